Source: an optimization exercise on an open RTL-to-GDS flow (aim: small area). Production flows keep margins and buffers that such runs may drop.
Function was checked by simulation only, so behaviour that the tests miss may differ from the original.
Order is by start time. A run may have started before the one above it ended, and the first run may already hold edits.
The series may have gaps, and a smaller design here may also do less where the tests do not look.
Power and IR drop assume default switching activity.

<file path="run.sh">
#!/bin/bash
# synth_recipe.tcl (not shown) runs the flow's synth.tcl, then flattens the netlist and writes it again
# the make line also repeats each setting of config.mk as NAME=value (left out here)
make -C /OpenROAD-flow-scripts/flow DESIGN_CONFIG=/design/flow/config.mk WORK_HOME=/design/flow/orfs CLKGATE_MAP_FILE= SYNTH_SCRIPT=/design/flow/synth_recipe.tcl finish
</file>
<file path="config.mk">
export PLATFORM = sky130hd
export DESIGN_NAME = regfile_sb
export DESIGN_NICKNAME = regfile_sb
export VERILOG_FILES = /design/flow/design.v
export SDC_FILE = /design/flow/constraint.sdc
export NUM_CORES = 8
export LEC_CHECK = 0
export CAP_MARGIN = 20
export CORE_MARGIN = 2
export CORE_UTILIZATION = 35
export SLEW_MARGIN = 20
</file>
<file path="constraint.sdc">
create_clock -name core_clock -period 10.0 [get_ports {clk}]
set_input_delay 2.0000 -clock core_clock [delete_from_list [all_inputs] [get_ports {clk}]]
set_output_delay 2.0000 -clock core_clock [all_outputs]
set_load 0.01 [all_outputs]
</file>
<file path="design.v">
module regfile_sb #(
  parameter int DATA_W   = 32,
  parameter int ADDR_W   = 5,
  parameter int DBG_W    = 16,
  parameter int LINK_REG = 31,
  parameter int ZERO_R0  = 1
) (
  input  logic              clk,
  input  logic              rst,
  input  logic [ADDR_W-1:0] rd_addr_a,
  input  logic [ADDR_W-1:0] rd_addr_b,
  output logic [DATA_W-1:0] rd_data_a,
  output logic [DATA_W-1:0] rd_data_b,
  output logic              rd_busy_a,
  output logic              rd_busy_b,
  input  logic              wr_en_0,
  input  logic [ADDR_W-1:0] wr_addr_0,
  input  logic [DATA_W-1:0] wr_data_0,
  input  logic              wr_en_1,
  input  logic [ADDR_W-1:0] wr_addr_1,
  input  logic [DATA_W-1:0] wr_data_1,
  input  logic              link_en,
  input  logic [DATA_W-1:0] link_data,
  input  logic              claim_en,
  input  logic [ADDR_W-1:0] claim_addr,
  output logic              claim_ok,
  output logic [ADDR_W:0]   pend_cnt,
  input  logic [ADDR_W-1:0] dbg_addr,
  output logic [DBG_W-1:0]  dbg_data
);
  localparam int DEPTH = 1 << ADDR_W;
  localparam logic [ADDR_W-1:0] LINK_A = ADDR_W'(LINK_REG);
  localparam logic [ADDR_W:0] ONE = (ADDR_W+1)'(1);
  localparam logic Z0 = (ZERO_R0 != 0);
  logic [DATA_W-1:0] regs [DEPTH];
  logic [DEPTH-1:0]  pending;
  logic [DEPTH-1:0]  pending_nxt;
  logic [ADDR_W:0]   cnt;
  logic we_l;
  logic we_0;
  logic we_1;
  logic clr_eff;
  logic claim_ok_w;
  assign we_l = link_en & ~(Z0 && (LINK_A == '0));
  assign we_0 = wr_en_0 & ~(Z0 && (wr_addr_0 == '0));
  assign we_1 = wr_en_1 & ~(Z0 && (wr_addr_1 == '0));
  assign claim_ok_w = claim_en
                    & ~pending[claim_addr]
                    & ~(Z0 && (claim_addr == '0));
  assign clr_eff = wr_en_1 & pending[wr_addr_1];
  always_ff @(posedge clk or posedge rst) begin
    if (rst) begin
      for (int i = 0; i < DEPTH; i++)
        regs[i] <= '0;
    end else begin
      for (int i = 0; i < DEPTH; i++) begin
        if (we_l && LINK_A == ADDR_W'(i))
          regs[i] <= link_data;
        else if (we_0 && wr_addr_0 == ADDR_W'(i))
          regs[i] <= wr_data_0;
        else if (we_1 && wr_addr_1 == ADDR_W'(i))
          regs[i] <= wr_data_1;
      end
    end
  end
  always_comb begin
    pending_nxt = pending;
    if (wr_en_1)
      pending_nxt[wr_addr_1] = 1'b0;
    if (claim_ok_w)
      pending_nxt[claim_addr] = 1'b1;
  end
  always_ff @(posedge clk or posedge rst) begin
    if (rst) begin
      pending <= '0;
      cnt     <= '0;
    end else begin
      pending <= pending_nxt;
      unique case ({claim_ok_w, clr_eff})
        2'b10:   cnt <= cnt + ONE;
        2'b01:   cnt <= cnt - ONE;
        default: cnt <= cnt;
      endcase
    end
  end
  logic [ADDR_W-1:0] ra [2];
  logic [DATA_W-1:0] rdata [2];
  logic              rbusy [2];
  assign ra[0] = rd_addr_a;
  assign ra[1] = rd_addr_b;
  always_comb begin
    for (int p = 0; p < 2; p++) begin
      rdata[p] = regs[ra[p]];
      rbusy[p] = pending[ra[p]];
      if (Z0 && (ra[p] == '0)) begin
        rdata[p] = '0;
        rbusy[p] = 1'b0;
      end
    end
  end
  logic [DATA_W-1:0] dbg_word;
  assign dbg_word = regs[dbg_addr];
  assign rd_data_a = rdata[0];
  assign rd_data_b = rdata[1];
  assign rd_busy_a = rbusy[0];
  assign rd_busy_b = rbusy[1];
  assign claim_ok  = claim_ok_w;
  assign pend_cnt  = cnt;
  assign dbg_data  = dbg_word[DBG_W-1:0];
endmodule
</file>
==> reports/metrics.yaml, run 1 <==
outcome:
  outcome: "no timing/DRC/antenna violations"
global_routing:
  grt_pass1_vias: 65810
  grt_pass1_wl_um: 607500
  antenna_found_initial: 39
  grt_use_total: 0.4645
  grt_max_degree: 162
  overflow: 0
placed_design:
  numPlacedInstances: 9687
  dp_slack_ps: 1574
  place_hpwl_um: 286200
  gp_congestion: 1.074
  dpl_cell_area_um2: 71200
  io_buffers: 220
layout:
  fin_area_um2: 75720
  fin_util: 0.4045
  layout-area-overhead-vs-synth_pct: 15.23
  fillers: 18360
  nets: 7477
  layout-drive-gt1-share: 0.1092
  fin_cells: 9960
floorplan:
  initial_core_util: 0.3510
  die_y_um: 437.3
  pin_count: 221
  die_area_um2: 191200
  core_um2: 187200
  die_w_um: 437.3
  std_cell_rows: 159
logic_synthesis:
  seq_area_frac_synth: 0.3983
  synth.area.top_cells: "dfrtp_1, mux2i_1, a22oi_1"
  ys_types: 86
  synthMuxAreaShare: 0.1735
  synth_top_cell_area_share: 0.3983
  synth_cells: 7467
  syn_area_um2: 65710
  synth_compound_area_frac: 0.2383
  yosys.area_share.simple: 0.1325
  synth_comb_area_leader: "compound AO/OA/AOI/OAI gates"
  synth_largest_area_cell: "dfrtp_1"
  avgSynthCellArea_um2: 8.800
  synth.ff_latch_count: 1046
  synth-xor-area-share: 0.001866
  synth-edff-count: 0
  yosys.area_share.adder: 0.003161
  synth_warnings: 5
  ys.flop_type: "dfrtp_1"
  async_flop_share: 1.000
detailed_routing:
  dr.max_layer_used: "met5"
  vias: 73090
  avgRoutedWirePerCell_um: 46.19
  dr_wl_met2_um: 177300
  drtPass1Iterations: 13
  antenna_left: 0
  wl_um: 460100
  drc: 0
  wl_met1_um: 166500
  drt_iter0_drc: 15570
  routed-wl-met3_um: 71760
  viasPerCell: 7.338
worst_setup_path:
  cp_data_required_time_ps: 8000
  regToRegStartpoint: "pending[31]"
  cp_max_fo: 22
  worstSetupPathType: "in -> out"
  rr_worst_depth: 12
  cp-start-kind: "input pin"
  cp-end-kind: "primary output"
  cp.arrival_ps: 7000
  worstSetupStartpoint: "rd_addr_b[4]"
power:
  ir_drop_v: 0.0001906
  p_comb_frac: 0.201
  p_switching_mw: 5.687
  power.density_nw_per_um2: 202.5
  seqPwrFrac: 0.464
  pwr-share-clk: 0.335
  swShare: 0.3710
  p_int_mw: 9.644
  leakage_nw: 35.40
clocking:
  cts_buffers: 134
  cts_resized: 0
  clock_sinks: 1046
  ctsHoldBuffers: 0
  cts_tree: "done"
  cts_root_buf: "clkbuf_16"
  worstSkewPairLatency_ps: 850
  htreeDepth: 4
  cts_buffer_depth: 3
  clk_pin_slew_ps: 50
  cts_setup_buffers: 0
timing:
  max-slew-margin-rel: 0.05853
  setup_viol: 0
  slew_viol_final: 0
  setup_ws_ps: 996.0
  timing_worst_slew_pin_value_ps: 1409
  hold_viol_final: 0
  finalWorstPathRequiredPeriod_ps: 9004
  max_freq_mhz: 111.1
  grt_setup_unrepaired: "false"
  period_share: 0.9004
  finClkSkew_ps: 36.80
  fin_tns_setup_ps: 0
worst_hold_path:
  min_path_cells: 0
  hold_start: "regs[0][8]"
  hold_path.class: "reg -> reg"
job:
  max_cap_violations: 0
final cells by class:
cell class                      count  area (µm²)  share of cell area
Antenna cell                       37       92.59            0.001223
Clock buffer                      198        3956             0.05225
Clock inverter                     37       504.2            0.006659
Inverter                           26       101.3            0.001338
Multi-Input combinational cell   5594       37200              0.4912
Sequential cell                  1046       26180              0.3457
Tap cell                         2495        3122             0.04123
Timing Repair Buffer              527        4574             0.06041
placed cells by master (no fill, tap or decap), types with 31 or more instances in the layout:
cell and count:
nand2_1 781, dfrtp_1 1046, buf_4 292, o21ai_0 554, nor2_4 79, nand4_1 127
nor2_1 620, diode_2 37, a21oi_1 698, nand3_1 81, buf_2 32, nor3_1 75
mux2_2 33, nand2_4 32, clkbuf_8 32, clkdlybuf4s50_1 185, a22oi_1 984, a22o_1 38
nor4_1 45, a222oi_1 43, clkbuf_16 136, mux2i_1 1018, mux4_2 31
state kept, by name, summed over array words and instances, names as in the netlist:
signal	cells
regs	1008
pending	32
cnt	6
stage by stage:
step | hold WS (ps) | power [mW]
3_3_place_gp | 366.1 | 9.898
4_1_cts | 380.7 | 15.03
3_5_place_dp | 365.9 | 9.974
2_1_floorplan | 429.6 | 8.163
6_report | 376.4 | 15.33
5_1_grt | 391.3 | 15.65
cells in the mapped netlist, drive strengths merged, types with 7 or more instances:
| master | instances |
|---|---|
| a31oi | 25 |
| nand3 | 90 |
| buf | 237 |
| inv | 25 |
| a22o | 38 |
| or3b | 9 |
| nor2 | 703 |
| nor3 | 89 |
| ha | 15 |
| a2111oi | 11 |
| clkbuf | 564 |
| a221oi | 13 |
| nand4 | 127 |
| mux2 | 41 |
| a222oi | 43 |
| nor4 | 51 |
| mux2i | 1018 |
| a21oi | 699 |
| nand3b | 22 |
| a32oi | 15 |
| nand2b | 19 |
| mux4 | 33 |
| a22oi | 985 |
| and3 | 27 |
| and2 | 9 |
| nand2 | 815 |
| xnor2 | 7 |
| a221o | 9 |
| nor2b | 16 |
| xor2 | 7 |
| dfrtp | 1046 |
| o21ai | 574 |
power groups by stage:
stage | clock network (mW) | registers [mW] | logic, mW
after global routing | 5.28 | 7.09 | 3.29
after global placement | 0 | 7.00 | 2.90
after CTS | 5.11 | 6.93 | 2.99
after detailed placement | 0 | 6.99 | 2.98
final | 5.13 | 7.12 | 3.08
after floorplan | 0 | 6.20 | 1.96
worst max-delay path: stages:
cell	delay, ps
clkdlybuf4s50_1	580
buf_4	370
nand2_1	580
nor2_4	1060
buf_4	670
a222oi_1	240
nand3_1	130
nor2_1	60
a21oi_1	610
clkdlybuf4s50_1	670
metal layers:
metal / vias up / track usage
met5: - / 0.002772
met4: 20 / 0.3612
met3: 2443 / 0.2152
met2: 7933 / 0.6153
met1: 35400 / 0.5757
li1: 27290 / -
worst paths after layout:
path	end	slack, ps
worst max-delay path	rd_data_b[28]	1000
worst min-delay path	regs[0][8]	380
worst max register to register	cnt[5]	6440
worst min register to register	regs[0][8]	380
max in group asynchronous	regs[2][20]	6480
min in group asynchronous	regs[3][5]	1530
cells by family (layout without fill, tap and decap cells):
family,count (synthesis),count (layout)
flip-flops,1046,1046
XOR/XNOR,14,14
buffers and inverters,827,788
other,0,37
multiplexers,1092,1092
AO/OA/AOI/OAI,2464,2464
AND/OR/NAND/NOR,2008,2008
adder cells (fa/ha/maj),16,16
==> run 2: changes to the inputs <==
==> design.v (replaced) <==
module regfile_sb #(
  parameter int DATA_W   = 32,
  parameter int ADDR_W   = 5,
  parameter int DBG_W    = 16,
  parameter int LINK_REG = 31,
  parameter int ZERO_R0  = 1
) (
  input  logic              clk,
  input  logic              rst,
  input  logic [ADDR_W-1:0] rd_addr_a,
  input  logic [ADDR_W-1:0] rd_addr_b,
  output logic [DATA_W-1:0] rd_data_a,
  output logic [DATA_W-1:0] rd_data_b,
  output logic              rd_busy_a,
  output logic              rd_busy_b,
  input  logic              wr_en_0,
  input  logic [ADDR_W-1:0] wr_addr_0,
  input  logic [DATA_W-1:0] wr_data_0,
  input  logic              wr_en_1,
  input  logic [ADDR_W-1:0] wr_addr_1,
  input  logic [DATA_W-1:0] wr_data_1,
  input  logic              link_en,
  input  logic [DATA_W-1:0] link_data,
  input  logic              claim_en,
  input  logic [ADDR_W-1:0] claim_addr,
  output logic              claim_ok,
  output logic [ADDR_W:0]   pend_cnt,
  input  logic [ADDR_W-1:0] dbg_addr,
  output logic [DBG_W-1:0]  dbg_data
);
  localparam int N = 32;
  logic [N-1:1][DATA_W-1:0] regs;
  logic [N-1:1]             valid;
  logic [N-1:1]             pending;
  logic [ADDR_W:0]          cnt;
  logic                     phase;
  always_ff @(posedge clk or posedge rst) begin
    if (rst)
      phase <= 1'b0;
    else
      phase <= ~phase;
  end
  logic [DATA_W-1:0] wd0_x, wd1_x, lnk_x;
  for (genvar b = 0; b < DATA_W; b++) begin : g_col
    logic x0_n, x1_n;
    rf_xnor2 u_x0 (.a(wr_data_0[b]), .b(phase), .y(x0_n));
    rf_xnor2 u_x1 (.a(wr_data_1[b]), .b(phase), .y(x1_n));
    rf_inv   u_i0 (.a(x0_n), .y(wd0_x[b]));
    rf_inv   u_i1 (.a(x1_n), .y(wd1_x[b]));
    rf_xor2  u_xl (.a(link_data[b]), .b(phase), .y(lnk_x[b]));
  end
  logic claim_ok_w;
  logic wr1_data_en;
  assign wr1_data_en = wr_en_1 & ~(wr_en_0 & (wr_addr_0 == wr_addr_1));
  logic [3:0] lo1_n, loc_n, loa_n, lob_n, lod_n;
  logic [7:0] hi1_n, hic_n, hik_n, hia_n, hib_n, hid_n;
  logic [3:0] lo0, lo1w;
  logic [7:0] hi0, hiw1;
  rf_pre2h  u_l0h (.a(wr_addr_0[1:0]), .y(lo0));
  rf_pre2h  u_l1h (.a(wr_addr_1[1:0]), .y(lo1w));
  rf_pre3eh u_h0h (.a(wr_addr_0[4:2]), .e(wr_en_0),     .y(hi0));
  rf_pre3eh u_h1h (.a(wr_addr_1[4:2]), .e(wr1_data_en), .y(hiw1));
  rf_pre2  u_lo1 (.a(wr_addr_1[1:0]),  .y_n(lo1_n));
  rf_pre2  u_loc (.a(claim_addr[1:0]), .y_n(loc_n));
  rf_pre2  u_loa (.a(rd_addr_a[1:0]),  .y_n(loa_n));
  rf_pre2  u_lob (.a(rd_addr_b[1:0]),  .y_n(lob_n));
  rf_pre2  u_lod (.a(dbg_addr[1:0]),   .y_n(lod_n));
  rf_pre3e u_hi1 (.a(wr_addr_1[4:2]),  .e(wr_en_1),     .y_n(hi1_n));
  rf_pre3e u_hik (.a(claim_addr[4:2]), .e(claim_ok_w),  .y_n(hik_n));
  rf_pre3  u_hic (.a(claim_addr[4:2]), .y_n(hic_n));
  rf_pre3  u_hia (.a(rd_addr_a[4:2]),  .y_n(hia_n));
  rf_pre3  u_hib (.a(rd_addr_b[4:2]),  .y_n(hib_n));
  rf_pre3  u_hid (.a(dbg_addr[4:2]),   .y_n(hid_n));
  logic [N-1:1] s0, s1, hold, valid_nxt;
  logic [N-1:1] raw1, raw1_n, set, pending_nxt;
  logic [N-1:1] dcl, dra, drb, ddb, sa, sb, sd;
  logic [N-1:1] sl;
  for (genvar i = 1; i < N; i++) begin : g_row
    localparam int L = i % 4;
    localparam int H = i / 4;
    logic s0_n, s1_n;
    if (i == LINK_REG) begin : g_l
      logic link_n;
      assign sl[i] = link_en;
      rf_inv   u_ln (.a(link_en), .y(link_n));
      rf_nand3 u_0n (.a(lo0[L]), .b(hi0[H]), .c(link_n), .y(s0_n));
      rf_nand3 u_1n (.a(lo1w[L]), .b(hiw1[H]), .c(link_n), .y(s1_n));
      rf_and3  u_h  (.a(s0_n), .b(s1_n), .c(link_n), .y(hold[i]));
      logic valid_n;
      rf_inv   u_vn (.a(valid[i]), .y(valid_n));
      rf_nand2 u_vx (.a(hold[i]), .b(valid_n), .y(valid_nxt[i]));
    end else begin : g_n
      assign sl[i] = 1'b0;
      rf_nand2 u_0n (.a(lo0[L]), .b(hi0[H]), .y(s0_n));
      rf_nand2 u_1n (.a(lo1w[L]), .b(hiw1[H]), .y(s1_n));
      rf_and2  u_h  (.a(s0_n), .b(s1_n), .y(hold[i]));
      rf_or3   u_vx (.a(valid[i]), .b(s0[i]), .c(s1[i]), .y(valid_nxt[i]));
    end
    rf_inv   u_s0 (.a(s0_n), .y(s0[i]));
    rf_inv   u_s1 (.a(s1_n), .y(s1[i]));
    rf_nor2  u_r1  (.a(lo1_n[L]), .b(hi1_n[H]), .y(raw1[i]));
    rf_or2   u_r1n (.a(lo1_n[L]), .b(hi1_n[H]), .y(raw1_n[i]));
    rf_nor2  u_set (.a(loc_n[L]), .b(hik_n[H]), .y(set[i]));
    rf_a21o  u_pn  (.a(pending[i]), .b(raw1_n[i]), .c(set[i]), .y(pending_nxt[i]));
    rf_nor2  u_dc  (.a(loc_n[L]), .b(hic_n[H]), .y(dcl[i]));
    rf_nor2  u_da  (.a(loa_n[L]), .b(hia_n[H]), .y(dra[i]));
    rf_nor2  u_db  (.a(lob_n[L]), .b(hib_n[H]), .y(drb[i]));
    rf_nor2  u_dd  (.a(lod_n[L]), .b(hid_n[H]), .y(ddb[i]));
    logic sa_n, sb_n, sd_n;
    rf_nand2 u_san (.a(dra[i]), .b(valid[i]), .y(sa_n));
    rf_nand2 u_sbn (.a(drb[i]), .b(valid[i]), .y(sb_n));
    rf_nand2 u_sdn (.a(ddb[i]), .b(valid[i]), .y(sd_n));
    rf_inv   u_sa  (.a(sa_n), .y(sa[i]));
    rf_inv   u_sb  (.a(sb_n), .y(sb[i]));
    rf_inv   u_sd  (.a(sd_n), .y(sd[i]));
  end
  logic [N-1:1][DATA_W-1:0] regs_nxt;
  for (genvar i = 1; i < N; i++) begin : g_reg
    for (genvar b = 0; b < DATA_W; b++) begin : g_bit
      if (i == LINK_REG) begin : g_l
        rf_wbit4 u_w (.q(regs[i][b]), .h(hold[i]), .a(wd0_x[b]), .sa(s0[i]),
                      .b(wd1_x[b]), .sb(s1[i]), .c(lnk_x[b]), .sc(sl[i]),
                      .d(regs_nxt[i][b]));
      end else begin : g_n
        rf_wbit3 u_w (.q(regs[i][b]), .h(hold[i]), .a(wd0_x[b]), .sa(s0[i]),
                      .b(wd1_x[b]), .sb(s1[i]), .d(regs_nxt[i][b]));
      end
    end
    always_ff @(posedge clk)
      regs[i] <= regs_nxt[i];
  end
  always_ff @(posedge clk or posedge rst) begin
    if (rst)
      valid <= '0;
    else
      valid <= valid_nxt;
  end
  logic clr_eff;
  logic p_claim;
  rf_mux31 u_pc (.d(pending), .s(dcl),  .y(p_claim));
  rf_mux31 u_p1 (.d(pending), .s(raw1), .y(clr_eff));
  rf_mux31 u_ba (.d(pending), .s(dra),  .y(rd_busy_a));
  rf_mux31 u_bb (.d(pending), .s(drb),  .y(rd_busy_b));
  assign claim_ok_w = claim_en & ~p_claim & (claim_addr != '0);
  always_ff @(posedge clk or posedge rst) begin
    if (rst) begin
      pending <= '0;
      cnt     <= '0;
    end else begin
      pending <= pending_nxt;
      if (claim_ok_w & ~clr_eff)
        cnt <= cnt + 1'b1;
      else if (clr_eff & ~claim_ok_w)
        cnt <= cnt - 1'b1;
    end
  end
  logic pa, pb, pd;
  rf_anyph u_pa (.s(sa), .ph(phase), .y(pa));
  rf_anyph u_pb (.s(sb), .ph(phase), .y(pb));
  rf_anyph u_pd (.s(sd), .ph(phase), .y(pd));
  for (genvar b = 0; b < DATA_W; b++) begin : g_rd
    logic [N-1:1] col;
    logic ya, yb;
    for (genvar i = 1; i < N; i++) begin : g_col
      assign col[i] = regs[i][b];
    end
    rf_mux31 u_a (.d(col), .s(sa), .y(ya));
    rf_mux31 u_b (.d(col), .s(sb), .y(yb));
    rf_xor2  u_xa (.a(ya), .b(pa), .y(rd_data_a[b]));
    rf_xor2  u_xb (.a(yb), .b(pb), .y(rd_data_b[b]));
    if (b < DBG_W) begin : g_dbg
      logic yd;
      rf_mux31 u_d (.d(col), .s(sd), .y(yd));
      rf_xor2  u_xd (.a(yd), .b(pd), .y(dbg_data[b]));
    end
  end
  assign claim_ok = claim_ok_w;
  assign pend_cnt = cnt;
endmodule
module rf_wbit3 (
  input  logic q, h, a, sa, b, sb,
  output logic d
);
  assign d = ~((q & h) | (a & sa) | (b & sb));
endmodule
module rf_wbit4 (
  input  logic q, h, a, sa, b, sb, c, sc,
  output logic d
);
  logic x, y;
  rf_a22o u_x (.a(q), .b(h),  .c(c), .d(sc), .y(x));
  rf_a22o u_y (.a(a), .b(sa), .c(b), .d(sb), .y(y));
  rf_nor2 u_d (.a(x), .b(y), .y(d));
endmodule
module rf_a22o (
  input  logic a, b, c, d,
  output logic y
);
  assign y = (a & b) | (c & d);
endmodule
module rf_anyph (
  input  logic [30:0] s,
  input  logic        ph,
  output logic        y
);
  assign y = ph & |s;
endmodule
module rf_xnor2 (
  input  logic a, b,
  output logic y
);
  assign y = ~(a ^ b);
endmodule
module rf_and3 (
  input  logic a, b, c,
  output logic y
);
  assign y = a & b & c;
endmodule
module rf_pre2h (
  input  logic [1:0] a,
  output logic [3:0] y
);
  for (genvar j = 0; j < 4; j++) begin : g
    assign y[j] = (a == 2'(j));
  end
endmodule
module rf_pre3eh (
  input  logic [2:0] a,
  input  logic       e,
  output logic [7:0] y
);
  for (genvar j = 0; j < 8; j++) begin : g
    assign y[j] = e & (a == 3'(j));
  end
endmodule
module rf_xor2 (
  input  logic a, b,
  output logic y
);
  assign y = a ^ b;
endmodule
module rf_mux31 (
  input  logic [30:0] d,
  input  logic [30:0] s,
  output logic        y
);
  logic [7:0] g;
  for (genvar k = 0; k < 7; k++) begin : g_ao
    rf_ao44 u_g (.a(d[4*k+3:4*k]), .s(s[4*k+3:4*k]), .y(g[k]));
  end
  rf_ao43 u_g7 (.a(d[30:28]), .s(s[30:28]), .y(g[7]));
  rf_or8 u_y (.a(g), .y(y));
endmodule
module rf_ao44 (
  input  logic [3:0] a,
  input  logic [3:0] s,
  output logic       y
);
  assign y = |(a & s);
endmodule
module rf_ao43 (
  input  logic [2:0] a,
  input  logic [2:0] s,
  output logic       y
);
  assign y = |(a & s);
endmodule
module rf_or8 (
  input  logic [7:0] a,
  output logic       y
);
  assign y = |a;
endmodule
module rf_pre2 (
  input  logic [1:0] a,
  output logic [3:0] y_n
);
  logic [1:0] a_n;
  rf_inv u_i0 (.a(a[0]), .y(a_n[0]));
  rf_inv u_i1 (.a(a[1]), .y(a_n[1]));
  rf_nand2 u_0 (.a(a_n[0]), .b(a_n[1]), .y(y_n[0]));
  rf_nand2 u_1 (.a(a[0]),   .b(a_n[1]), .y(y_n[1]));
  rf_nand2 u_2 (.a(a_n[0]), .b(a[1]),   .y(y_n[2]));
  rf_nand2 u_3 (.a(a[0]),   .b(a[1]),   .y(y_n[3]));
endmodule
module rf_pre3 (
  input  logic [2:0] a,
  output logic [7:0] y_n
);
  logic [2:0] a_n;
  for (genvar b = 0; b < 3; b++) begin : g_i
    rf_inv u_i (.a(a[b]), .y(a_n[b]));
  end
  for (genvar j = 0; j < 8; j++) begin : g
    rf_nand3 u_n (.a(j[0] ? a[0] : a_n[0]), .b(j[1] ? a[1] : a_n[1]),
                  .c(j[2] ? a[2] : a_n[2]), .y(y_n[j]));
  end
endmodule
module rf_pre3e (
  input  logic [2:0] a,
  input  logic       e,
  output logic [7:0] y_n
);
  logic [2:0] a_n;
  for (genvar b = 0; b < 3; b++) begin : g_i
    rf_inv u_i (.a(a[b]), .y(a_n[b]));
  end
  for (genvar j = 0; j < 8; j++) begin : g
    rf_nand4 u_n (.a({e, j[2] ? a[2] : a_n[2], j[1] ? a[1] : a_n[1],
                      j[0] ? a[0] : a_n[0]}), .y(y_n[j]));
  end
endmodule
module rf_aoi222 (
  input  logic [2:0] a,
  input  logic [2:0] s,
  output logic       y
);
  assign y = ~|(a & s);
endmodule
module rf_inv (
  input  logic a,
  output logic y
);
  assign y = ~a;
endmodule
module rf_and2 (
  input  logic a, b,
  output logic y
);
  assign y = a & b;
endmodule
module rf_or2 (
  input  logic a, b,
  output logic y
);
  assign y = a | b;
endmodule
module rf_or3 (
  input  logic a, b, c,
  output logic y
);
  assign y = a | b | c;
endmodule
module rf_a21o (
  input  logic a, b, c,
  output logic y
);
  assign y = (a & b) | c;
endmodule
module rf_nand2 (
  input  logic a, b,
  output logic y
);
  assign y = ~(a & b);
endmodule
module rf_nand3 (
  input  logic a, b, c,
  output logic y
);
  assign y = ~(a & b & c);
endmodule
module rf_nand4 (
  input  logic [3:0] a,
  output logic       y
);
  assign y = ~&a;
endmodule
module rf_nor2 (
  input  logic a, b,
  output logic y
);
  assign y = ~(a | b);
endmodule
module rf_nor3 (
  input  logic a, b, c,
  output logic y
);
  assign y = ~(a | b | c);
endmodule
==> flow/run.sh (new file) <==
#!/bin/bash
# Own layout flow: the standard ORFS flow (standard.sh: unchanged
# synthesis, floorplan, power grid, placement, clock tree, routing), with
#  - two free sites on each side of the six-input AND-OR-invert cells in
#    global and detailed placement (pad.tcl),
#  - single-strength buffers on the ports (buffer_ports -buffer_cell),
#  - clock tree synthesis without dummy loads, and
#  - global routing that keeps more of met1 and met2 free (fastroute.tcl).
# make's output goes to standard.log; each ORFS step keeps its own log under
# orfs/logs.
set -euo pipefail
export PRE_GLOBAL_PLACE_TCL="$PWD/flow/pad.tcl"
export PRE_DETAIL_PLACE_TCL="$PWD/flow/pad.tcl"
export FASTROUTE_TCL="$PWD/flow/fastroute.tcl"
export BUFFER_PORTS_ARGS="-buffer_cell sky130_fd_sc_hd__buf_1"
export CTS_ARGS="-sink_clustering_enable -repair_clock_nets -buf_list sky130_fd_sc_hd__clkbuf_8 -sink_clustering_size 16 -sink_clustering_max_diameter 50 -dont_use_dummy_load"
bash standard.sh "${@:-finish}" > standard.log 2>&1
==> flow/fastroute.tcl (new file) <==
# Global routing layers and capacity (FASTROUTE_TCL): less of met1 and met2
# for routing, so that long connections go up to met3-met4 and the lower
# layers keep room for the pins of the register array's cells.
set_global_routing_layer_adjustment met1 0.6
set_global_routing_layer_adjustment met2 0.3
set_global_routing_layer_adjustment met3-met5 0.2
set_routing_layers -clock met3-met5
set_routing_layers -signal met1-met5
==> flow/pad.tcl (new file) <==
# Extra free sites on both sides of the six-input AND-OR-invert cells, whose
# closely spaced pins are hard for the detailed router to reach when other
# cells sit right next to them (sourced before global and detailed placement).
set_placement_padding -masters sky130_fd_sc_hd__a222oi_1 -left 2 -right 2
==> standard.sh (new file) <==
#!/bin/bash
# synth_recipe.tcl (not shown) runs the flow's synth.tcl, then flattens the netlist and writes it again
# the make line also repeats each setting of config.mk as NAME=value (left out here)
make -C /OpenROAD-flow-scripts/flow DESIGN_CONFIG=/design/flow/config.mk WORK_HOME=/design/flow/orfs CLKGATE_MAP_FILE= SYNTH_SCRIPT=/design/flow/synth_recipe.tcl "${@:-finish}"
--- a/config.mk
+++ b/config.mk
@@ -9,3 +9,4 @@
 export CORE_MARGIN = 2
-export CORE_UTILIZATION = 35
+export CORE_UTILIZATION = 55
 export SLEW_MARGIN = 20
+export SYNTH_HIERARCHICAL = 1
removed: run.sh
==> run 2 against run 1 <==
  * Sequential power down 3.7%
  * Register-to-register slack got worse by 240 ps
  * Critical path depth grew 3
  * Clock power down about 50%
  * Combinational power is essentially flat
  * Core utilization is 22 points higher
  * Global-route usage up 31 points
  * Routed wire length down 36%
  * Now fails the layout checks on capacitance limit
  * Highest routed layer unchanged
  * Largest cell class unchanged
  * Non-clock buffer count fell by 32
  * Clock skew grew 81 ps
  * First-iteration DRC count down 34%
  * Count of clock-buffer cells in the layout shrank 82
==> reports/metrics.yaml, run 2 <==
logic_synthesis:
  async_flop_share: 0.06503  # was 1.000
  ys_types: 47  # was 86
  synth_common_cells: "a22oi_1, a222oi_1, dfxtp_1, nand2_1, inv_1"  # was dfrtp_1, mux2i_1, a22oi_1, nand2_1, a21oi_1
  synth.area.top_cells: "dfxtp_1, a222oi_1, a22oi_1"  # was dfrtp_1, mux2i_1, a22oi_1
  syn_area_um2: 51200  # was 65710 µm²
  synth_warnings: 7  # was 5
  synth_cells: 5366  # was 7467
  synth_largest_area_cell: "dfxtp_1"  # was dfrtp_1
  ys.flop_type: "dfxtp_1"  # was dfrtp_1
  synth-edff-count: 0  # unchanged
  seq_area_frac_synth: 0.4216  # was 0.3983
  synth.ff_latch_count: 1061  # was 1046
  synth_top_cell_area_share: 0.3879  # was 0.3983
  yosysMostFrequentCell: "a22oi_1"  # was dfrtp_1
  avgSynthCellArea_um2: 9.541  # was 8.800 µm²
floorplan:
  std_cell_rows: 111  # was 159
  initial_core_util: 0.5568  # was 0.3510
  die_y_um: 309.1  # was 437.3 µm
  core_um2: 91940  # was 187200 µm²
  die_w_um: 309.1  # was 437.3 µm
  die_area_um2: 95540  # was 191200 µm²
  pin_count: 221  # unchanged
worst_setup_path:
  path_cells: "buf_1 -> inv_1 -> nand3_1 -> nor2_1 -> nand2_1 -> clkinv_1 -> buf_4 -> a22oi_1 -> nand2_1 -> nor4_1 -> nand2_1 -> xor2_1 -> buf_1"  # was clkdlybuf4s50_1 -> buf_4 -> nand2_1 -> nor2_4 -> buf_4 -> a222oi_1 -> nand3_1 -> nor2_1 -> a21oi_1 -> clkdlybuf4s50_1
  cp-start-kind: "input pin"  # unchanged
  cpLargestDelayFamily: "buffers and inverters"  # unchanged
  cp_max_fo: 18  # was 22
  slowest_stage: "nor4_1"  # was nor2_4
  cp-end-kind: "primary output"  # unchanged
  cp_data_required_time_ps: 8000  # about the same
  critPathMaxStageDelay_ps: 1050  # was 1060 ps
  worst-path-buf-inv: 5  # was 4
  worstSetupPathType: "in -> out"  # unchanged
  crit_top_cell: "nand2_1"
  cp.arrival_ps: 6260  # was 7000 ps
clocking:
  cts_tree: "done"  # unchanged
  cts_root_buf: "clkbuf_8"  # was clkbuf_16
  cts_setup_buffers: 0  # unchanged
  htreeDepth: 3  # was 4
  worstSkewPairLatency_ps: 930  # was 850 ps
  cts_buffers: 116  # was 134
  cts_buffer_depth: 3  # unchanged
  clock_sinks: 1061  # was 1046
  cts_resized: 0  # unchanged
  ctsHoldBuffers: 0  # unchanged
  clk_pin_slew_ps: 70  # was 50 ps
detailed_routing:
  dr_wl_met2_um: 106300  # was 177300 µm
  viasPerCell: 8.720  # was 7.338
  drc: 0  # unchanged
  wl_met1_um: 85650  # was 166500 µm
  dr.max_layer_used: "met5"  # unchanged
  drt_iter0_drc: 10230  # was 15570
  routed-wl-met3_um: 65780  # was 71760 µm
  drtPass1Iterations: 15  # was 13
  wl_um: 294600  # was 460100 µm
  avgRoutedWirePerCell_um: 40.70  # was 46.19 µm
  vias: 63130  # was 73090
  antenna_left: 0  # unchanged
layout:
  layout-area-overhead-vs-synth_pct: 12.27  # was 15.23%
  top_register: "regs"  # unchanged
  layout-drive-gt1-share: 0.07564  # was 0.1092
  top_regs: "regs (992), pending (31), valid (31)"  # was regs (1008), pending (32), cnt (6)
  layout_commonest_cell: "a22oi_1"  # was dfrtp_1
  largest_reg_flops: 992  # was 1008
  mostFrequentLayoutCells: "a22oi_1, a222oi_1, dfxtp_1"  # was dfrtp_1, mux2i_1, a22oi_1
  nets: 6116  # was 7477
power:
  ir_drop_v: 0.0001889  # was 0.0001906 V
  power.density_nw_per_um2: 217.5  # was 202.5 nW/µm²
  leakage_nw: 24.15  # was 35.40 nW
timing:
  grt_setup_unrepaired: "false"  # unchanged
  fin_tns_setup_ps: 0  # unchanged
  setup_ws_ps: 1744  # was 996.0 ps
  setup_viol: 0  # unchanged
  finalWorstPathRequiredPeriod_ps: 8256  # was 9004 ps
  hold_viol_final: 0  # unchanged
  max-slew-margin-rel: -0.02096  # was 0.05853
  period_share: 0.8256  # was 0.9004
  slew_viol_final: 2  # was 0
  max_freq_mhz: 121.1  # was 111.1 MHz
  timing_worst_slew_pin_value_ps: 1517  # was 1409 ps
  finClkSkew_ps: 118.2  # was 36.80 ps
global_routing:
  grt_pass1_vias: 68860  # was 65810
  grt_pass1_wl_um: 428200  # was 607500 µm
  grt_max_degree: 70  # was 162
  antenna_found_initial: 18  # was 39
  overflow: 0  # unchanged
  grt_use_total: 0.7762  # was 0.4645
outcome:
  outcome: "finished with violations"  # was no timing/DRC/antenna violations
  violations: "capacitance limit"
placed_design:
  dp_slack_ps: 2398  # was 1574 ps
  io_buffers: 220  # unchanged
  place_hpwl_um: 169100  # was 286200 µm
  gp_congestion: 1.104  # was 1.074
worst_hold_path:
  hold_path.class: "reg -> reg"  # unchanged
job:
  max_cap_violations: 1  # was 0
==> run 2: per-stage QoR <==
step | hold WS, ps | instances | instance area, µm² | power, mW | utilization
2_1_floorplan | 468.8 | 5366 | 51200 | 8.488 | -
3_3_place_gp | 480.4 | 7094 | 55590 | 9.600 | 0.6046
3_5_place_dp | 488.7 | 7097 | 55640 | 9.757 | 0.6052
4_1_cts | 499.2 | 7213 | 57240 | 12.18 | 0.6226
5_1_grt | 508.0 | 7231 | 57460 | 12.91 | 0.6250
6_report | 497.8 | 7239 | 57480 | 12.50 | 0.6252
==> run 2: final timing paths <==
| path | start | depth (start not counted) | end | slack, ps |
|---|---|---|---|---|
| min in group asynchronous | rst | 3 | pending[1] | 1370 |
| hold / removal | regs[125] | 1 | regs[125] | 500 |
| max in group asynchronous | rst | 3 | phase | 7830 |
| hold reg to reg | regs[125] | 1 | regs[125] | 500 |
| setup / recovery | rd_addr_a[2] | 13 | rd_data_a[28] | 1740 |
| setup reg to reg | phase | 5 | regs[616] | 6200 |
==> run 2: power by group <==
group | switching (mW) | internal, mW | leakage (nW) | total [mW]
Sequential | 1.30 | 5.56 | 9.19 | 6.86
Clock | 1.55 | 1.02 | 0.834 | 2.57
Combinational | 1.63 | 1.44 | 14.1 | 3.08
==> run 2: modules after synthesis (local to each module, per instance), a selection <==
module      flops+latches  cells inside  cell area, µm²  copies in the design
rf_or2                  0             1           6.256                    31
rf_pre3eh               0             8           96.34                     2
rf_a22o                 0             1           8.758                    64
rf_ao43                 0             2           13.76                    84
regfile_sb           1061          1111           21970                     1
rf_or8                  0             3           16.27                    84
rf_ao44                 0             3           18.77                   588
rf_wbit3                0             1           10.01                   960
rf_or3                  0             1           6.256                    30
rf_anyph                0            11           75.07                     3
rf_xor2                 0             1           8.758                   112
rf_inv                  0             1           3.754                   249
rf_nor2                 0             1           3.754                   218
==> run 2: final cells by class <==
class	instances	area, µm²
diodes	20	50.05
clock buffers	116	1597
fillers	8476	34460
inverters	338	1269
multi-input cells	3966	28480
flip-flops and latches	1061	21590
well taps	1243	1555
repair buffers	495	2944
==> run 2: cell families after synthesis <==
kind of cell / after synthesis / share of synthesized area
fa+ha+maj: 6 / 0.001613
compound gates: 2333 / 0.3947
flops: 1061 / 0.4216
xor+xnor: 185 / 0.03165
mux: 1 / 0.0002199
buf+inv: 339 / 0.02488
simple gates: 1441 / 0.1253
==> run 2: worst register-to-register path: stages (launching register included) <==
cell      delay, ps
dfrtp_4         880
buf_4           620
buf_4           720
xnor2_1         180
inv_1           880
a222oi_1        260
==> run 2: routing by layer <==
| metal | vias to the layer above | GRT usage |
|---|---|---|
| met5 | - | 0.5126 |
| met4 | 128 | 0.6441 |
| met3 | 2562 | 0.7488 |
| met2 | 7200 | 0.8449 |
| met1 | 28830 | 0.8674 |
| li1 | 24410 | - |
==> run 3: changes to the inputs <==
--- a/design.v
+++ b/design.v
@@ -183,3 +183,11 @@
 );
-  assign d = ~((q & h) | (a & sa) | (b & sb));
+  logic x;
+  rf_a22o  u_x (.a(a), .b(sa), .c(b), .d(sb), .y(x));
+  rf_a21oi u_d (.a(q), .b(h), .c(x), .y(d));
+endmodule
+module rf_a21oi (
+  input  logic a, b, c,
+  output logic y
+);
+  assign y = ~((a & b) | c);
 endmodule
@@ -266,3 +274,6 @@
 );
-  assign y = |(a & s);
+  logic x0_n, x1_n;
+  rf_ao44 u_x0 (.a({2'b00, a[1:0]}), .s({2'b00, s[1:0]}), .y(x0_n));
+  rf_nand2 u_x1 (.a(a[2]), .b(s[2]), .y(x1_n));
+  assign y = x0_n | ~x1_n;
 endmodule
--- a/flow/run.sh
+++ b/flow/run.sh
@@ -3,4 +3,2 @@
 # synthesis, floorplan, power grid, placement, clock tree, routing), with
-#  - two free sites on each side of the six-input AND-OR-invert cells in
-#    global and detailed placement (pad.tcl),
 #  - single-strength buffers on the ports (buffer_ports -buffer_cell),
@@ -11,4 +9,2 @@
 set -euo pipefail
-export PRE_GLOBAL_PLACE_TCL="$PWD/flow/pad.tcl"
-export PRE_DETAIL_PLACE_TCL="$PWD/flow/pad.tcl"
 export FASTROUTE_TCL="$PWD/flow/fastroute.tcl"
removed: flow/pad.tcl
==> run 3 against run 2 <==
  * Now clean on timing, DRC and antenna
  * Die area is 17% higher
  * Sequential power is 5.0% higher
  * Sequential share of layout area is 5.4 points lower
  * Combinational power is 3% lower
  * Count of clock-buffer cells in the layout is 5 higher
  * Critical path depth is 1 lower
  * Synthesized area is 17% higher
  * Total power is 2.6% higher
  * Core utilization is 0.62 points lower
  * Design area is 17% higher
  * Flip-flop and latch count stayed put
==> reports/metrics.yaml, run 3 <==
worst_setup_path:
  cp-end-kind: "primary output"  # unchanged
  worstSetupPathType: "in -> out"  # unchanged
  rr_endpoint: "cnt[5]"  # was regs[616]
  critPathMaxStageDelay_ps: 1100  # was 1050 ps
  worst-path-buf-inv: 4  # was 5
  rr_worst_depth: 12  # was 5
  regToRegStartpoint: "pending[5]"  # was phase
  cp.arrival_ps: 6420  # was 6260 ps
  cp_data_required_time_ps: 8000  # about the same
  cp_max_fo: 14  # was 18
  slowest_stage: "nor4_1"  # unchanged
  path_cells: "buf_1 -> inv_1 -> nand3_1 -> nor2_1 -> nand2_1 -> clkinv_1 -> a22oi_1 -> nand2_1 -> nor4_1 -> nand2_1 -> xor2_1 -> buf_1"  # was buf_1 -> inv_1 -> nand3_1 -> nor2_1 -> nand2_1 -> clkinv_1 -> buf_4 -> a22oi_1 -> nand2_1 -> nor4_1 -> nand2_1 -> xor2_1 -> buf_1
  reg2reg_slack_ps: 6290  # was 6200 ps
  cp-start-kind: "input pin"  # unchanged
  cpLargestDelayFamily: "simple AND/OR/NAND/NOR gates"  # was buffers and inverters
  crit_top_cell: "nand2_1"  # unchanged
logic_synthesis:
  synth_common_cells: "a22oi_1, a22o_1, nand2_1, dfxtp_1, a21oi_2"  # was a22oi_1, a222oi_1, dfxtp_1, nand2_1, inv_1
  synthMuxAreaShare: 0.0001877  # was 0.0002200
  synth_warnings: 7  # unchanged
  ys.flop_type: "dfxtp_1"  # unchanged
  synth.area.top_cells: "dfxtp_1, a22oi_1, a22o_1"  # was dfxtp_1, a222oi_1, a22oi_1
  synth_largest_area_cell: "dfxtp_1"  # unchanged
  yosys.area_share.adder: 0.001377  # was 0.001613
  async_flop_share: 0.06503  # unchanged
  seq_area_frac_synth: 0.3599  # was 0.4216
  synth_top_cell_area_share: 0.3311  # was 0.3879
  synth_compound_area_frac: 0.4640  # was 0.3947
  yosysMostFrequentCell: "a22oi_1"  # unchanged
  synth-xor-area-share: 0.02701  # was 0.03165
  syn_area_um2: 59980  # was 51200 µm²
  synth_cells: 6662  # was 5366
  synth_comb_area_leader: "compound AO/OA/AOI/OAI gates"  # unchanged
  synth.ff_latch_count: 1061  # unchanged
  yosys.area_share.simple: 0.1263  # was 0.1253
  ys_types: 49  # was 47
  avgSynthCellArea_um2: 9.003  # was 9.541 µm²
  synth-edff-count: 0  # unchanged
clocking:
  cts_root_buf: "clkbuf_8"  # unchanged
  cts_setup_buffers: 0  # unchanged
  clk_pin_slew_ps: 80  # was 70 ps
  cts_tree: "done"  # unchanged
  ctsHoldBuffers: 0  # unchanged
  cts_buffer_depth: 3  # unchanged
  clock_sinks: 1061  # unchanged
  cts_buffers: 121  # was 116
  htreeDepth: 3  # unchanged
  worstSkewPairLatency_ps: 930  # about the same
  cts_resized: 0  # unchanged
timing:
  hold_slack_ps: 471.3  # was 497.8 ps
  max-slew-margin-rel: 0.05027  # was -0.02096
  grt_setup_unrepaired: "false"  # unchanged
  fin_tns_setup_ps: 0  # unchanged
  timing_worst_slew_pin_value_ps: 1412  # was 1517 ps
  finalWorstPathRequiredPeriod_ps: 8415  # was 8256 ps
  setup_viol: 0  # unchanged
  hold_viol_final: 0  # unchanged
  period_share: 0.8415  # was 0.8256
  finClkSkew_ps: 124.0  # was 118.2 ps
  slew_viol_final: 0  # was 2
  max_freq_mhz: 118.8  # was 121.1 MHz
placed_design:
  io_buffers: 220  # unchanged
  place_hpwl_um: 198100  # was 169100 µm
  gp_congestion: 1.103  # was 1.104
global_routing:
  overflow: 0  # unchanged
  grt_max_degree: 64  # was 70
  antenna_found_initial: 33  # was 18
  grt_pass1_wl_um: 449800  # was 428200 µm
  grt_use_total: 0.7008  # was 0.7762
  grt_pass1_vias: 71470  # was 68860
detailed_routing:
  drtPass1Iterations: 7  # was 15
  avgRoutedWirePerCell_um: 34.98  # was 40.70 µm
  drt_iter0_drc: 5223  # was 10230
  drc: 0  # unchanged
  vias: 66510  # was 63130
  viasPerCell: 7.454  # was 8.720
  antenna_left: 0  # unchanged
  wl_um: 312100  # was 294600 µm
job:
  max_cap_violations: 0  # was 1
floorplan:
  die_y_um: 334.2  # was 309.1 µm
  die_area_um2: 111700  # was 95540 µm²
  core_um2: 108600  # was 91940 µm²
  initial_core_util: 0.5526  # was 0.5568
  die_w_um: 334.2  # was 309.1 µm
  std_cell_rows: 121  # was 111
  pin_count: 221  # unchanged
layout:
  layout-drive-gt1-share: 0.1901  # was 0.07564
  top_regs: "regs (992), pending (31), valid (31)"  # unchanged
  top_register: "regs"  # unchanged
  layout-area-overhead-vs-synth_pct: 12.02  # was 12.27%
  nets: 7627  # was 6116
  fillers: 9691  # was 8476
  mostFrequentLayoutCells: "a22oi_1, a22o_1, nand2_1"  # was a22oi_1, a222oi_1, dfxtp_1
  layout_commonest_cell: "a22oi_1"  # unchanged
  largest_reg_flops: 992  # unchanged
worst_hold_path:
  min_to: "regs[827]"  # was regs[125]
  hold_path.class: "reg -> reg"  # unchanged
  hold_start: "regs[827]"  # was regs[125]
  min_path_cells: 1  # unchanged
power:
  leakage_nw: 27.92  # was 24.15 nW
  power.density_nw_per_um2: 190.8  # was 217.5 nW/µm²
  ir_drop_v: 0.0001679  # was 0.0001889 V
outcome:
  outcome: "no timing/DRC/antenna violations"  # was finished with violations
[run 3: cell types whose count changed after synthesis]
cell | previous run | this run
a22oi_1 | 1176 | 1344
nand2b_1 | 0 | 84
a22o_1 | 64 | 1024
conb_1 | 0 | 84
a222oi_1 | 1044 | 0
inv_1 | 338 | 254
a21oi_2 | 0 | 960
nand2_1 | 849 | 1017
[run 3: worst max path at each step]
stage | startpoint | endpoint | slack, ps | cells past startpoint
2_1_floorplan | phase | rd_data_a[0] | 3460 | 2
3_3_place_gp | rd_addr_a[1] | rd_data_a[23] | 2180 | 13
3_5_place_dp | rd_addr_b[0] | rd_data_b[10] | 2430 | 13
4_1_cts | rd_addr_b[0] | rd_data_b[10] | 2430 | 13
5_1_grt | rd_addr_b[2] | rd_data_b[12] | 1810 | 12
6_report | rd_addr_b[2] | rd_data_b[3] | 1580 | 12
[run 3: area by class of cell]
type                            count  area (µm²)  area share
Antenna cell                       22       55.05   0.0008193
Clock buffer                      121        1665     0.02478
Sequential cell                  1061       21590      0.3213
Timing Repair Buffer              453        2609     0.03883
Multi-Input combinational cell   5598       38550      0.5737
Inverter                          254       953.4     0.01419
Tap cell                         1414        1769     0.02633
[run 3: cell families (layout without fill, tap and decap cells)]
family          count (synthesis)  after routing
fa+ha+maj                       6              6
compound gates               3377           3377
buf+inv                       255            828
simple gates                 1693           1693
other cells                    84            358
flops                        1061           1061
xor+xnor                      185            185
mux                             1              1
[run 3: metrics by stage]
stage	power (mW)	utilization	std cells	setup slack (ps)	area, µm²
5_1_grt	13.25	0.6188	8916	1807	67170
3_3_place_gp	9.877	0.6015	8774	2176	65290
3_5_place_dp	10.02	0.6026	8778	2428	65410
6_report	12.82	0.6190	8923	1585	67190
2_1_floorplan	8.627	-	6914	3458	60930
4_1_cts	12.56	0.6179	8899	2427	67080
[run 3: metal layers]
layer / wire length, µm / track usage / share of wire
met4: 32830 / 0.5365 / 0.11
met1: 91130 / 0.8349 / 0.29
met2: 116000 / 0.8074 / 0.37
met3: 68870 / 0.6340 / 0.22
met5: 3305 / 0.3196 / 0.011
[run 3: report_power, final]
| part | internal, mW | switching [mW] | total [mW] |
|---|---|---|---|
| Clock | 1.06 | 1.57 | 2.63 |
| Combinational | 1.30 | 1.68 | 2.98 |
| Sequential | 5.55 | 1.66 | 7.20 |
| Total | 7.91 | 4.91 | 12.8 |
[run 3: Yosys stat by module, one instance, submodules excluded, excerpt]
| module | flops+latches | cell area, µm² | times used | cells inside |
|---|---|---|---|---|
| rf_a21oi | 0 | 8.758 | 960 | 1 |
| rf_a22o | 0 | 8.758 | 1024 | 1 |
| rf_and3 | 0 | 6.256 | 1 | 1 |
| rf_ao43 | 0 | 10.01 | 84 | 2 |
| rf_inv | 0 | 3.754 | 249 | 1 |
| rf_nand2 | 0 | 3.754 | 258 | 1 |
| rf_or8 | 0 | 16.27 | 84 | 3 |
| rf_pre3eh | 0 | 96.34 | 2 | 8 |
| rf_xnor2 | 0 | 8.758 | 64 | 1 |
| rf_xor2 | 0 | 8.758 | 112 | 1 |
==> run 4: changes to the inputs <==
--- a/design.v
+++ b/design.v
@@ -31,2 +31,3 @@
   localparam int N = 32;
+  localparam int AOI6_ROWS = 15;
   logic [N-1:1][DATA_W-1:0] regs;
@@ -123,5 +124,8 @@
                       .d(regs_nxt[i][b]));
-      end else begin : g_n
+      end else if (i <= AOI6_ROWS) begin : g_n
         rf_wbit3 u_w (.q(regs[i][b]), .h(hold[i]), .a(wd0_x[b]), .sa(s0[i]),
                       .b(wd1_x[b]), .sb(s1[i]), .d(regs_nxt[i][b]));
+      end else begin : g_n
+        rf_wbit3s u_w (.q(regs[i][b]), .h(hold[i]), .a(wd0_x[b]), .sa(s0[i]),
+                       .b(wd1_x[b]), .sb(s1[i]), .d(regs_nxt[i][b]));
       end
@@ -181,2 +185,8 @@
   input  logic q, h, a, sa, b, sb,
+  output logic d
+);
+  assign d = ~((q & h) | (a & sa) | (b & sb));
+endmodule
+module rf_wbit3s (
+  input  logic q, h, a, sa, b, sb,
   output logic d
--- a/flow/run.sh
+++ b/flow/run.sh
@@ -3,2 +3,4 @@
 # synthesis, floorplan, power grid, placement, clock tree, routing), with
+#  - two free sites on each side of the six-input AND-OR-invert cells in
+#    global and detailed placement (pad.tcl),
 #  - single-strength buffers on the ports (buffer_ports -buffer_cell),
@@ -9,2 +11,4 @@
 set -euo pipefail
+export PRE_GLOBAL_PLACE_TCL="$PWD/flow/pad.tcl"
+export PRE_DETAIL_PLACE_TCL="$PWD/flow/pad.tcl"
 export FASTROUTE_TCL="$PWD/flow/fastroute.tcl"
==> flow/pad.tcl (new file) <==
# Extra free sites on both sides of the six-input AND-OR-invert cells, whose
# closely spaced pins are hard for the detailed router to reach when other
# cells sit right next to them (sourced before global and detailed placement).
set_placement_padding -masters sky130_fd_sc_hd__a222oi_1 -left 2 -right 2
==> run 4 against run 3 <==
  * Still clean on timing, DRC and antenna
  * Clock power hardly changed
  * Via count is 1.6% higher
  * Total power decreased by 1.3%
  * Worst setup slack improved by 160 ps
  * Highest routed layer unchanged
==> reports/metrics.yaml, run 4 <==
clocking:
  cts_setup_buffers: 0  # unchanged
  cts_buffer_depth: 3  # unchanged
  clock_sinks: 1061  # unchanged
  clk_pin_slew_ps: 60  # was 80 ps
  ctsHoldBuffers: 0  # unchanged
  cts_buffers: 120  # was 121
  cts_resized: 0  # unchanged
  cts_tree: "done"  # unchanged
  htreeDepth: 3  # unchanged
  cts_root_buf: "clkbuf_8"  # unchanged
  worstSkewPairLatency_ps: 940  # was 930 ps
power:
  swShare: 0.3682  # was 0.3833
  p_comb_frac: 0.239  # was 0.232
  p_int_mw: 7.994  # was 7.906 mW
  power_mw: 12.65  # was 12.82 mW
  leakage_nw: 26.58  # was 27.92 nW
  pwr-share-clk: 0.209  # was 0.206
  power.density_nw_per_um2: 197.5  # was 190.8 nW/µm²
  seqPwrFrac: 0.552  # was 0.562
  ir_drop_v: 0.0001709  # was 0.0001679 V
  p_switching_mw: 4.659  # was 4.913 mW
global_routing:
  use_met3: 0.7363  # was 0.6340
  grt_pass1_vias: 73080  # was 71470
  antenna_found_initial: 34  # was 33
  grt_max_degree: 64  # unchanged
  overflow: 0  # unchanged
  grt_util_met2: 0.8439  # was 0.8074
  grt-busiest-layer: "met1"  # unchanged
  grt_use_total: 0.7782  # was 0.7008
  grt_pass1_wl_um: 469400  # was 449800 µm
  met1_usage: 0.8450  # was 0.8349
timing:
  setup_viol: 0  # unchanged
  grt_setup_unrepaired: "false"  # unchanged
  finalWorstPathRequiredPeriod_ps: 8259  # was 8415 ps
  max-slew-margin-rel: 0.05268  # was 0.05027
  finClkSkew_ps: 103.9  # was 124.0 ps
  hold_viol_final: 0  # unchanged
  timing_worst_slew_pin_value_ps: 1408  # was 1412 ps
  period_share: 0.8259  # was 0.8415
  setup_ws_ps: 1741  # was 1585 ps
  slew_viol_final: 0  # unchanged
  fin_tns_setup_ps: 0  # unchanged
  max_freq_mhz: 121.1  # was 118.8 MHz
detailed_routing:
  drc: 0  # unchanged
  drtPass1Iterations: 15  # was 7
  avgRoutedWirePerCell_um: 38.19  # was 34.98 µm
  antenna_left: 0  # unchanged
  vias: 67580  # was 66510
  wl_um: 322700  # was 312100 µm
  viasPerCell: 7.998  # was 7.454
  drt_iter0_drc: 8511  # was 5223
worst_setup_path:
  reg2reg_slack_ps: 5710  # was 6290 ps
  cp-end-kind: "primary output"  # unchanged
  slowest_stage: "nor4_1"  # unchanged
  cp.arrival_ps: 6260  # was 6420 ps
  worstSetupPathType: "in -> out"  # unchanged
  cp_data_required_time_ps: 8000  # about the same
  cp_max_fo: 21  # was 14
  critPathMaxStageDelay_ps: 990  # was 1100 ps
  crit_top_cell: "nand2_1"  # unchanged
  path_cells: "buf_1 -> inv_1 -> nand3_1 -> nor2_1 -> nand2_1 -> clkinv_1 -> buf_4 -> a22oi_1 -> nand2_1 -> nor4_1 -> nand2_1 -> xor2_1 -> buf_1"  # was buf_1 -> inv_1 -> nand3_1 -> nor2_1 -> nand2_1 -> clkinv_1 -> a22oi_1 -> nand2_1 -> nor4_1 -> nand2_1 -> xor2_1 -> buf_1
  cp-start-kind: "input pin"  # unchanged
logic_synthesis:
  ys.flop_type: "dfxtp_1"  # unchanged
  yosys.area_share.adder: 0.001465  # was 0.001377
  synth-edff-count: 0  # unchanged
  synth.ff_latch_count: 1061  # unchanged
  yosysMostFrequentCell: "a22oi_1"  # unchanged
  synthMuxAreaShare: 0.0001997  # was 0.0001877
  synth_warnings: 7  # unchanged
  ys_types: 50  # was 49
  avgSynthCellArea_um2: 9.119  # was 9.003 µm²
  synth_largest_area_cell: "dfxtp_1"  # unchanged
  yosys.area_share.simple: 0.1343  # was 0.1263
  syn_area_um2: 56380  # was 59980 µm²
  async_flop_share: 0.06503  # unchanged
  synth_cells: 6182  # was 6662
  synth_comb_area_leader: "compound AO/OA/AOI/OAI gates"  # unchanged
  synth-xor-area-share: 0.02874  # was 0.02701
  synth.area.top_cells: "dfxtp_1, a22oi_1, a222oi_1"  # was dfxtp_1, a22oi_1, a22o_1
  seq_area_frac_synth: 0.3829  # was 0.3599
  synth_common_cells: "a22oi_1, nand2_1, dfxtp_1, a22o_1"  # was a22oi_1, a22o_1, nand2_1, dfxtp_1, a21oi_2
  synth_compound_area_frac: 0.4298  # was 0.4640
  synth_top_cell_area_share: 0.3523  # was 0.3311
layout:
  seq_area_um2: 21590  # unchanged
  top_register: "regs"  # unchanged
  nets: 7189  # was 7627
  fillers: 9200  # was 9691
  largest_reg_flops: 992  # unchanged
  layout_commonest_cell: "a22oi_1"  # unchanged
  top_regs: "regs (992), pending (31), valid (31)"  # unchanged
  layout-area-overhead-vs-synth_pct: 13.65  # was 12.02%
  layout-drive-gt1-share: 0.1389  # was 0.1901
  multi_input_area_um2: 35020  # was 38550 µm²
  mostFrequentLayoutCells: "a22oi_1, nand2_1, dfxtp_1"  # was a22oi_1, a22o_1, nand2_1
job:
  max_cap_violations: 0  # unchanged
outcome:
  outcome: "no timing/DRC/antenna violations"  # unchanged
placed_design:
  gp_congestion: 1.102  # was 1.103
  place_hpwl_um: 186200  # was 198100 µm
  io_buffers: 220  # unchanged
  dp_slack_ps: 2402  # was 2428 ps
floorplan:
  std_cell_rows: 117  # was 121
  die_y_um: 324.2  # was 334.2 µm
  die_area_um2: 105100  # was 111700 µm²
  pin_count: 221  # unchanged
  initial_core_util: 0.5541  # was 0.5526
  die_w_um: 324.2  # was 334.2 µm
  core_um2: 101700  # was 108600 µm²
worst_hold_path:
  hold_path.class: "reg -> reg"  # unchanged
-- run 4: cell count changes in the layout (fill, tap and decap cells not counted), sizes merged --
| cell | delta |
|---|---|
| inv | +24 |
| a222oi | +480 |
| a21oi | -480 |
| diode | +10 |
| clkbuf | +2 |
| buf | +40 |
| a22o | -480 |
| clkinv | -24 |
-- run 4: power groups by stage --
| stage | Clock, mW | Combinational (mW) | Sequential [mW] |
|---|---|---|---|
| floorplan | 0 | 1.92 | 6.62 |
| global placement | 0 | 2.74 | 6.93 |
| detailed placement | 0 | 2.83 | 6.99 |
| CTS | 2.59 | 2.83 | 6.91 |
| global route | 2.77 | 3.18 | 7.14 |
| finish | 2.64 | 3.03 | 6.98 |
-- run 4: per-stage QoR --
step | hold slack (ps) | cells | instance area, µm² | utilization
CTS | 470.0 | 8406 | 63730 | 0.6264
global placement | 451.9 | 8281 | 62010 | 0.6095
floorplan | 444.0 | 6434 | 57320 | -
global route | 485.2 | 8440 | 64050 | 0.6295
detailed placement | 458.0 | 8286 | 62080 | 0.6102
finish | 469.7 | 8449 | 64070 | 0.6297
-- run 4: area by class of cell --
class | count | share of cell area
inverter | 254 | 0.01488
multi-input combinational | 5118 | 0.5467
timing repair buffer | 496 | 0.04775
clock buffer | 120 | 0.02578
antenna | 32 | 0.001250
sequential | 1061 | 0.3370
tap | 1368 | 0.02672
-- run 4: cells by family after synthesis --
kind of cell / count (synthesis)
flip-flops: 1061
other: 84
multiplexers: 1
AO/OA/AOI/OAI: 2897
adder cells (fa/ha/maj): 6
XOR/XNOR: 185
AND/OR/NAND/NOR: 1693
buffers and inverters: 255
-- run 4: critical path: cells and delay by family --
kind                      cells  cell delay, ps
buffers and inverters         5            2050
and+or+nand+nor               6            1820
AOI/OAI and AO/OA             1             170
xor gates and xnor gates      1             200
-- run 4: worst paths after layout --
check / from / end / depth (start not counted)
hold / removal: regs[853] / regs[853] / 1
hold reg to reg: regs[853] / regs[853] / 1
setup / recovery: rd_addr_a[4] / rd_data_a[4] / 13
setup reg to reg: phase / regs[256] / 5
max in group asynchronous: rst / phase / 3
min in group asynchronous: rst / cnt[1] / 2
-- run 4: Yosys stat by module, one instance, submodules excluded, a selection --
| module | flops+latches | cell area (µm²) | copies in the design | cells inside |
|---|---|---|---|---|
| rf_ao43 | 0 | 10.01 | 84 | 2 |
| rf_wbit3 | 0 | 10.01 | 480 | 1 |
| rf_a22o | 0 | 8.758 | 544 | 1 |
| rf_or2 | 0 | 6.256 | 31 | 1 |
| rf_and2 | 0 | 6.256 | 30 | 1 |
| rf_nand2 | 0 | 3.754 | 258 | 1 |
| rf_inv | 0 | 3.754 | 249 | 1 |
-- run 4: metal layers --
| metal | vias to the layer above | part of all wire |
|---|---|---|
| met5 | - | 0.0080 |
| met3 | 2778 | 0.22 |
| met2 | 7540 | 0.36 |
| met4 | 117 | 0.13 |
| met1 | 30570 | 0.28 |
| li1 | 26570 | - |
==> run 5: changes to the inputs <==
--- a/design.v
+++ b/design.v
@@ -31,3 +31,2 @@
   localparam int N = 32;
-  localparam int AOI6_ROWS = 15;
   logic [N-1:1][DATA_W-1:0] regs;
@@ -124,8 +123,5 @@
                       .d(regs_nxt[i][b]));
-      end else if (i <= AOI6_ROWS) begin : g_n
+      end else begin : g_n
         rf_wbit3 u_w (.q(regs[i][b]), .h(hold[i]), .a(wd0_x[b]), .sa(s0[i]),
                       .b(wd1_x[b]), .sb(s1[i]), .d(regs_nxt[i][b]));
-      end else begin : g_n
-        rf_wbit3s u_w (.q(regs[i][b]), .h(hold[i]), .a(wd0_x[b]), .sa(s0[i]),
-                       .b(wd1_x[b]), .sb(s1[i]), .d(regs_nxt[i][b]));
       end
@@ -187,8 +183,2 @@
 );
-  assign d = ~((q & h) | (a & sa) | (b & sb));
-endmodule
-module rf_wbit3s (
-  input  logic q, h, a, sa, b, sb,
-  output logic d
-);
   logic x;
@@ -284,6 +274,7 @@
 );
-  logic x0_n, x1_n;
-  rf_ao44 u_x0 (.a({2'b00, a[1:0]}), .s({2'b00, s[1:0]}), .y(x0_n));
-  rf_nand2 u_x1 (.a(a[2]), .b(s[2]), .y(x1_n));
-  assign y = x0_n | ~x1_n;
+  logic [2:0] x_n;
+  for (genvar k = 0; k < 3; k++) begin : g_x
+    rf_nand2 u_x (.a(a[k]), .b(s[k]), .y(x_n[k]));
+  end
+  rf_nand3 u_y (.a(x_n[0]), .b(x_n[1]), .c(x_n[2]), .y(y));
 endmodule
--- a/flow/run.sh
+++ b/flow/run.sh
@@ -3,4 +3,2 @@
 # synthesis, floorplan, power grid, placement, clock tree, routing), with
-#  - two free sites on each side of the six-input AND-OR-invert cells in
-#    global and detailed placement (pad.tcl),
 #  - single-strength buffers on the ports (buffer_ports -buffer_cell),
@@ -11,4 +9,2 @@
 set -euo pipefail
-export PRE_GLOBAL_PLACE_TCL="$PWD/flow/pad.tcl"
-export PRE_DETAIL_PLACE_TCL="$PWD/flow/pad.tcl"
 export FASTROUTE_TCL="$PWD/flow/fastroute.tcl"
removed: flow/pad.tcl
==> run 5 against run 4 <==
  * The layout now fails its checks (capacitance limit, slew limit)
  * Clock power grew 5%
  * Combinational power about the same
  * Clock skew fell by 36 ps
  * Sequential share of layout area is 0.85 points lower
  * Core utilization is 0.72 points lower
  * Synthesized area grew 4.0%
  * Critical path depth shrank 1
  * Die area rose by 3.9%
  * Count of clock-buffer cells in the layout grew 12
==> reports/metrics.yaml, run 5 <==
logic_synthesis:
  synth_common_cells: "a22oi_1, nand2_1, a22o_1, dfxtp_1, a21oi_2"  # was a22oi_1, nand2_1, dfxtp_1, a22o_1
  synth_cells: 6494  # was 6182
  yosysMostFrequentCell: "a22oi_1"  # unchanged
  seq_area_frac_synth: 0.3683  # was 0.3829
  synthMuxAreaShare: 0.0001921  # was 0.0001997
  ys.flop_type: "dfxtp_1"  # unchanged
  synth_warnings: 7  # unchanged
  avgSynthCellArea_um2: 9.026  # was 9.119 µm²
  synth_top_cell_area_share: 0.3388  # was 0.3523
  syn_area_um2: 58610  # was 56380 µm²
  synth_comb_area_leader: "compound AO/OA/AOI/OAI gates"  # unchanged
  async_flop_share: 0.06503  # unchanged
  synth-edff-count: 0  # unchanged
  synth_largest_area_cell: "dfxtp_1"  # unchanged
  synth_compound_area_frac: 0.4533  # was 0.4298
  synth-xor-area-share: 0.02764  # was 0.02874
  yosys.area_share.simple: 0.1328  # was 0.1343
  synth.area.top_cells: "dfxtp_1, a22o_1, a22oi_1"  # was dfxtp_1, a22oi_1, a222oi_1
  yosys.area_share.adder: 0.001409  # was 0.001465
  ys_types: 47  # was 50
  synth.ff_latch_count: 1061  # unchanged
worst_setup_path:
  cp_max_fo: 18  # was 21
  worstSetupStartpoint: "rd_addr_a[2]"  # was rd_addr_a[4]
  worstSetupPathType: "in -> out"  # unchanged
  critPathMaxStageDelay_ps: 1380  # was 990 ps
  cp.arrival_ps: 6630  # was 6260 ps
  crit_top_cell: "nand2_1"  # unchanged
  slowest_stage: "nor4_2"  # was nor4_1
  cp-start-kind: "input pin"  # unchanged
  path_cells: "buf_1 -> inv_1 -> nand3_1 -> nor2_1 -> nand2_1 -> clkinv_1 -> a22oi_1 -> nand2_1 -> nor4_2 -> nand2_1 -> xor2_1 -> buf_1"  # was buf_1 -> inv_1 -> nand3_1 -> nor2_1 -> nand2_1 -> clkinv_1 -> buf_4 -> a22oi_1 -> nand2_1 -> nor4_1 -> nand2_1 -> xor2_1 -> buf_1
  cp_data_required_time_ps: 8000  # about the same
  cp-end-kind: "primary output"  # unchanged
  regToRegStartpoint: "phase"  # unchanged
detailed_routing:
  antenna_left: 0  # unchanged
  drtPass1Iterations: 10  # was 15
  viasPerCell: 7.787  # was 7.998
  drc: 0  # unchanged
  wl_um: 314400  # was 322700 µm
  vias: 66790  # was 67580
  avgRoutedWirePerCell_um: 36.66  # was 38.19 µm
  drt_iter0_drc: 5319  # was 8511
timing:
  slew_viol_final: 3  # was 0
  finalWorstPathRequiredPeriod_ps: 8630  # was 8259 ps
  max-slew-margin-rel: -0.2394  # was 0.05268
  max_freq_mhz: 115.9  # was 121.1 MHz
  setup_viol: 0  # unchanged
  hold_viol_final: 0  # unchanged
  timing_worst_slew_pin_value_ps: 1844  # was 1408 ps
  grt_setup_unrepaired: "false"  # unchanged
  period_share: 0.8630  # was 0.8259
  fin_tns_setup_ps: 0  # unchanged
  finClkSkew_ps: 67.69  # was 103.9 ps
clocking:
  cts_resized: 0  # unchanged
  cts_buffer_depth: 3  # unchanged
  cts_setup_buffers: 0  # unchanged
  clk_pin_slew_ps: 70  # was 60 ps
  cts_root_buf: "clkbuf_8"  # unchanged
  cts_buffers: 132  # was 120
  cts_tree: "done"  # unchanged
  clock_sinks: 1061  # unchanged
  htreeDepth: 4  # was 3
  worstSkewPairLatency_ps: 860  # was 940 ps
  ctsHoldBuffers: 0  # unchanged
layout:
  top_register: "regs"  # unchanged
  layout-area-overhead-vs-synth_pct: 12.13  # was 13.65%
  layout-drive-gt1-share: 0.2092  # was 0.1389
  multi_input_area_um2: 36270  # was 35020 µm²
  seq_area_um2: 21590  # unchanged
  top_regs: "regs (992), pending (31), valid (31)"  # unchanged
  fin_util: 0.6226  # was 0.6297
  largest_reg_flops: 992  # unchanged
  nets: 7296  # was 7189
  layout_commonest_cell: "a22oi_1"  # unchanged
  mostFrequentLayoutCells: "a22oi_1, nand2_1, a22o_1"  # was a22oi_1, nand2_1, dfxtp_1
  fillers: 9379  # was 9200
floorplan:
  die_area_um2: 109200  # was 105100 µm²
  initial_core_util: 0.5552  # was 0.5541
  die_y_um: 330.5  # was 324.2 µm
  die_w_um: 330.5  # was 324.2 µm
  core_um2: 105600  # was 101700 µm²
  std_cell_rows: 119  # was 117
  pin_count: 221  # unchanged
worst_hold_path:
  hold_path.class: "reg -> reg"  # unchanged
  hold_start: "regs[189]"  # was regs[853]
power:
  p_int_mw: 8.056  # was 7.994 mW
  p_comb_frac: 0.235  # was 0.239
  seqPwrFrac: 0.551  # was 0.552
  ir_drop_v: 0.0002062  # was 0.0001709 V
  pwr-share-clk: 0.214  # was 0.209
  leakage_nw: 27.58  # was 26.58 nW
  power.density_nw_per_um2: 197.8  # was 197.5 nW/µm²
  swShare: 0.3801  # was 0.3682
  p_switching_mw: 4.940  # was 4.659 mW
global_routing:
  grt_pass1_vias: 72080  # was 73080
  grt_pass1_wl_um: 458900  # was 469400 µm
  overflow: 0  # unchanged
  antenna_found_initial: 24  # was 34
  grt_max_degree: 44  # was 64
  grt_use_total: 0.7318  # was 0.7782
placed_design:
  place_hpwl_um: 192100  # was 186200 µm
  io_buffers: 220  # unchanged
  gp_congestion: 1.148  # was 1.102
outcome:
  outcome: "finished with violations"  # was no timing/DRC/antenna violations
  violations: "capacitance limit, slew limit"
job:
  max_cap_violations: 1  # was 0
run 5: cell types whose count changed after synthesis, sizes merged:
cell / delta
a21oi: +480
a22o: +480
a22oi: -168
nand2: +84
conb: -84
nand3: +84
nand2b: -84
a222oi: -480
run 5: cell families (layout without fill, tap and decap cells):
| logic type | Yosys count | in the layout |
|---|---|---|
| AO/OA/AOI/OAI | 3209 | 3209 |
| buffers and inverters | 255 | 917 |
| adder cells (fa/ha/maj) | 6 | 6 |
| multiplexers | 1 | 1 |
| XOR/XNOR | 185 | 185 |
| flip-flops | 1061 | 1061 |
| other | 0 | 29 |
| AND/OR/NAND/NOR | 1777 | 1777 |
run 5: area by class of cell:
type	instances	area share
timing repair buffer	531	0.04994
multi-input combinational	5178	0.5518
antenna	29	0.001104
inverter	254	0.01451
clock buffer	132	0.02764
sequential	1061	0.3285
tap	1391	0.02648
run 5: worst paths after layout:
kind	slack, ps	endpoint	cells after the start
min in group asynchronous	1200	cnt[5]	2
setup / recovery	1370	rd_data_a[4]	12
setup reg to reg	6260	regs[518]	5
max in group asynchronous	7630	valid[26]	3
hold / removal	470	regs[189]	1
hold reg to reg	470	regs[189]	1
run 5: critical path, delay by kind of cell:
| kind | cells | cell delay, ps |
|---|---|---|
| compound gates | 1 | 480 |
| xor+xnor | 1 | 250 |
| buf+inv | 4 | 1520 |
| simple gates | 6 | 2340 |
run 5: through the flow:
stage	total power, mW	hold slack, ps	setup WS, ps	instance area (µm²)	instances
floorplan	8.646	443.0	3458	58610	6494
global placement	9.918	452.0	2227	63510	8404
detailed placement	10.04	455.9	2379	63630	8408
CTS	12.72	464.9	2377	65450	8540
global route	13.46	474.7	1456	65680	8561
finish	13.00	466.8	1370	65720	8576
run 5: routing by layer:
metal / wire length (µm) / share of wire / GRT usage / vias up
met5: 4287 / 0.014 / 0.4465 / -
met4: 33490 / 0.11 / 0.5849 / 122
met3: 69570 / 0.22 / 0.6931 / 2410
met2: 114700 / 0.36 / 0.8058 / 6994
met1: 92410 / 0.29 / 0.8474 / 30480
li1: - / - / - / 26780
run 5: power groups by stage:
stage,combinational (mW),sequential (mW),clock [mW]
after CTS,2.88,7.08,2.75
final,3.05,7.17,2.78
after floorplan,1.89,6.76,0
after detailed placement,2.88,7.16,0
after global routing,3.21,7.34,2.92
after global placement,2.80,7.12,0
run 5: Yosys stat by module, one instance, submodules excluded, excerpt:
module | cells | area [µm²] | flip-flops and latches | copies in the design
rf_nand3 | 1 | 5.005 | 0 | 118
rf_pre3eh | 8 | 96.34 | 0 | 2
rf_xor2 | 1 | 8.758 | 0 | 112
rf_or8 | 3 | 16.27 | 0 | 84
rf_nand4 | 1 | 6.256 | 0 | 16
rf_ao44 | 3 | 18.77 | 0 | 588
rf_or2 | 1 | 6.256 | 0 | 31
==> run 6: changes to the inputs <==
--- a/config.mk
+++ b/config.mk
@@ -7,6 +7,6 @@
 export LEC_CHECK = 0
-export CAP_MARGIN = 20
+export CAP_MARGIN = 35
 export CORE_MARGIN = 2
 export CORE_UTILIZATION = 55
-export SLEW_MARGIN = 20
+export SLEW_MARGIN = 35
 export SYNTH_HIERARCHICAL = 1
==> run 6 against run 5 <==
  * The run now finishes clean
  * Clock skew up 10 ps
  * Routed wire length up 0.59%
  * Sequential power about the same
  * Worst setup slack better by 790 ps
  * Synthesized area unchanged
  * Die area unchanged
  * Critical path depth up 1
  * Core utilization up 0.11 points
  * First-iteration DRC count up 3.4%
  * Clock power about the same
  * Critical path type unchanged
  * Largest power group unchanged
  * Highest routed layer unchanged
==> reports/metrics.yaml, run 6 <==
power:
  p_int_mw: 8.055  # was 8.056 mW
  ir_drop_v: 0.0001838  # was 0.0002062 V
  p_switching_mw: 4.956  # was 4.940 mW
  leakage_nw: 27.57  # was 27.58 nW
  seqPwrFrac: 0.551  # about the same
  power.density_nw_per_um2: 197.6  # was 197.8 nW/µm²
  swShare: 0.3809  # was 0.3801
  pwr-share-clk: 0.213  # was 0.214
  p_comb_frac: 0.237  # was 0.235
worst_setup_path:
  rr_worst_depth: 13  # was 5
  cp_data_required_time_ps: 8000  # about the same
  worstSetupPathType: "in -> out"  # unchanged
  worstSetupStartpoint: "rd_addr_a[2]"  # unchanged
  reg2reg_slack_ps: 6360  # was 6260 ps
  cp-end-kind: "primary output"  # unchanged
  cp_max_fo: 17  # was 18
  regToRegStartpoint: "pending[1]"  # was phase
  cp-start-kind: "input pin"  # unchanged
  crit_end: "rd_data_a[31]"  # was rd_data_a[4]
  rr_endpoint: "cnt[5]"  # was regs[518]
  cp.arrival_ps: 5840  # was 6630 ps
logic_synthesis:
  synth_top_cell_area_share: 0.3388  # unchanged
  synth_cells: 6494  # unchanged
  avgSynthCellArea_um2: 9.026  # unchanged
  synth_comb_area_leader: "compound AO/OA/AOI/OAI gates"  # unchanged
  yosysMostFrequentCell: "a22oi_1"  # unchanged
  synth_common_cells: "a22oi_1, nand2_1, a22o_1, dfxtp_1, a21oi_2"  # unchanged
  synth.ff_latch_count: 1061  # unchanged
  syn_area_um2: 58610  # unchanged
  synthMuxAreaShare: 0.0001921  # unchanged
  yosys.area_share.adder: 0.001409  # unchanged
  synth.area.top_cells: "dfxtp_1, a22o_1, a22oi_1"  # unchanged
  seq_area_frac_synth: 0.3683  # unchanged
  synth_compound_area_frac: 0.4533  # unchanged
  synth_warnings: 7  # unchanged
  async_flop_share: 0.06503  # unchanged
  yosys.area_share.simple: 0.1328  # unchanged
  synth-xor-area-share: 0.02764  # unchanged
  ys.flop_type: "dfxtp_1"  # unchanged
  synth-edff-count: 0  # unchanged
  synth_largest_area_cell: "dfxtp_1"  # unchanged
  ys_types: 47  # unchanged
global_routing:
  antenna_found_initial: 29  # was 24
  grt-busiest-layer: "met1"  # unchanged
  use_met3: 0.7047  # was 0.6931
  grt_pass1_vias: 73020  # was 72080
  met1_usage: 0.8478  # was 0.8474
  grt_util_met2: 0.8307  # was 0.8058
  grt_max_degree: 44  # unchanged
  grt_use_total: 0.7376  # was 0.7318
  overflow: 0  # unchanged
  grt_pass1_wl_um: 466000  # was 458900 µm
detailed_routing:
  drtPass1Iterations: 7  # was 10
  drt_iter0_drc: 5501  # was 5319
  avgRoutedWirePerCell_um: 36.92  # was 36.66 µm
  drc: 0  # unchanged
  vias: 67160  # was 66790
  wl_um: 316300  # was 314400 µm
  antenna_left: 0  # unchanged
  viasPerCell: 7.838  # was 7.787
clocking:
  ctsHoldBuffers: 0  # unchanged
  cts_root_buf: "clkbuf_8"  # unchanged
  cts_tree: "done"  # unchanged
  cts_buffers: 131  # was 132
  clk_pin_slew_ps: 70  # about the same
  worstSkewPairLatency_ps: 910  # was 860 ps
  cts_resized: 0  # unchanged
  htreeDepth: 4  # unchanged
  clock_sinks: 1061  # unchanged
  cts_setup_buffers: 0  # unchanged
  cts_buffer_depth: 3  # unchanged
placed_design:
  numPlacedInstances: 8405  # was 8408
  gp_congestion: 1.148  # unchanged
  io_buffers: 220  # unchanged
  dp_slack_ps: 2472  # was 2379 ps
  place_hpwl_um: 192100  # about the same
floorplan:
  die_w_um: 330.5  # unchanged
  core_um2: 105600  # unchanged
  die_y_um: 330.5  # unchanged
  std_cell_rows: 119  # unchanged
  initial_core_util: 0.5552  # unchanged
  pin_count: 221  # unchanged
  die_area_um2: 109200  # unchanged
timing:
  slew_viol_final: 0  # was 3
  finClkSkew_ps: 77.72  # was 67.69 ps
  fin_tns_setup_ps: 0  # unchanged
  period_share: 0.7842  # was 0.8630
  hold_viol_final: 0  # unchanged
  grt_setup_unrepaired: "false"  # unchanged
  timing_worst_slew_pin_value_ps: 1165  # was 1844 ps
  max_freq_mhz: 127.5  # was 115.9 MHz
  setup_viol: 0  # unchanged
  max-slew-margin-rel: 0.2168  # was -0.2394
  finalWorstPathRequiredPeriod_ps: 7842  # was 8630 ps
  setup_ws_ps: 2158  # was 1370 ps
worst_hold_path:
  hold_path.class: "reg -> reg"  # unchanged
  min_path_cells: 1  # unchanged
layout:
  mostFrequentLayoutCells: "a22oi_1, nand2_1, a22o_1"  # unchanged
  nets: 7291  # was 7296
  largest_reg_flops: 992  # unchanged
  fin_cells: 8568  # was 8576
  layout-area-overhead-vs-synth_pct: 12.32  # was 12.13%
  layout_commonest_cell: "a22oi_1"  # unchanged
  top_register: "regs"  # unchanged
  layout-drive-gt1-share: 0.2156  # was 0.2092
  top_regs: "regs (992), pending (31), valid (31)"  # unchanged
job:
  max_cap_violations: 0  # was 1
outcome:
  outcome: "no timing/DRC/antenna violations"  # was finished with violations
-- run 6: cell counts after synthesis --
Identical to the previous run, type by type.
-- run 6: metal layers --
layer	up-vias	share of wire
met2	7278	0.36
met4	144	0.11
met3	2542	0.22
met1	30420	0.29
met5	-	0.015
li1	26770	-
-- run 6: power groups by stage --
stage / combinational [mW] / sequential, mW / clock, mW
2_1_floorplan: 1.89 / 6.76 / 0
3_3_place_gp: 2.80 / 7.12 / 0
3_5_place_dp: 2.88 / 7.16 / 0
4_1_cts: 2.89 / 7.09 / 2.75
5_1_grt: 3.23 / 7.33 / 2.91
6_report: 3.08 / 7.16 / 2.77
-- run 6: how the worst min path moves through the flow --
| stage | start | endpoint | slack [ps] |
|---|---|---|---|
| after floorplan | regs[912] | regs[912] | 440 |
| after global placement | regs[52] | regs[52] | 450 |
| after global routing | regs[440] | regs[440] | 480 |
| final | regs[440] | regs[440] | 470 |
| after CTS | regs[440] | regs[440] | 470 |
| after detailed placement | regs[920] | regs[920] | 460 |
-- run 6: cell type report --
cell class	instances	area (µm²)
Sequential cell	1061	21590
Tap cell	1391	1740
Inverter	254	953.4
Timing Repair Buffer	527	3193
Fill cell	9391	39730
Clock buffer	131	1803
Antenna cell	26	65.06
Multi-Input combinational cell	5178	36490
-- run 6: Yosys stat by module (local to each module, per instance), a selection --
module      flip-flops and latches  times used
regfile_sb                    1061           1
rf_a21o                          0          31
rf_a22o                          0        1024
rf_and2                          0          30
rf_ao44                          0         588
rf_inv                           0         249
rf_nand2                         0         426
rf_nand4                         0          16
rf_nor2                          0         218
rf_or8                           0          84
rf_pre3eh                        0           2
-- run 6: through the flow --
step,hold WS [ps],area [µm²],utilization,total power [mW]
final,467.8,65840,0.6237,13.01
after global routing,476.7,65820,0.6235,13.47
after CTS,466.6,65450,0.6200,12.72
after detailed placement,456.9,63650,0.6030,10.05
after global placement,452.0,63510,0.6016,9.918
after floorplan,443.0,58610,-,8.646
-- run 6: worst max-delay path, cell delays in order --
cell      delay [ps]
buf_1            250
inv_1            140
nand3_1          230
nor2_1           140
nand2_1          100
clkinv_1         730
buf_4            560
a22oi_1          210
nand2_1          100
nor4_2           630
nand2_1          140
xor2_1           400
buf_1            200
-- run 6: cell families (layout without fill, tap and decap cells) --
group	Yosys count	after routing
AOI/OAI and AO/OA	3209	3209
muxes	1	1
and+or+nand+nor	1777	1777
xor gates and xnor gates	185	185
buffers and inverters	255	912
DFF	1061	1061
other	0	26
adders and majority gates	6	6
==> run 7: changes to the inputs <==
--- a/design.v
+++ b/design.v
@@ -31,2 +31,3 @@
   localparam int N = 32;
+  localparam int AOI6_ROWS = 15;
   logic [N-1:1][DATA_W-1:0] regs;
@@ -123,5 +124,8 @@
                       .d(regs_nxt[i][b]));
-      end else begin : g_n
+      end else if (i <= AOI6_ROWS) begin : g_n
         rf_wbit3 u_w (.q(regs[i][b]), .h(hold[i]), .a(wd0_x[b]), .sa(s0[i]),
                       .b(wd1_x[b]), .sb(s1[i]), .d(regs_nxt[i][b]));
+      end else begin : g_n
+        rf_wbit3s u_w (.q(regs[i][b]), .h(hold[i]), .a(wd0_x[b]), .sa(s0[i]),
+                       .b(wd1_x[b]), .sb(s1[i]), .d(regs_nxt[i][b]));
       end
@@ -181,2 +185,8 @@
   input  logic q, h, a, sa, b, sb,
+  output logic d
+);
+  assign d = ~((q & h) | (a & sa) | (b & sb));
+endmodule
+module rf_wbit3s (
+  input  logic q, h, a, sa, b, sb,
   output logic d
--- a/flow/run.sh
+++ b/flow/run.sh
@@ -3,2 +3,4 @@
 # synthesis, floorplan, power grid, placement, clock tree, routing), with
+#  - two free sites on each side of the six-input AND-OR-invert cells in
+#    global and detailed placement (pad.tcl),
 #  - single-strength buffers on the ports (buffer_ports -buffer_cell),
@@ -9,2 +11,4 @@
 set -euo pipefail
+export PRE_GLOBAL_PLACE_TCL="$PWD/flow/pad.tcl"
+export PRE_DETAIL_PLACE_TCL="$PWD/flow/pad.tcl"
 export FASTROUTE_TCL="$PWD/flow/fastroute.tcl"
==> flow/pad.tcl (new file) <==
# Extra free sites on both sides of the six-input AND-OR-invert cells, whose
# closely spaced pins are hard for the detailed router to reach when other
# cells sit right next to them (sourced before global and detailed placement).
set_placement_padding -masters sky130_fd_sc_hd__a222oi_1 -left 2 -right 2
==> run 7 against run 6 <==
  * Sequential power decreased by 2%
  * Largest power group unchanged
  * Routed wire length down 2.7%
  * Synthesized area is 6.1% lower
  * Non-clock buffer count down 19
  * Via count decreased by 2.7%
  * Worst hold slack barely moved
  * Register-to-register slack better by 20 ps
  * Critical path type unchanged
  * Count of clock-buffer cells in the layout decreased by 12
  * Still clean on timing, DRC and antenna
  * Fmax fell by 0.55%
  * Cell count shrank 6.9%
==> reports/metrics.yaml, run 7 <==
outcome:
  outcome: "no timing/DRC/antenna violations"  # unchanged
worst_hold_path:
  min_to: "regs[764]"  # was regs[440]
  hold_path.class: "reg -> reg"  # unchanged
  min_path_cells: 1  # unchanged
  hold_start: "regs[764]"  # was regs[440]
clocking:
  worstSkewPairLatency_ps: 920  # was 910 ps
  cts_setup_buffers: 0  # unchanged
  clk_pin_slew_ps: 70  # about the same
  cts_tree: "done"  # unchanged
  cts_buffer_depth: 3  # unchanged
  htreeDepth: 3  # was 4
  clock_sinks: 1061  # unchanged
  cts_root_buf: "clkbuf_8"  # unchanged
  ctsHoldBuffers: 0  # unchanged
  cts_resized: 0  # unchanged
  cts_buffers: 119  # was 131
worst_setup_path:
  cpLargestDelayFamily: "buffers and inverters"  # unchanged
  critPathMaxStageDelay_ps: 840  # was 730 ps
  worst-path-buf-inv: 5  # unchanged
  worstSetupPathType: "in -> out"  # unchanged
  cp_max_fo: 18  # was 17
  slowest_stage: "inv_1"  # was clkinv_1
  reg2reg_slack_ps: 6380  # was 6360 ps
  rr_worst_depth: 13  # unchanged
  cp.arrival_ps: 5890  # was 5840 ps
  regToRegStartpoint: "pending[23]"  # was pending[1]
  path_cells: "buf_1 -> nand2_1 -> nor2_1 -> nand2_1 -> inv_1 -> buf_4 -> nor4_1 -> nand4_1 -> o21a_2 -> buf_4 -> xor2_1 -> buf_1"  # was buf_1 -> inv_1 -> nand3_1 -> nor2_1 -> nand2_1 -> clkinv_1 -> buf_4 -> a22oi_1 -> nand2_1 -> nor4_2 -> nand2_1 -> xor2_1 -> buf_1
  cp-end-kind: "primary output"  # unchanged
  cp_data_required_time_ps: 8000  # about the same
  cp-start-kind: "input pin"  # unchanged
  rr_endpoint: "cnt[5]"  # unchanged
power:
  ir_drop_v: 0.0002266  # was 0.0001838 V
  p_switching_mw: 4.710  # was 4.956 mW
  pwr-share-clk: 0.206  # was 0.213
  seqPwrFrac: 0.554  # was 0.551
  swShare: 0.3708  # was 0.3809
  p_int_mw: 7.992  # was 8.055 mW
  p_comb_frac: 0.241  # was 0.237
  power_mw: 12.70  # was 13.01 mW
  leakage_nw: 25.63  # was 27.57 nW
  power.density_nw_per_um2: 205.5  # was 197.6 nW/µm²
timing:
  timing_worst_slew_pin_value_ps: 1181  # was 1165 ps
  period_share: 0.7885  # was 0.7842
  grt_setup_unrepaired: "false"  # unchanged
  hold_viol_final: 0  # unchanged
  slew_viol_final: 0  # unchanged
  finalWorstPathRequiredPeriod_ps: 7885  # was 7842 ps
  setup_viol: 0  # unchanged
  finClkSkew_ps: 120.4  # was 77.72 ps
  max_freq_mhz: 126.8  # was 127.5 MHz
  hold_slack_ps: 467.7  # was 467.8 ps
  fin_tns_setup_ps: 0  # unchanged
  max-slew-margin-rel: 0.2056  # was 0.2168
floorplan:
  std_cell_rows: 116  # was 119
  pin_count: 221  # unchanged
  die_w_um: 320.3  # was 330.5 µm
  core_um2: 99570  # was 105600 µm²
  die_y_um: 320.3  # was 330.5 µm
  initial_core_util: 0.5525  # was 0.5552
  die_area_um2: 102600  # was 109200 µm²
layout:
  layout_commonest_cell: "a22oi_1"  # unchanged
  layout-area-overhead-vs-synth_pct: 12.38  # was 12.32%
  fin_area_um2: 61820  # was 65840 µm²
  fillers: 8950  # was 9391
  largest_reg_flops: 992  # unchanged
  mostFrequentLayoutCells: "a22oi_1, nand2_1, dfxtp_1"  # was a22oi_1, nand2_1, a22o_1
  nets: 6780  # was 7291
  layout-drive-gt1-share: 0.1530  # was 0.2156
  top_regs: "regs (992), pending (31), valid (31)"  # unchanged
  top_register: "regs"  # unchanged
logic_synthesis:
  synth_comb_area_leader: "compound AO/OA/AOI/OAI gates"  # unchanged
  synth_compound_area_frac: 0.4175  # was 0.4533
  yosys.area_share.simple: 0.1415  # was 0.1328
  synth_common_cells: "a22oi_1, nand2_1, dfxtp_1, a22o_1"  # was a22oi_1, nand2_1, a22o_1, dfxtp_1, a21oi_2
  synth_cells: 6014  # was 6494
  synth.ff_latch_count: 1061  # unchanged
  yosys.area_share.adder: 0.001501  # was 0.001409
  synth_warnings: 7  # unchanged
  async_flop_share: 0.06503  # unchanged
  yosysMostFrequentCell: "a22oi_1"  # unchanged
  synthMuxAreaShare: 0.0002047  # was 0.0001921
  avgSynthCellArea_um2: 9.147  # was 9.026 µm²
  synth_largest_area_cell: "dfxtp_1"  # unchanged
  syn_area_um2: 55010  # was 58610 µm²
  ys_types: 48  # was 47
  seq_area_frac_synth: 0.3924  # was 0.3683
  ys.flop_type: "dfxtp_1"  # unchanged
  synth.area.top_cells: "dfxtp_1, a22oi_1, a222oi_1"  # was dfxtp_1, a22o_1, a22oi_1
  synth_top_cell_area_share: 0.3610  # was 0.3388
  synth-xor-area-share: 0.02945  # was 0.02764
  synth-edff-count: 0  # unchanged
job:
  max_cap_violations: 0  # unchanged
detailed_routing:
  drtPass1Iterations: 14  # was 7
  vias: 65360  # was 67160
  drc: 0  # unchanged
  antenna_left: 0  # unchanged
  wl_um: 307800  # was 316300 µm
  drt_iter0_drc: 7718  # was 5501
  avgRoutedWirePerCell_um: 38.60  # was 36.92 µm
  viasPerCell: 8.197  # was 7.838
global_routing:
  overflow: 0  # unchanged
  antenna_found_initial: 28  # was 29
  grt_use_total: 0.7542  # was 0.7376
  grt_max_degree: 44  # unchanged
  grt_pass1_vias: 70170  # was 73020
  grt_pass1_wl_um: 446300  # was 466000 µm
placed_design:
  dpl_cell_area_um2: 59850  # was 63650 µm²
  io_buffers: 220  # unchanged
  gp_congestion: 1.103  # was 1.148
  place_hpwl_um: 184900  # was 192100 µm
[run 7: cell type report]
class / instances / area, µm² / share of cell area
antenna: 36 / 90.09 / 0.001457
clock buffer: 119 / 1638 / 0.02649
inverter: 254 / 958.4 / 0.01550
multi-input combinational: 4698 / 32880 / 0.5319
sequential: 1061 / 21590 / 0.3492
tap: 1298 / 1624 / 0.02627
timing repair buffer: 508 / 3039 / 0.04916
[run 7: cell families after synthesis]
family,after synthesis
compound gates,2729
mux,1
xor+xnor,185
fa+ha+maj,6
flops,1061
simple gates,1777
buf+inv,255
[run 7: power groups by stage]
stage / Combinational [mW] / Sequential, mW / Clock (mW)
4_1_cts: 2.89 / 6.95 / 2.57
3_5_place_dp: 2.88 / 7.03 / 0
3_3_place_gp: 2.78 / 6.98 / 0
5_1_grt: 3.20 / 7.19 / 2.75
6_report: 3.06 / 7.03 / 2.61
2_1_floorplan: 1.93 / 6.64 / 0
[run 7: metrics by stage]
stage                     std cells    util  worst slack [ps]
after global placement         7814  0.5994              2391
after CTS                      7934  0.6176              2467
after global routing           7958  0.6205              2212
after detailed placement       7815  0.6012              2471
final                          7974  0.6209              2115
after floorplan                6014       -              3458
[run 7: layer usage]
layer,vias to the layer above,share of wire,routed length [µm],GRT usage
met4,130,0.11,34090,0.6039
met2,7143,0.36,111600,0.8305
met3,2524,0.22,67730,0.7146
met1,29820,0.29,89610,0.8635
met5,-,0.015,4746,0.4993
li1,25750,-,-,-
[run 7: worst max-delay path by stage]
stage                 startpoint            to  slack, ps  cells past startpoint
floorplan                  phase  rd_data_a[0]       3460                      2
global placement    rd_addr_b[2]  rd_data_b[8]       2390                     13
detailed placement  rd_addr_b[0]  rd_data_b[4]       2470                     12
CTS                 rd_addr_b[0]  rd_data_b[4]       2470                     12
global route        rd_addr_b[0]  rd_data_b[9]       2210                     12
finish              rd_addr_b[0]  rd_data_b[4]       2110                     12
[run 7: Yosys stat by module, one instance, submodules excluded, a selection]
module,cells,area [µm²],times used,flip-flops and latches
rf_or3,1,6.256,30,0
rf_or2,1,6.256,31,0
regfile_sb,1111,21970,1,1061
rf_a22o,1,8.758,544,0
rf_and3,1,6.256,1,0
rf_nand4,1,6.256,16,0
rf_pre2h,4,26.28,2,0
rf_a21oi,1,8.758,480,0
rf_a21o,1,7.507,31,0
rf_or8,3,16.27,84,0
==> run 8: changes to the inputs <==
--- a/design.v
+++ b/design.v
@@ -31,3 +31,2 @@
   localparam int N = 32;
-  localparam int AOI6_ROWS = 15;
   logic [N-1:1][DATA_W-1:0] regs;
@@ -124,8 +123,5 @@
                       .d(regs_nxt[i][b]));
-      end else if (i <= AOI6_ROWS) begin : g_n
+      end else begin : g_n
         rf_wbit3 u_w (.q(regs[i][b]), .h(hold[i]), .a(wd0_x[b]), .sa(s0[i]),
                       .b(wd1_x[b]), .sb(s1[i]), .d(regs_nxt[i][b]));
-      end else begin : g_n
-        rf_wbit3s u_w (.q(regs[i][b]), .h(hold[i]), .a(wd0_x[b]), .sa(s0[i]),
-                       .b(wd1_x[b]), .sb(s1[i]), .d(regs_nxt[i][b]));
       end
@@ -189,16 +185,2 @@
 endmodule
-module rf_wbit3s (
-  input  logic q, h, a, sa, b, sb,
-  output logic d
-);
-  logic x;
-  rf_a22o  u_x (.a(a), .b(sa), .c(b), .d(sb), .y(x));
-  rf_a21oi u_d (.a(q), .b(h), .c(x), .y(d));
-endmodule
-module rf_a21oi (
-  input  logic a, b, c,
-  output logic y
-);
-  assign y = ~((a & b) | c);
-endmodule
 module rf_wbit4 (
==> run 8 against run 7 <==
  * Still clean on timing, DRC and antenna
  * Register-to-register slack is essentially flat
  * Flip-flop and latch count did not move
  * Via count shrank 2.5%
  * Combinational power up 2%
  * Clock power barely moved
  * Critical path type unchanged
  * Largest cell class unchanged
  * Largest power group unchanged
==> reports/metrics.yaml, run 8 <==
placed_design:
  place_hpwl_um: 176600  # was 184900 µm
  io_buffers: 220  # unchanged
  dpl_cell_area_um2: 56070  # was 59850 µm²
  numPlacedInstances: 7283  # was 7815
  gp_congestion: 1.108  # was 1.103
layout:
  fin_area_um2: 58100  # was 61820 µm²
  nets: 6295  # was 6780
  top_regs: "regs (992), pending (31), valid (31)"  # unchanged
  fin_cells: 7445  # was 7974
  layout-drive-gt1-share: 0.08448  # was 0.1530
  largest_reg_flops: 992  # unchanged
  mostFrequentLayoutCells: "a22oi_1, nand2_1, dfxtp_1"  # unchanged
  top_register: "regs"  # unchanged
  layout-area-overhead-vs-synth_pct: 13.03  # was 12.38%
  layout_commonest_cell: "a22oi_1"  # unchanged
global_routing:
  antenna_found_initial: 36  # was 28
  grt_pass1_vias: 68540  # was 70170
  grt-busiest-layer: "met1"  # unchanged
  grt_pass1_wl_um: 430500  # was 446300 µm
  met1_usage: 0.8670  # was 0.8635
  grt_util_met2: 0.8541  # was 0.8305
  grt_use_total: 0.7826  # was 0.7542
  overflow: 0  # unchanged
  grt_max_degree: 70  # was 44
  use_met3: 0.7395  # was 0.7146
logic_synthesis:
  yosys.area_share.adder: 0.001606  # was 0.001501
  synth.ff_latch_count: 1061  # unchanged
  synth_comb_area_leader: "compound AO/OA/AOI/OAI gates"  # unchanged
  synth_compound_area_frac: 0.3767  # was 0.4175
  synth_warnings: 7  # unchanged
  synthMuxAreaShare: 0.0002191  # was 0.0002047
  synth-xor-area-share: 0.03152  # was 0.02945
  avgSynthCellArea_um2: 9.289  # was 9.147 µm²
  synth_common_cells: "a22oi_1, nand2_1, dfxtp_1, a222oi_1, inv_1"  # was a22oi_1, nand2_1, dfxtp_1, a22o_1
  yosysMostFrequentCell: "a22oi_1"  # unchanged
  ys.flop_type: "dfxtp_1"  # unchanged
  syn_area_um2: 51410  # was 55010 µm²
  synth_top_cell_area_share: 0.3863  # was 0.3610
  synth_largest_area_cell: "dfxtp_1"  # unchanged
  async_flop_share: 0.06503  # unchanged
  synth.area.top_cells: "dfxtp_1, a222oi_1, a22oi_1"  # was dfxtp_1, a22oi_1, a222oi_1
  synth_cells: 5534  # was 6014
  synth-edff-count: 0  # unchanged
  seq_area_frac_synth: 0.4199  # was 0.3924
  ys_types: 47  # was 48
  yosys.area_share.simple: 0.1514  # was 0.1415
floorplan:
  initial_core_util: 0.5533  # was 0.5525
  die_area_um2: 95930  # was 102600 µm²
  core_um2: 92910  # was 99570 µm²
  std_cell_rows: 112  # was 116
  pin_count: 221  # unchanged
  die_y_um: 309.7  # was 320.3 µm
  die_w_um: 309.7  # was 320.3 µm
detailed_routing:
  drc: 0  # unchanged
  avgRoutedWirePerCell_um: 39.90  # was 38.60 µm
  antenna_left: 0  # unchanged
  drt_iter0_drc: 9816  # was 7718
  drtPass1Iterations: 17  # was 14
  wl_um: 297000  # was 307800 µm
  viasPerCell: 8.557  # was 8.197
  vias: 63710  # was 65360
clocking:
  clock_sinks: 1061  # unchanged
  cts_buffers: 119  # unchanged
  cts_tree: "done"  # unchanged
  cts_setup_buffers: 0  # unchanged
  cts_buffer_depth: 3  # unchanged
  cts_root_buf: "clkbuf_8"  # unchanged
  ctsHoldBuffers: 0  # unchanged
  htreeDepth: 3  # unchanged
  worstSkewPairLatency_ps: 870  # was 920 ps
  cts_resized: 0  # unchanged
  clk_pin_slew_ps: 60  # was 70 ps
timing:
  timing_worst_slew_pin_value_ps: 1315  # was 1181 ps
  grt_setup_unrepaired: "false"  # unchanged
  slew_viol_final: 0  # unchanged
  finClkSkew_ps: 78.26  # was 120.4 ps
  fin_tns_setup_ps: 0  # unchanged
  period_share: 0.7923  # was 0.7885
  max-slew-margin-rel: 0.1151  # was 0.2056
  setup_viol: 0  # unchanged
  hold_viol_final: 0  # unchanged
  max_freq_mhz: 126.2  # was 126.8 MHz
  finalWorstPathRequiredPeriod_ps: 7923  # was 7885 ps
worst_setup_path:
  cp-end-kind: "primary output"  # unchanged
  cp.arrival_ps: 5920  # was 5890 ps
  critPathMaxStageDelay_ps: 770  # was 840 ps
  slowest_stage: "clkinv_1"  # was inv_1
  worst-path-buf-inv: 6  # was 5
  cp_data_required_time_ps: 8000  # about the same
  cp_max_fo: 20  # was 18
  cpLargestDelayFamily: "buffers and inverters"  # unchanged
  cp-start-kind: "input pin"  # unchanged
  worstSetupPathType: "in -> out"  # unchanged
  path_cells: "buf_1 -> inv_1 -> nand3_1 -> nor2_1 -> nand2_1 -> clkinv_1 -> buf_4 -> nor4_1 -> nand4_1 -> o21a_2 -> buf_4 -> xor2_1 -> buf_1"  # was buf_1 -> nand2_1 -> nor2_1 -> nand2_1 -> inv_1 -> buf_4 -> nor4_1 -> nand4_1 -> o21a_2 -> buf_4 -> xor2_1 -> buf_1
power:
  leakage_nw: 23.96  # was 25.63 nW
  ir_drop_v: 0.0002036  # was 0.0002266 V
  power.density_nw_per_um2: 216.0  # was 205.5 nW/µm²
worst_hold_path:
  hold_path.class: "reg -> reg"  # unchanged
outcome:
  outcome: "no timing/DRC/antenna violations"  # unchanged
job:
  max_cap_violations: 0  # unchanged
-- run 8: cell count changes in the layout (fill, tap and decap cells not counted), moves of 5 or more --
cell | previous run | this run
inv_2 | 28 | 22
a21oi_2 | 480 | 0
buf_6 | 0 | 5
inv_1 | 212 | 223
and2_2 | 17 | 3
and2_4 | 1 | 12
a22o_1 | 544 | 64
buf_4 | 283 | 274
a222oi_1 | 480 | 960
-- run 8: area by class of cell --
class	count	area, µm²
Fill cell	8607	34810
Multi-Input combinational cell	4218	29260
Sequential cell	1061	21590
Timing Repair Buffer	503	3000
Clock buffer	119	1638
Tap cell	1254	1569
Inverter	254	953.4
Antenna cell	36	90.09
-- run 8: through the flow --
stage	setup slack, ps	power (mW)	util	hold slack (ps)
2_1_floorplan	3458	8.485	-	468.8
3_3_place_gp	2522	9.610	0.6019	479.8
3_5_place_dp	2464	9.775	0.6035	487.5
4_1_cts	2470	12.25	0.6211	496.1
5_1_grt	1986	12.99	0.6252	510.3
6_report	2077	12.55	0.6254	491.9
-- run 8: worst paths after layout --
kind                              start      endpoint  slack (ps)  depth (start not counted)
setup / recovery           rd_addr_b[4]  rd_data_b[2]        2080                         13
hold / removal                regs[924]     regs[924]         490                          1
setup reg to reg             pending[1]        cnt[5]        6390                         13
hold reg to reg               regs[924]     regs[924]         490                          1
max in group asynchronous           rst      valid[7]        8070                          3
min in group asynchronous           rst   pending[21]        1310                          3
-- run 8: where the power goes --
part / internal, mW / total (mW) / switching, mW
registers: 5.56 / 6.85 / 1.29
clock network: 1.04 / 2.59 / 1.55
logic: 1.45 / 3.11 / 1.67
total: 8.05 / 12.6 / 4.50
-- run 8: logic make-up (layout without fill, tap and decap cells) --
logic type | after synthesis | after routing
compound gates | 2249 | 2249
xor+xnor | 185 | 185
fa+ha+maj | 6 | 6
buf+inv | 255 | 876
flops | 1061 | 1061
mux | 1 | 1
other cells | 0 | 36
simple gates | 1777 | 1777
-- run 8: Yosys stat by module (local to each module, per instance), excerpt --
module / cells inside / flip-flops and latches / copies in the design / area [µm²]
rf_anyph: 11 / 0 / 3 / 75.07
rf_xor2: 1 / 0 / 112 / 8.758
rf_nand2: 1 / 0 / 426 / 3.754
rf_and3: 1 / 0 / 1 / 6.256
rf_nand4: 1 / 0 / 16 / 6.256
rf_a22o: 1 / 0 / 64 / 8.758
rf_pre2h: 4 / 0 / 2 / 26.28
rf_wbit3: 1 / 0 / 960 / 10.01
rf_pre3eh: 8 / 0 / 2 / 96.34
-- run 8: per-layer routing --
layer | part of all wire | vias up | wire length (µm)
li1 | - | 24790 | -
met1 | 0.29 | 29140 | 85050
met2 | 0.37 | 7074 | 108700
met3 | 0.22 | 2560 | 65020
met4 | 0.11 | 145 | 33020
met5 | 0.018 | - | 5267
==> run 9: changes to the inputs <==
--- a/design.v
+++ b/design.v
@@ -42,3 +42,3 @@
   end
-  logic [DATA_W-1:0] wd0_x, wd1_x, lnk_x;
+  logic [DATA_W-1:0] wd0_x, wd1_x, lnk_x, wd0_xh, wd1_xh;
   for (genvar b = 0; b < DATA_W; b++) begin : g_col
@@ -49,2 +49,4 @@
     rf_inv   u_i1 (.a(x1_n), .y(wd1_x[b]));
+    rf_inv   u_i0h (.a(x0_n), .y(wd0_xh[b]));
+    rf_inv   u_i1h (.a(x1_n), .y(wd1_xh[b]));
     rf_xor2  u_xl (.a(link_data[b]), .b(phase), .y(lnk_x[b]));
@@ -74,2 +76,3 @@
   logic [N-1:1] s0, s1, hold, valid_nxt;
+  logic [N-1:1] s0_h, s1_h, hold_h, sa_h, sb_h;
   logic [N-1:1] raw1, raw1_n, set, pending_nxt;
@@ -88,2 +91,3 @@
       rf_and3  u_h  (.a(s0_n), .b(s1_n), .c(link_n), .y(hold[i]));
+      rf_and3  u_hh (.a(s0_n), .b(s1_n), .c(link_n), .y(hold_h[i]));
       logic valid_n;
@@ -96,2 +100,3 @@
       rf_and2  u_h  (.a(s0_n), .b(s1_n), .y(hold[i]));
+      rf_and2  u_hh (.a(s0_n), .b(s1_n), .y(hold_h[i]));
       rf_or3   u_vx (.a(valid[i]), .b(s0[i]), .c(s1[i]), .y(valid_nxt[i]));
@@ -100,2 +105,4 @@
     rf_inv   u_s1 (.a(s1_n), .y(s1[i]));
+    rf_inv   u_s0h (.a(s0_n), .y(s0_h[i]));
+    rf_inv   u_s1h (.a(s1_n), .y(s1_h[i]));
     rf_nor2  u_r1  (.a(lo1_n[L]), .b(hi1_n[H]), .y(raw1[i]));
@@ -114,2 +121,4 @@
     rf_inv   u_sb  (.a(sb_n), .y(sb[i]));
+    rf_inv   u_sah (.a(sa_n), .y(sa_h[i]));
+    rf_inv   u_sbh (.a(sb_n), .y(sb_h[i]));
     rf_inv   u_sd  (.a(sd_n), .y(sd[i]));
@@ -119,9 +128,15 @@
     for (genvar b = 0; b < DATA_W; b++) begin : g_bit
+      logic hs, s0s, s1s, as, bs;
+      assign as  = (i < 16) ? wd0_x[b] : wd0_xh[b];
+      assign bs  = (i < 16) ? wd1_x[b] : wd1_xh[b];
+      assign hs  = (b < 16) ? hold[i] : hold_h[i];
+      assign s0s = (b < 16) ? s0[i]   : s0_h[i];
+      assign s1s = (b < 16) ? s1[i]   : s1_h[i];
       if (i == LINK_REG) begin : g_l
-        rf_wbit4 u_w (.q(regs[i][b]), .h(hold[i]), .a(wd0_x[b]), .sa(s0[i]),
-                      .b(wd1_x[b]), .sb(s1[i]), .c(lnk_x[b]), .sc(sl[i]),
+        rf_wbit4 u_w (.q(regs[i][b]), .h(hs), .a(as), .sa(s0s),
+                      .b(bs), .sb(s1s), .c(lnk_x[b]), .sc(sl[i]),
                       .d(regs_nxt[i][b]));
       end else begin : g_n
-        rf_wbit3 u_w (.q(regs[i][b]), .h(hold[i]), .a(wd0_x[b]), .sa(s0[i]),
-                      .b(wd1_x[b]), .sb(s1[i]), .d(regs_nxt[i][b]));
+        rf_wbit3 u_w (.q(regs[i][b]), .h(hs), .a(as), .sa(s0s),
+                      .b(bs), .sb(s1s), .d(regs_nxt[i][b]));
       end
@@ -166,4 +181,7 @@
     end
-    rf_mux31 u_a (.d(col), .s(sa), .y(ya));
-    rf_mux31 u_b (.d(col), .s(sb), .y(yb));
+    logic [N-1:1] sas, sbs;
+    assign sas = (b < 16) ? sa : sa_h;
+    assign sbs = (b < 16) ? sb : sb_h;
+    rf_mux31 u_a (.d(col), .s(sas), .y(ya));
+    rf_mux31 u_b (.d(col), .s(sbs), .y(yb));
     rf_xor2  u_xa (.a(ya), .b(pa), .y(rd_data_a[b]));
==> run 9 against run 8 <==
  * The run now fails in 5_1_grt
  * Synthesized cell count is 4.0% higher
  * Synthesized area is 1.7% higher
==> reports/metrics.yaml, run 9 <==
outcome:
  outcome: "aborted with a tool error"  # was no timing/DRC/antenna violations
  failed_stage: "5_1_grt"
  error_line: "[ERROR GRT-0116] Global routing finished with congestion. Check the congestion regions in the DRC Viewer."
clocking:
  cts_buffers: 111  # was 119
  ctsHoldBuffers: 0  # unchanged
  htreeDepth: 3  # unchanged
  cts_buffer_depth: 3  # unchanged
  cts_setup_buffers: 0  # unchanged
  cts_resized: 0  # unchanged
  cts_root_buf: "clkbuf_8"  # unchanged
  clock_sinks: 1061  # unchanged
logic_synthesis:
  synth_warnings: 7  # unchanged
  synth_cells: 5753  # was 5534
  synth.area.top_cells: "dfxtp_1, a222oi_1, a22oi_1"  # unchanged
  synth_common_cells: "a22oi_1, nand2_1, dfxtp_1, a222oi_1, inv_1"  # unchanged
  avgSynthCellArea_um2: 9.092  # was 9.289 µm²
  synth_largest_area_cell: "dfxtp_1"  # unchanged
  synth.ff_latch_count: 1061  # unchanged
  ys.flop_type: "dfxtp_1"  # unchanged
  ys_types: 47  # unchanged
  yosysMostFrequentCell: "a22oi_1"  # unchanged
  seq_area_frac_synth: 0.4127  # was 0.4199
  synth-edff-count: 0  # unchanged
  synth_top_cell_area_share: 0.3797  # was 0.3863
  async_flop_share: 0.06503  # unchanged
  syn_area_um2: 52310  # was 51410 µm²
floorplan:
  initial_core_util: 0.5530  # was 0.5533
  pin_count: 221  # unchanged
  std_cell_rows: 113  # was 112
  die_y_um: 312.4  # was 309.7 µm
  die_w_um: 312.4  # was 309.7 µm
global_routing:
  grt_use_total: 0.8923
  grt_pass1_wl_um: 511100
  overflow: 1299
  grt_max_degree: 50
  grt_pass1_vias: 75280
placed_design:
  io_buffers: 220  # unchanged
  gp_congestion: 1.504  # was 1.108
  place_hpwl_um: 229000  # was 176600 µm
  numPlacedInstances: 7251  # was 7283
-- run 9: cell count changes after synthesis --
cell	delta
inv_1	+188
and2_1	+30
and3_1	+1
-- run 9: cells by family after synthesis --
group	synth area share
xor gates and xnor gates	0.03098
adders and majority gates	0.001579
and+or+nand+nor	0.1525
muxes	0.0002153
buffers and inverters	0.03181
AOI/OAI and AO/OA	0.3702
DFF	0.4127
-- run 9: metrics by stage --
stage,worst slack (ps),power (mW),hold WS [ps],area (µm²),util
3_5_place_dp,2740,9.924,489.6,54940,0.5808
2_1_floorplan,3458,8.491,468.8,52310,-
4_1_cts,2753,12.29,499.9,56460,0.5970
3_3_place_gp,2790,9.739,479.6,54770,0.5791
-- run 9: power groups by stage --
stage                     clock [mW]  sequential [mW]  combinational (mW)
after floorplan                    0             6.51                1.98
after global placement             0             6.97                2.77
after detailed placement           0             7.04                2.88
after CTS                       2.45             6.95                2.89
-- run 9: worst max-delay path by stage --
stage	depth (start not counted)	endpoint	slack (ps)
floorplan	2	rd_data_a[0]	3460
global placement	11	dbg_data[2]	2790
detailed placement	11	rd_data_b[17]	2740
CTS	11	rd_data_b[17]	2750
-- run 9: modules after synthesis (local to each module, per instance), excerpt --
module / flops+latches / copies in the design / area (µm²) / cells
regfile_sb: 1061 / 1 / 21970 / 1111
rf_a22o: 0 / 64 / 8.758 / 1
rf_and3: 0 / 2 / 6.256 / 1
rf_anyph: 0 / 3 / 75.07 / 11
rf_inv: 0 / 437 / 3.754 / 1
rf_nand2: 0 / 426 / 3.754 / 1
rf_nand4: 0 / 16 / 6.256 / 1
rf_nor2: 0 / 218 / 3.754 / 1
rf_or2: 0 / 31 / 6.256 / 1
rf_or3: 0 / 30 / 6.256 / 1
rf_or8: 0 / 84 / 16.27 / 3
rf_pre2h: 0 / 2 / 26.28 / 4
rf_pre3eh: 0 / 2 / 96.34 / 8
rf_wbit3: 0 / 960 / 10.01 / 1
rf_xnor2: 0 / 64 / 8.758 / 1
rf_xor2: 0 / 112 / 8.758 / 1
-- run 9: metal layers --
metal,track usage,GRT overflow
met1,0.9257,59
met2,0.9876,653
met3,0.8227,129
met4,0.8766,437
met5,0.5126,21

[separate check: timing with driven ports]
In the flow no input, the clock included, has a driving cell. The finished layouts below were timed again as built, in two steps. Step 1: set_driving_cell puts a clkbuf_16 on clk and a buf_2 on each other input, an assumption about the parent block. Step 2 adds t to the input delays and takes it off the output delays; t is the mean of the earliest and latest rising clock arrival at the registers after step 1. Input paths then give back, and output paths get back, about the clock's delay inside the block. Slacks: no drivers / after step 1 / after step 2; pairs: no drivers / after step 1.
run | shift t [ns] | slack for setup (ns) | worst setup path at the end | worst register clock-pin slew, ns | worst data-port slew with drivers (ns)
run 1 | 0.923 | 0.996 / 0.928 / 0.928 | input to output | 0.07 / 0.07 | 0.24
run 2 | 0.944 | 1.744 / 1.705 / 1.705 | input to output | 0.10 / 0.10 | 0.08
run 3 | 0.936 | 1.585 / 1.525 / 1.525 | input to output | 0.11 / 0.11 | 0.20
run 4 | 0.953 | 1.741 / 1.704 / 1.704 | input to output | 0.11 / 0.11 | 0.21
run 5 | 0.930 | 1.370 / 1.346 / 1.346 | input to output | 0.10 / 0.10 | 0.10
run 6 | 0.934 | 2.158 / 2.134 / 2.134 | input to output | 0.10 / 0.10 | 0.11
run 7 | 0.934 | 2.115 / 2.093 / 2.093 | input to output | 0.10 / 0.10 | 0.09
run 8 | 0.906 | 2.077 / 2.052 / 2.052 | input to output | 0.10 / 0.10 | 0.17
For run 1, which loses most, drivers alone change the setup slack by -0.068 ns; drivers and shift together by -0.068 ns.
